Background: an optimization exercise with open tools, aiming at small area. Do not read the settings as production practice. In this exercise RTL edits were held to simulation tests only and were not proved equivalent to the original. Order is by start time. A run may have started before the one above it ended, and the first run may already hold edits. Not every run is shown, and edits may drop behaviour that the tests do not exercise. Power and IR drop assume default switching activity. No driver is modelled on the clock port, so clocking that relies on it looks cheaper here than on a real chip.

==> flow/design.v <==
`default_nettype none
package sort_pkg;
  localparam int KEY_W = 32;
  localparam int PAY_W = 32;
  localparam int REC_W = KEY_W + PAY_W;
  localparam int PACK_LOG = 2;
  localparam int WORD_W   = REC_W << PACK_LOG;
  localparam int IN_DEPTH_LOG = 3;
endpackage
`default_nettype wire
`timescale 1ns/1ps
`default_nettype none
module key_to_int (
  input  wire                           CLK,
  input  wire                           RST,
  input  wire                           i_valid,
  input  wire  [sort_pkg::REC_W-1:0]    i_record,
  output logic                          o_valid,
  output logic [sort_pkg::REC_W-1:0]    o_record
);
  localparam int KEY_W = sort_pkg::KEY_W;
  localparam int PAY_W = sort_pkg::PAY_W;
  logic             neg_s1;
  logic             neg_s2;
  logic [KEY_W-1:0] inv_s1;
  logic [KEY_W-1:0] plus_s2;
  logic [KEY_W-1:0] key_s1;
  logic [KEY_W-1:0] key_s2;
  logic [PAY_W-1:0] pay_s1;
  logic [PAY_W-1:0] pay_s2;
  logic             valid_s1;
  logic             valid_s2;
  always_ff @(posedge CLK) begin
    neg_s1 <= i_record[KEY_W-1];
    inv_s1 <= ~{1'b0, i_record[KEY_W-2:0]};
    key_s1 <= i_record[KEY_W-1:0];
    pay_s1 <= i_record[KEY_W +: PAY_W];
  end
  always_ff @(posedge CLK) begin
    neg_s2  <= neg_s1;
    plus_s2 <= inv_s1 + 1'b1;
    key_s2  <= key_s1;
    pay_s2  <= pay_s1;
  end
  always_ff @(posedge CLK) begin
    o_record[KEY_W-1:0]      <= neg_s2 ? plus_s2 : key_s2;
    o_record[KEY_W +: PAY_W] <= pay_s2;
  end
  always_ff @(posedge CLK) begin
    if (RST) begin
      valid_s1 <= 1'b0;
      valid_s2 <= 1'b0;
      o_valid  <= 1'b0;
    end else begin
      valid_s1 <= i_valid;
      valid_s2 <= valid_s1;
      o_valid  <= valid_s2;
    end
  end
endmodule
`default_nettype wire
`timescale 1ns/1ps
`default_nettype none
module sync_fifo #(
  parameter int WIDTH     = 8,
  parameter int DEPTH_LOG = 3
) (
  input  wire                 CLK,
  input  wire                 RST,
  input  wire                 i_enq,
  input  wire                 i_deq,
  input  wire  [WIDTH-1:0]    i_din,
  output logic [WIDTH-1:0]    o_dout,
  output logic                o_empty,
  output logic                o_full,
  output logic [DEPTH_LOG:0]  o_count
);
  localparam int DEPTH = 1 << DEPTH_LOG;
  logic [WIDTH-1:0]     mem [DEPTH];
  logic [DEPTH_LOG-1:0] wr_ptr;
  logic [DEPTH_LOG-1:0] rd_ptr;
  logic [DEPTH_LOG:0]   count;
  always_ff @(posedge CLK) begin
    if (i_enq) begin
      mem[wr_ptr] <= i_din;
    end
  end
  always_ff @(posedge CLK) begin
    if (RST) begin
      wr_ptr <= '0;
      rd_ptr <= '0;
    end else begin
      if (i_enq) begin
        wr_ptr <= wr_ptr + 1'b1;
      end
      if (i_deq) begin
        rd_ptr <= rd_ptr + 1'b1;
      end
    end
  end
  always_ff @(posedge CLK) begin
    if (RST) begin
      count <= '0;
    end else begin
      case ({i_enq, i_deq})
        2'b10:   count <= count + 1'b1;
        2'b01:   count <= count - 1'b1;
        default: count <= count;
      endcase
    end
  end
  assign o_dout  = mem[rd_ptr];
  assign o_count = count;
  assign o_empty = (count == '0);
  assign o_full  = count[DEPTH_LOG];
endmodule
`default_nettype wire
`timescale 1ns/1ps
`default_nettype none
module data_packer (
  input  wire                           CLK,
  input  wire                           RST,
  input  wire                           i_valid,
  input  wire  [sort_pkg::REC_W-1:0]    i_record,
  output logic                          o_valid,
  output logic [sort_pkg::WORD_W-1:0]   o_word
);
  localparam int REC_W    = sort_pkg::REC_W;
  localparam int WORD_W   = sort_pkg::WORD_W;
  localparam int PACK_LOG = sort_pkg::PACK_LOG;
  logic [WORD_W-1:0]   pack_q;
  logic [PACK_LOG-1:0] slot;
  always_ff @(posedge CLK) begin
    if (i_valid) begin
      pack_q <= {i_record, pack_q[WORD_W-1:REC_W]};
    end
  end
  always_ff @(posedge CLK) begin
    if (RST) begin
      slot <= '0;
    end else if (i_valid) begin
      slot <= slot + 1'b1;
    end
  end
  always_ff @(posedge CLK) begin
    if (RST) begin
      o_valid <= 1'b0;
    end else begin
      o_valid <= i_valid && (&slot);
    end
  end
  assign o_word = pack_q;
endmodule
`default_nettype wire
`timescale 1ns/1ps
`default_nettype none
module write_buffer #(
  parameter int OUT_DEPTH_LOG       = 4,
  parameter int WRITE_REQ_THRESHOLD = 4
) (
  input  wire                           CLK,
  input  wire                           RST,
  input  wire                           i_valid,
  input  wire  [sort_pkg::REC_W-1:0]    i_record,
  input  wire                           i_deq,
  output logic [sort_pkg::WORD_W-1:0]   o_data,
  output logic                          o_empty,
  output logic                          o_full,
  output logic                          o_write_req
);
  localparam int REC_W        = sort_pkg::REC_W;
  localparam int WORD_W       = sort_pkg::WORD_W;
  localparam int IN_DEPTH_LOG = sort_pkg::IN_DEPTH_LOG;
  localparam int REQ_LOG      = $clog2(WRITE_REQ_THRESHOLD);
  logic [REC_W-1:0]      in_dout;
  logic                  in_deq;
  logic                  in_empty;
  logic                  in_full;
  logic [IN_DEPTH_LOG:0] in_count;
  logic                  pack_valid;
  logic [WORD_W-1:0]     pack_word;
  logic                   out_full;
  logic [OUT_DEPTH_LOG:0] out_count;
  logic                  write_req_q;
  sync_fifo #(
    .WIDTH     (REC_W),
    .DEPTH_LOG (IN_DEPTH_LOG)
  ) in_fifo_i (
    .CLK     (CLK),
    .RST     (RST),
    .i_enq   (i_valid),
    .i_deq   (in_deq),
    .i_din   (i_record),
    .o_dout  (in_dout),
    .o_empty (in_empty),
    .o_full  (in_full),
    .o_count (in_count)
  );
  assign in_deq = !in_empty && !out_full;
  data_packer data_packer_i (
    .CLK      (CLK),
    .RST      (RST),
    .i_valid  (in_deq),
    .i_record (in_dout),
    .o_valid  (pack_valid),
    .o_word   (pack_word)
  );
  sync_fifo #(
    .WIDTH     (WORD_W),
    .DEPTH_LOG (OUT_DEPTH_LOG)
  ) out_fifo_i (
    .CLK     (CLK),
    .RST     (RST),
    .i_enq   (pack_valid),
    .i_deq   (i_deq),
    .i_din   (pack_word),
    .o_dout  (o_data),
    .o_empty (o_empty),
    .o_full  (out_full),
    .o_count (out_count)
  );
  assign o_full = |in_count[IN_DEPTH_LOG:2];
  always_ff @(posedge CLK) begin
    if (RST) begin
      write_req_q <= 1'b0;
    end else begin
      write_req_q <= |out_count[OUT_DEPTH_LOG:REQ_LOG];
    end
  end
  assign o_write_req = write_req_q;
endmodule
`default_nettype wire
`timescale 1ns/1ps
`default_nettype none
module sort_write_path #(
  parameter int OUT_DEPTH_LOG       = 4,
  parameter int WRITE_REQ_THRESHOLD = 4
) (
  input  wire                           CLK,
  input  wire                           RST,
  input  wire                           i_valid,
  input  wire  [sort_pkg::REC_W-1:0]    i_record,
  input  wire                           i_deq,
  output logic [sort_pkg::WORD_W-1:0]   o_data,
  output logic                          o_empty,
  output logic                          o_full,
  output logic                          o_write_req
);
  logic                       conv_valid;
  logic [sort_pkg::REC_W-1:0] conv_record;
  key_to_int key_to_int_i (
    .CLK      (CLK),
    .RST      (RST),
    .i_valid  (i_valid),
    .i_record (i_record),
    .o_valid  (conv_valid),
    .o_record (conv_record)
  );
  write_buffer #(
    .OUT_DEPTH_LOG       (OUT_DEPTH_LOG),
    .WRITE_REQ_THRESHOLD (WRITE_REQ_THRESHOLD)
  ) write_buffer_i (
    .CLK         (CLK),
    .RST         (RST),
    .i_valid     (conv_valid),
    .i_record    (conv_record),
    .i_deq       (i_deq),
    .o_data      (o_data),
    .o_empty     (o_empty),
    .o_full      (o_full),
    .o_write_req (o_write_req)
  );
endmodule
`default_nettype wire
==> flow/run.sh <==
#!/bin/bash
# synth_recipe.tcl (not shown) runs the flow's synth.tcl, then flattens the netlist and writes it again
# the make line also repeats each setting of config.mk as NAME=value (left out here)
make -C /OpenROAD-flow-scripts/flow DESIGN_CONFIG=/design/flow/config.mk WORK_HOME=/design/flow/orfs CLKGATE_MAP_FILE= SYNTH_SCRIPT=/design/flow/synth_recipe.tcl finish
==> flow/config.mk <==
export PLATFORM = sky130hd
export DESIGN_NAME = sort_write_path
export DESIGN_NICKNAME = sort_write_path
export VERILOG_FILES = /design/flow/design.v
export SDC_FILE = /design/flow/constraint.sdc
export NUM_CORES = 4
export LEC_CHECK = 0
export CAP_MARGIN = 20
export CORE_MARGIN = 2
export CORE_UTILIZATION = 40
export SLEW_MARGIN = 20
==> flow/constraint.sdc <==
create_clock -name core_clock -period 6.5 [get_ports {CLK}]
set_input_delay 1.3000 -clock core_clock [delete_from_list [all_inputs] [get_ports {CLK}]]
set_output_delay 1.3000 -clock core_clock [all_outputs]
set_load 0.01 [all_outputs]
==> results.yml, run 1 <==
sta:
  setup_viol: 0
  fin_ws_ns: 0.7533
  max_slew.worst_pin.slew_ns: 1.241
  skew_ns: 0.03640
  max_freq_mhz: 174.0
  rsz0062_at_grt: "false"
  hold_slack_ns: 0.3192
  slew_headroom_pct: 17.25
  hold_viol: 0
  finalCritPeriodShare_pct: 88.41
  drv_slew: 0
  setup-tns-final_ns: 0
  period_minus_slack_ns: 5.747
yosys:
  synthArstFlopShare_pct: 0
  synth_area_leaders: "edfxtp_1 77%, mux4_2 16%, dfxtp_1 3.1%, mux2i_1 0.58%, mux2_2 0.57%"
  synth-edff-count: 4864
  synth_area_um2: 188500
  netlist_instances: 7587
  ys_types: 37
  yosys_warnings: 5
  synth.top_cell.area_share_pct: 77.49
  ys_seq_elements: 5153
  yosys.area.top_type: "edfxtp_1"
  avgSynthCellArea_um2: 24.84
  synth_flop_cell: "edfxtp_1"
  synth_nets: 7672
  yosysSeqAreaShare_pct: 80.56
clock_tree:
  ctsHtreeMaxLevel: 6
  post_cts_buffers: 0
  clkTransAtPathRegs_ns: 0.06
  holdBufCountCts: 0
  cts.repair.resized: 0
  cts_tree: "done"
  cts_buffers: 537
  clockBufferDepth: 4
  clock_latency_ns: 1.04
  cts.sinks: 5153
  cts_root_buf: "clkbuf_16"
route:
  drt_iter0_markers: 8909
  first_pass_iters: 5
  drc: 0
  wirelength_mm: 460.6
  antenna_left: 0
  routedWlPerCell_um: 30.76
  drt-vias-per-instance: 5.551
  vias: 83107
critical_path:
  cp_max_fo: 40
  critPathLaunchType: "flip-flop"
  critPathCaptureType: "output port"
  critPathKind: "flip-flop to output port"
  cp_data_arrival_time_ns: 4.45
  cp_data_required_time_ns: 5.20
floorplanning:
  num_rows: 252
  die_y_um: 690.5
  fp.dieW_um: 690.5
  core-area_um2: 470100
  pin_count: 327
  die_area_um2: 476700
  start_util_pct: 40.09
pwr:
  power.leakage_nw: 66.25
  ir_worst_vdd_mv: 0.2923
  total_power_mw: 81.87
  p_per_area_nw_per_um2: 375.7
cells_and_area:
  final_core_util_pct: 46.35
  stdcell_count: 14972
  fin_nets: 8380
  final_cell_area_um2: 217900
  area_growth_pct: 15.60
  drive_above_1_share_pct: 27.15
  layout_common_cells: "4864 x edfxtp_1, 1306 x mux4_2, 544 x clkbuf_16, 325 x clkdlybuf4s50_1, 282 x dfxtp_1"
  final_common_cell: "edfxtp_1"
grt:
  antenna_found_initial: 47
  grt_max_degree: 112
  grtUsageTotal_pct: 18.95
  grt_pass1_vias: 86652
  grt_pass1_wl_mm: 650.4
  overflow: 0
place:
  dpl_cell_area_um2: 200700
  numPortBuffers: 326
  dpl.hpwl_mm: 245.8
  gp_congestion: 0.7324
  dp_slack_ns: 1.656
  dp_cells: 13979
outcome:
  status: "timing/DRC/antenna clean"
min_path:
  hp-class: "flip-flop to flip-flop"
flow_run:
  maxCapViolCount: 0
## where the power goes
group / internal, mW / switching [mW]
Clock: 17.1 / 12.8
Combinational: 2.49 / 2.79
Sequential: 42.0 / 4.73
## Yosys cell counts (2+ instances only)
cell type  count
a211oi_1     103
a21oi_1      110
and2_1        18
and3_1         9
and4_1         4
buf_1         36
buf_2        137
buf_4          2
buf_6          7
clkbuf_1     183
dfxtp_1      289
edfxtp_1    4864
ha_1          16
inv_1         41
mux2_2        96
mux2i_1      109
mux4_2      1306
nand2_1       20
nand2b_1       5
nand3_1       14
nand4_1        6
nor2_1        38
nor2b_1      109
nor3_1         7
o21ai_0        2
or3_1          2
xnor2_1       27
xor2_1        18
## area by class of cell
class                           instances  area, um2
Timing Repair Buffer                  534       5861
Fill cell                           37852     252200
Multi-Input combinational cell       2028      34990
Sequential cell                      5153     151900
Clock buffer                          686      14310
Inverter                               41      153.9
Antenna cell                           13      32.53
Tap cell                             6223       7786
Clock inverter                        294       2889
## path summary, 6_finish.rpt
check	slack [ns]	startpoint	cells after the start	to
setup / recovery	0.75	flip-flop	7	o_data[216]
hold / removal	0.32	key_to_int_i.pay_s1[30]	0	key_to_int_i.pay_s2[30]
setup reg to reg	3.03	write_buffer_i.in_fifo_i.count[1]	5	write_buffer_i.data_packer_i.pack_q[30]
hold reg to reg	0.32	key_to_int_i.pay_s1[30]	0	key_to_int_i.pay_s2[30]
## metal layers
layer  track usage, %  share of wire [%]  vias up
met5                0              0.024        -
met4            4.423                2.2       16
met1            26.44                 42    45642
li1                 -                  -    33949
met2            31.91                 50     2924
met3            2.462                6.0      576
## flip-flops by register name, summed over array words and instances, names as in the netlist, 2 cells and up, named ones only
| name | flops |
|---|---|
| write_buffer_i.out_fifo_i.wr_ptr | 4 |
| key_to_int_i.inv_s1 | 31 |
| key_to_int_i.key_s2 | 31 |
| write_buffer_i.in_fifo_i.count | 4 |
| key_to_int_i.pay_s2 | 32 |
| write_buffer_i.data_packer_i.slot | 2 |
| key_to_int_i.pay_s1 | 32 |
| write_buffer_i.in_fifo_i.rd_ptr | 3 |
| write_buffer_i.in_fifo_i.mem | 512 |
| key_to_int_i.key_s1 | 31 |
| key_to_int_i.o_record | 64 |
| key_to_int_i.plus_s2 | 32 |
| write_buffer_i.out_fifo_i.count | 5 |
| write_buffer_i.data_packer_i.pack_q | 256 |
| write_buffer_i.out_fifo_i.rd_ptr | 4 |
| write_buffer_i.out_fifo_i.mem | 4096 |
| write_buffer_i.in_fifo_i.wr_ptr | 3 |
## cells by family after synthesis
group                    share of synthesized area [%]
AND/OR/NAND/NOR                                 0.7090
XOR/XNOR                                        0.2091
AO/OA/AOI/OAI                                   0.7156
flip-flops                                       80.56
adder cells (fa/ha/maj)                         0.1168
multiplexers                                     16.76
buffers and inverters                           0.9313
## worst max-delay path, stage by stage (launching register included)
cell and delay, ns:
dfxtp_4 0.92, buf_12 0.33, buf_12 0.33, mux4_2 0.55, nor2b_1 0.14, a211oi_1 0.29, a21oi_1 0.21, clkdlybuf4s50_1 0.56
==> inputs of run 2 (changes only) <==
==> flow/design.v (replaced) <==
`default_nettype none
package sort_pkg;
  localparam int KEY_W = 32;
  localparam int PAY_W = 32;
  localparam int REC_W = KEY_W + PAY_W;
  localparam int PACK_LOG = 2;
  localparam int WORD_W   = REC_W << PACK_LOG;
  localparam int IN_DEPTH_LOG = 3;
endpackage
`default_nettype wire
`timescale 1ns/1ps
`default_nettype none
module key_to_int (
  input  wire  [sort_pkg::REC_W-1:0]    i_record,
  output logic [sort_pkg::REC_W-1:0]    o_record
);
  localparam int KEY_W = sort_pkg::KEY_W;
  localparam int PAY_W = sort_pkg::PAY_W;
  wire             neg = i_record[KEY_W-1];
  wire [KEY_W-1:0] key = i_record[KEY_W-1:0];
  assign o_record[KEY_W-1:0]      = neg ? (KEY_W'(0) - {1'b0, key[KEY_W-2:0]}) : key;
  assign o_record[KEY_W +: PAY_W] = i_record[KEY_W +: PAY_W];
endmodule
`default_nettype wire
`timescale 1ns/1ps
`default_nettype none
module write_buffer #(
  parameter int OUT_DEPTH_LOG       = 4,
  parameter int WRITE_REQ_THRESHOLD = 4
) (
  input  wire                           CLK,
  input  wire                           RST,
  input  wire                           i_valid,
  input  wire  [sort_pkg::REC_W-1:0]    i_record,
  input  wire                           i_deq,
  output logic [sort_pkg::WORD_W-1:0]   o_data,
  output logic                          o_empty,
  output logic                          o_full,
  output logic                          o_write_req
);
  localparam int REC_W   = sort_pkg::REC_W;
  localparam int WORD_W  = sort_pkg::WORD_W;
  localparam int PACK    = 1 << sort_pkg::PACK_LOG;
  localparam int DEPTH   = 1 << OUT_DEPTH_LOG;
  localparam int NW      = DEPTH + 2;
  localparam int REQ_LOG = $clog2(WRITE_REQ_THRESHOLD);
  logic                   v1, v2, v3;
  logic [2:0]             rcnt;
  logic [1:0]             slot;
  logic                   pend;
  logic [OUT_DEPTH_LOG:0] wcnt;
  logic                   write_req_q;
  wire drain = (rcnt != 3'd0) && !wcnt[OUT_DEPTH_LOG];
  always_ff @(posedge CLK) begin
    if (RST) begin
      v1          <= 1'b0;
      v2          <= 1'b0;
      v3          <= 1'b0;
      rcnt        <= '0;
      slot        <= '0;
      pend        <= 1'b0;
      wcnt        <= '0;
      write_req_q <= 1'b0;
    end else begin
      v1          <= i_valid;
      v2          <= v1;
      v3          <= v2;
      rcnt        <= rcnt + {2'b0, v3} - {2'b0, drain};
      slot        <= slot + {1'b0, drain};
      pend        <= drain && (&slot);
      wcnt        <= wcnt + {{OUT_DEPTH_LOG{1'b0}}, pend} - {{OUT_DEPTH_LOG{1'b0}}, i_deq};
      write_req_q <= |wcnt[OUT_DEPTH_LOG:REQ_LOG];
    end
  end
  assign o_empty     = (wcnt == '0);
  assign o_full      = rcnt[2];
  assign o_write_req = write_req_q;
  logic [NW-1:0] wr_word;
  logic [1:0]    wr_pos;
  logic [NW-1:0] rd_word;
  always_ff @(posedge CLK) begin
    if (RST) begin
      wr_word <= {{(NW-1){1'b0}}, 1'b1};
      wr_pos  <= '0;
      rd_word <= {{(NW-1){1'b0}}, 1'b1};
    end else begin
      if (i_valid) begin
        wr_pos <= wr_pos + 1'b1;
        if (&wr_pos) wr_word <= {wr_word[NW-2:0], wr_word[NW-1]};
      end
      if (i_deq) begin
        rd_word <= {rd_word[NW-2:0], rd_word[NW-1]};
      end
    end
  end
  logic [NW-1:0][WORD_W-1:0] store;
  for (genvar j = 0; j < NW; j++) begin : g_word
    for (genvar p = 0; p < PACK; p++) begin : g_rec
      always_ff @(posedge CLK) begin
        if (i_valid && wr_word[j] && wr_pos == p) begin
          store[j][p*REC_W +: REC_W] <= i_record;
        end
      end
    end
  end
  always_comb begin
    o_data = '0;
    for (int j = 0; j < NW; j++) begin
      o_data = o_data | ({WORD_W{rd_word[j]}} & store[j]);
    end
  end
endmodule
`default_nettype wire
`timescale 1ns/1ps
`default_nettype none
module sort_write_path #(
  parameter int OUT_DEPTH_LOG       = 4,
  parameter int WRITE_REQ_THRESHOLD = 4
) (
  input  wire                           CLK,
  input  wire                           RST,
  input  wire                           i_valid,
  input  wire  [sort_pkg::REC_W-1:0]    i_record,
  input  wire                           i_deq,
  output logic [sort_pkg::WORD_W-1:0]   o_data,
  output logic                          o_empty,
  output logic                          o_full,
  output logic                          o_write_req
);
  logic [sort_pkg::REC_W-1:0] conv_record;
  key_to_int key_to_int_i (
    .i_record (i_record),
    .o_record (conv_record)
  );
  write_buffer #(
    .OUT_DEPTH_LOG       (OUT_DEPTH_LOG),
    .WRITE_REQ_THRESHOLD (WRITE_REQ_THRESHOLD)
  ) write_buffer_i (
    .CLK         (CLK),
    .RST         (RST),
    .i_valid     (i_valid),
    .i_record    (conv_record),
    .i_deq       (i_deq),
    .o_data      (o_data),
    .o_empty     (o_empty),
    .o_full      (o_full),
    .o_write_req (o_write_req)
  );
endmodule
`default_nettype wire
==> results.yml, run 2 <==
yosys:
  avgSynthCellArea_um2: 19.89
  ys_types: 46
  synthArstFlopShare_pct: 0
  synth-edff-count: 4608
  yosysSeqAreaShare_pct: 83.96
  synth_area_um2: 166100
  synth.top_cell.area_share_pct: 83.32
  ys_seq_elements: 4661
  yosys.area.top_type: "edfxtp_1"
  synth_nets: 8432
  synth_area_leaders: "edfxtp_1 83%, a221oi_1 4.1%, a22o_1 4.1%, a22oi_1 3.5%, and3_1 1.2%"
  synth_flop_cell: "edfxtp_1"
  yosysMostFrequentCell: "edfxtp_1"
  netlist_instances: 8348
  yosys_warnings: 1
  ys_top_cells_by_count: "4608 x edfxtp_1, 768 x a221oi_1, 768 x a22o_1, 768 x a22oi_1, 453 x clkbuf_1"
grt:
  overflow: 0
  grt_max_degree: 98
  grt_pass1_vias: 92647
  antenna_found_initial: 41
  grtUsageTotal_pct: 25.47
  grt_pass1_wl_mm: 745.4
route:
  drc: 0
  vias: 95420
  drt_iter0_markers: 16132
  antenna_left: 0
  drt-vias-per-instance: 6.471
  routedWlPerCell_um: 37.35
  wirelength_mm: 550.8
  first_pass_iters: 8
sta:
  finalCritPeriodShare_pct: 84.10
  hold_viol: 0
  rsz0062_at_grt: "false"
  setup_viol: 0
  max_slew.worst_pin.slew_ns: 1.199
  drv_slew: 0
  hold_slack_ns: 0.4418
  period_minus_slack_ns: 5.467
  setup-tns-final_ns: 0
  max_freq_mhz: 182.9
  slew_headroom_pct: 20.07
  skew_ns: 0.04242
  fin_ws_ns: 1.033
clock_tree:
  post_cts_buffers: 0
  cts_tree: "done"
  cts.sinks: 4661
  cts_root_buf: "clkbuf_16"
  cts.repair.resized: 0
  ctsHtreeMaxLevel: 5
  cts_buffers: 449
  holdBufCountCts: 0
  clock_latency_ns: 0.99
  clkTransAtPathRegs_ns: 0.06
  clockBufferDepth: 4
cells_and_area:
  area_growth_pct: 15.64
  fin_nets: 8982
  drive_above_1_share_pct: 11.88
  top_regs: "write_buffer_i.store (4608), write_buffer_i.rd_word (18), write_buffer_i.wr_word (18)"
  layout_common_cells: "4608 x edfxtp_1, 768 x a22o_1, 768 x a221oi_1, 768 x a22oi_1, 453 x clkbuf_16"
  fillers: 34273
  top_register: "write_buffer_i.store"
  seq_area_um2: 139500
  final_core_util_pct: 46.45
  final_common_cell: "edfxtp_1"
  multi_input_area_um2: 25050
  largest_reg_flops: 4608
critical_path:
  cp_data_arrival_time_ns: 4.17
  critPathCaptureType: "output port"
  r2r_cells: 4
  reg2reg_from: "write_buffer_i.wr_pos[0]"
  cp_data_required_time_ns: 5.20
  critPathKind: "flip-flop to output port"
  ff2ff_setup_slack_ns: 3.45
  critPathLaunchType: "flip-flop"
  cp_max_fo: 41
  r2r-end: "write_buffer_i.store[43]"
pwr:
  power.leakage_nw: 58.56
  total_power_mw: 61.45
  p_per_area_nw_per_um2: 320.0
  ir_worst_vdd_mv: 0.2465
floorplanning:
  fp.dieW_um: 648.3
  pin_count: 327
  die_area_um2: 420300
  start_util_pct: 40.17
  core-area_um2: 413400
  die_y_um: 648.3
  num_rows: 236
min_path:
  worst_hold_path.num_cells: 1
  holdPathEnd: "write_buffer_i.v2"
  min_from: "write_buffer_i.v1"
  hp-class: "flip-flop to flip-flop"
outcome:
  status: "timing/DRC/antenna clean"
place:
  numPortBuffers: 326
  dpl.hpwl_mm: 285.9
  gp_congestion: 0.8040
  dp_slack_ns: 1.815
flow_run:
  maxCapViolCount: 0
==> run 2: worst max path at each step <==
stage	from	endpoint	cells after the start
2_1_floorplan	i_record[31]	write_buffer_i.store[1025]	2
3_3_place_gp	i_record[1]	write_buffer_i.store[280]	8
3_5_place_dp	i_record[1]	write_buffer_i.store[3608]	8
4_1_cts	write_buffer_i.rd_word[2]	o_data[252]	6
5_1_grt	write_buffer_i.rd_word[4]	o_data[155]	6
6_report	write_buffer_i.rd_word[4]	o_data[155]	6
==> run 2: stage by stage <==
stage	area [um2]	instances
floorplan	166100	8348
global placement	177800	13918
detailed placement	177800	13919
CTS	192000	14736
global route	192000	14739
finish	192000	14746
==> run 2: logic make-up (layout without fill, tap and decap cells) <==
group	after synthesis	in the layout	share of synthesized area, %
XOR/XNOR	35	35	0.1846
flip-flops	4661	4661	83.96
adder cells (fa/ha/maj)	16	16	0.1296
buffers and inverters	565	1481	1.307
other	0	8	0
multiplexers	18	18	0.1085
AO/OA/AOI/OAI	2352	2352	11.76
AND/OR/NAND/NOR	701	701	2.546
==> run 2: power breakdown <==
part	total [mW]	switching, mW	internal (mW)	leakage, nW
Combinational	2.60	1.88	0.721	9.78
Clock	25.4	11.2	14.2	6.90
Sequential	33.5	0.0785	33.4	41.9
==> run 2: cell type report <==
| cell class | count | share of cell area [%] |
|---|---|---|
| diodes | 8 | 0.01042 |
| clock buffers | 536 | 6.065 |
| clock inverters | 281 | 1.314 |
| inverters | 17 | 0.03323 |
| multi-input cells | 3122 | 13.04 |
| flip-flops and latches | 4661 | 72.64 |
| well taps | 5474 | 3.567 |
| repair buffers | 647 | 3.322 |
==> run 2: critical path, cell delays in order, from the launching register on <==
cell,delay [ns]
dfxtp_4,1.02
buf_4,0.58
a22o_1,0.23
a221oi_1,0.05
and3_1,0.21
nand4_1,0.40
clkdlybuf4s50_1,0.65
==> run 2: routing by layer <==
layer	vias to the layer above	GRT usage (%)	wire, um	share of wire (%)
met5	-	0	28	0.0051
met4	6	8.349	19630	3.6
met3	849	4.183	61740	11
met2	6788	41.53	260000	47
met1	50561	34.94	209300	38
li1	37216	-	-	-
==> inputs of run 3 (changes only) <==
--- a/flow/config.mk
+++ b/flow/config.mk
@@ -9,3 +9,6 @@
 export CORE_MARGIN = 2
 export CORE_UTILIZATION = 40
+export CTS_BUF_LIST = sky130_fd_sc_hd__clkbuf_8
+export CTS_CLUSTER_DIAMETER = 50
+export CTS_CLUSTER_SIZE = 18
 export SLEW_MARGIN = 20
==> results.yml, run 3 <==
pwr:
  p_switching_mw: 12.91
  p_per_area_nw_per_um2: 293.8
  ir_worst_vdd_mv: 0.1974
  p_comb_share_pct: 4.7
  internal_power_mw: 42.11
  power.leakage_nw: 56.33
  sequentialPowerShare_pct: 60.7
  switching_share_pct: 23.47
  p_clk_share_pct: 34.6
yosys:
  synth_area_um2: 166100
  yosys.area_share.simple_pct: 2.546
  yosys.area.top_type: "edfxtp_1"
  synth-edff-count: 4608
  synth_area_leaders: "edfxtp_1 83%, a221oi_1 4.1%, a22o_1 4.1%, a22oi_1 3.5%, and3_1 1.2%"
  yosysMostFrequentCell: "edfxtp_1"
  synth.top_cell.area_share_pct: 83.32
  synth_comb_area_leader: "compound AO/OA/AOI/OAI gates"
  yosysSeqAreaShare_pct: 83.96
  synthArstFlopShare_pct: 0
  synthMuxAreaShare_pct: 0.1085
  ys_types: 46
  synth_compound_area_share_pct: 11.76
  avgSynthCellArea_um2: 19.89
  yosys_warnings: 1
  netlist_instances: 8348
  ys_top_cells_by_count: "4608 x edfxtp_1, 768 x a221oi_1, 768 x a22o_1, 768 x a22oi_1, 453 x clkbuf_1"
  synth_fa_ha_area_share_pct: 0.1296
  synth_nets: 8432
  ys_seq_elements: 4661
  synth-xor-area-share_pct: 0.1846
  synth_flop_cell: "edfxtp_1"
place:
  dp_slack_ns: 1.815
  dpl.hpwl_mm: 285.9
  numPortBuffers: 326
  gp_congestion: 0.8040
  dp_cells: 13919
flow_run:
  maxCapViolCount: 0
clock_tree:
  clock_latency_ns: 1.17
  holdBufCountCts: 0
  clockBufferDepth: 4
  cts.repair.resized: 0
  post_cts_buffers: 0
  cts.sinks: 4661
  cts_root_buf: "clkbuf_8"
  clkTransAtPathRegs_ns: 0.11
  cts_tree: "done"
  ctsHtreeMaxLevel: 5
  cts_buffers: 415
sta:
  rsz0062_at_grt: "false"
  max_slew.worst_pin.slew_ns: 1.217
  setup_viol: 0
  finalCritPeriodShare_pct: 86.87
  skew_ns: 0.07497
  hold_viol: 0
  fin_ws_ns: 0.8534
  drv_slew: 0
  period_minus_slack_ns: 5.647
  setup-tns-final_ns: 0
  slew_headroom_pct: 18.88
  max_freq_mhz: 177.1
critical_path:
  cp_data_arrival_time_ns: 4.35
  critPathLaunchType: "flip-flop"
  cp_data_required_time_ns: 5.20
  cp_max_fo: 41
  critPathKind: "flip-flop to output port"
  critPathCaptureType: "output port"
cells_and_area:
  fin_nets: 8948
  largest_reg_flops: 4608
  final_common_cell: "edfxtp_1"
  top_register: "write_buffer_i.store"
  final_core_util_pct: 45.30
  stdcell_count: 14715
  drive_above_1_share_pct: 13.04
  area_growth_pct: 12.77
  top_regs: "write_buffer_i.store (4608), write_buffer_i.rd_word (18), write_buffer_i.wr_word (18)"
  layout_common_cells: "4608 x edfxtp_1, 768 x a22o_1, 768 x a221oi_1, 768 x a22oi_1, 421 x clkbuf_8"
grt:
  grt_pass1_wl_mm: 742.8
  antenna_found_initial: 33
  overflow: 0
  grt_max_degree: 98
  grtUsageTotal_pct: 25.40
  grt_pass1_vias: 91949
floorplanning:
  fp.dieW_um: 648.3
  num_rows: 236
  die_y_um: 648.3
  die_area_um2: 420300
  core-area_um2: 413400
  start_util_pct: 40.17
  pin_count: 327
route:
  drt-vias-per-instance: 6.451
  drt_iter0_markers: 16031
  first_pass_iters: 6
  routedWlPerCell_um: 37.34
  drc: 0
  vias: 94929
  wirelength_mm: 549.4
  antenna_left: 0
outcome:
  status: "timing/DRC/antenna clean"
min_path:
  hp-class: "primary input to flip-flop"
run 3: cell counts after synthesis:
Identical to the previous run, type by type.
run 3: power groups by stage:
stage                     Clock [mW]  Sequential (mW)  Combinational, mW
after detailed placement           0             34.1               2.59
final                           19.0             33.4               2.60
after global routing            20.3             33.4               2.72
after floorplan                    0             34.1              0.926
after global placement             0             34.1               2.52
after CTS                       19.1             33.4               2.60
run 3: critical path, cell delays in order (launching register included):
cell and delay, ns:
dfxtp_4 1.01, buf_4 0.59, a22o_1 0.23, a221oi_1 0.05, and3_1 0.21, nand4_1 0.42
clkdlybuf4s50_1 0.66
run 3: area by class of cell:
type	instances	area, um2
timing repair buffer	647	6379
tap	5474	6849
antenna	16	40.04
clock inverter	357	3598
fill	34782	226100
sequential	4661	139500
multi-input combinational	3122	25050
clock buffer	421	5794
inverter	17	63.81
run 3: path summary, 6_finish.rpt:
check                                               start                    endpoint  slack, ns  cells past startpoint
worst min-delay path                         i_record[48]  write_buffer_i.store[2096]       0.36                      1
worst max register to register   write_buffer_i.wr_pos[0]  write_buffer_i.store[2063]       3.39                      4
worst min register to register          write_buffer_i.v1           write_buffer_i.v2       0.45                      1
worst max-delay path            write_buffer_i.rd_word[4]                 o_data[155]       0.85                      6
run 3: kinds of logic after synthesis:
group           Yosys count
simple gates            701
fa+ha+maj                16
flops                  4661
compound gates         2352
mux                      18
xor+xnor                 35
buf+inv                 565
run 3: metal layers:
metal	track usage (%)	wire length, um
met5	0	0
met4	7.739	18310
met3	4.096	62410
met2	41.58	260100
met1	34.96	208700
run 3: metrics by stage:
stage | area [um2] | power, mW | hold WS [ns]
floorplan | 166100 | 35.02 | 0.4138
global placement | 177800 | 36.60 | 0.4241
detailed placement | 177800 | 36.68 | 0.4287
CTS | 187200 | 55.14 | 0.2635
global route | 187200 | 56.39 | 0.3380
finish | 187300 | 55.02 | 0.3596
==> inputs of run 4 (changes only) <==
--- a/flow/config.mk
+++ b/flow/config.mk
@@ -9,6 +9,6 @@
 export CORE_MARGIN = 2
 export CORE_UTILIZATION = 40
-export CTS_BUF_LIST = sky130_fd_sc_hd__clkbuf_8
-export CTS_CLUSTER_DIAMETER = 50
-export CTS_CLUSTER_SIZE = 18
+export CTS_BUF_LIST = sky130_fd_sc_hd__clkbuf_16
+export CTS_CLUSTER_DIAMETER = 80
+export CTS_CLUSTER_SIZE = 32
 export SLEW_MARGIN = 20
==> results.yml, run 4 <==
outcome:
  status: "timing/DRC/antenna clean"
yosys:
  synth_area_um2: 166100
  synth_nets: 8432
  avgSynthCellArea_um2: 19.89
  yosys.area.top_type: "edfxtp_1"
  yosysSeqAreaShare_pct: 83.96
  synth.top_cell.area_share_pct: 83.32
  yosysMostFrequentCell: "edfxtp_1"
  synthArstFlopShare_pct: 0
  synth_flop_cell: "edfxtp_1"
  synth-edff-count: 4608
  yosys_warnings: 1
  synth_area_leaders: "edfxtp_1 83%, a221oi_1 4.1%, a22o_1 4.1%, a22oi_1 3.5%, and3_1 1.2%"
  ys_types: 46
  netlist_instances: 8348
  ys_seq_elements: 4661
  ys_top_cells_by_count: "4608 x edfxtp_1, 768 x a221oi_1, 768 x a22o_1, 768 x a22oi_1, 453 x clkbuf_1"
critical_path:
  critPathCaptureType: "output port"
  cp_max_fo: 39
  cp_data_arrival_time_ns: 4.21
  critPathKind: "flip-flop to output port"
  cp_data_required_time_ns: 5.20
  critPathLaunchType: "flip-flop"
place:
  gp_congestion: 0.8040
  numPortBuffers: 326
  dpl.hpwl_mm: 285.9
cells_and_area:
  top_regs: "write_buffer_i.store (4608), write_buffer_i.rd_word (18), write_buffer_i.wr_word (18)"
  top_register: "write_buffer_i.store"
  fillers: 34973
  area_growth_pct: 10.68
  layout_common_cells: "4608 x edfxtp_1, 768 x a22o_1, 768 x a221oi_1, 768 x a22oi_1, 290 x clkdlybuf4s50_1"
  largest_reg_flops: 4608
  drive_above_1_share_pct: 8.510
  multi_input_area_um2: 25050
  final_common_cell: "edfxtp_1"
  fin_nets: 8718
  seq_area_um2: 139500
sta:
  max_slew.worst_pin.slew_ns: 1.231
  rsz0062_at_grt: "false"
  hold_viol: 0
  max_freq_mhz: 181.5
  drv_slew: 0
  hold_slack_ns: 0.4480
  setup-tns-final_ns: 0
  period_minus_slack_ns: 5.510
  finalCritPeriodShare_pct: 84.78
  slew_headroom_pct: 17.93
  skew_ns: 0.07718
  setup_viol: 0
route:
  drc: 0
  drt-vias-per-instance: 6.552
  routedWlPerCell_um: 38.27
  vias: 93198
  drt_iter0_markers: 17039
  antenna_left: 0
  wirelength_mm: 544.4
  first_pass_iters: 6
floorplanning:
  start_util_pct: 40.17
  pin_count: 327
  fp.dieW_um: 648.3
  core-area_um2: 413400
  num_rows: 236
  die_area_um2: 420300
  die_y_um: 648.3
clock_tree:
  ctsHtreeMaxLevel: 4
  clkTransAtPathRegs_ns: 0.12
  cts_buffers: 187
  cts.sinks: 4661
  post_cts_buffers: 0
  holdBufCountCts: 0
  clock_latency_ns: 0.98
  clockBufferDepth: 4
  cts.repair.resized: 0
  cts_root_buf: "clkbuf_16"
  cts_tree: "done"
grt:
  overflow: 0
  grtUsageTotal_pct: 25.16
  antenna_found_initial: 41
  grt_max_degree: 98
  grt_pass1_vias: 89423
  grt_pass1_wl_mm: 734.1
pwr:
  power.leakage_nw: 54.58
  ir_worst_vdd_mv: 0.2325
  p_per_area_nw_per_um2: 279.3
flow_run:
  maxCapViolCount: 0
min_path:
  hp-class: "flip-flop to flip-flop"
-- run 4: cell types whose count changed in the layout (fill, tap and decap cells not counted), moves of 39 or more --
cell / before / now
clkbuf_8: 421 / 0
inv_6: 59 / 20
clkbuf_16: 0 / 193
clkinv_4: 47 / 3
clkinvlp_4: 74 / 7
-- run 4: layer usage --
| metal | global-route usage [%] | up-vias | wire length [um] |
|---|---|---|---|
| met5 | 0 | - | 7 |
| met2 | 41.43 | 6302 | 258800 |
| met1 | 34.86 | 49887 | 208800 |
| li1 | - | 36321 | - |
| met3 | 3.746 | 686 | 59380 |
| met4 | 7.074 | 2 | 17370 |
-- run 4: kinds of logic (layout without fill, tap and decap cells) --
| family | Yosys count | in the layout | synth area share (%) |
|---|---|---|---|
| buffers and inverters | 565 | 948 | 1.307 |
| XOR/XNOR | 35 | 35 | 0.1846 |
| flip-flops | 4661 | 4661 | 83.96 |
| AO/OA/AOI/OAI | 2352 | 2352 | 11.76 |
| multiplexers | 18 | 18 | 0.1085 |
| adder cells (fa/ha/maj) | 16 | 16 | 0.1296 |
| AND/OR/NAND/NOR | 701 | 701 | 2.546 |
| other | 0 | 20 | 0 |
-- run 4: critical path: stages (launching register included) --
cell and delay (ns):
dfxtp_4 0.98, buf_4 0.59, a22o_1 0.24, a221oi_1 0.05, and3_1 0.18, nand4_1 0.39, clkdlybuf4s50_1 0.65
-- run 4: layout make-up --
class | count | area share [%]
tap | 5474 | 3.726
sequential | 4661 | 75.90
inverter | 17 | 0.03472
clock inverter | 93 | 0.6174
multi-input combinational | 3122 | 13.63
clock buffer | 193 | 2.628
antenna | 20 | 0.02723
timing repair buffer | 645 | 3.442
-- run 4: metrics by stage --
step	worst slack [ns]	instance area, um2	utilization, %	power [mW]	std cells
floorplan	1.369	166100	-	35.02	8348
global placement	1.809	177800	43.00	36.60	13918
detailed placement	1.815	177800	43.01	36.68	13919
CTS	0.9870	183800	44.45	51.44	14205
global route	1.049	183800	44.45	52.50	14206
finish	0.9896	183800	44.46	51.34	14225
-- run 4: worst paths after layout --
kind	start	end	slack (ns)	depth (start not counted)
max	write_buffer_i.rd_word[2]	o_data[250]	0.99	6
min	write_buffer_i.v1	write_buffer_i.v2	0.45	1
max reg2reg	write_buffer_i.wr_pos[0]	write_buffer_i.store[2574]	3.41	4
min reg2reg	write_buffer_i.v1	write_buffer_i.v2	0.45	1
-- run 4: power breakdown --
group / internal (mW) / switching [mW] / total (mW)
sequential: 33.3 / 0.0785 / 33.4
combinational: 0.716 / 1.87 / 2.58
clock: 6.01 / 9.33 / 15.3
==> inputs of run 5 (changes only) <==
--- a/flow/config.mk
+++ b/flow/config.mk
@@ -6,5 +6,5 @@
 export NUM_CORES = 4
 export LEC_CHECK = 0
-export CAP_MARGIN = 20
+export CAP_MARGIN = 5
 export CORE_MARGIN = 2
 export CORE_UTILIZATION = 40
@@ -12,3 +12,3 @@
 export CTS_CLUSTER_DIAMETER = 80
 export CTS_CLUSTER_SIZE = 32
-export SLEW_MARGIN = 20
+export SLEW_MARGIN = 5
==> results.yml, run 5 <==
critical_path:
  r2r_cells: 4
  cp_cell_sequence: "buf_4 > a22o_1 > a221oi_1 > and3_1 > nand4_1 > clkdlybuf4s50_1"
  critPathKind: "flip-flop to output port"
  max_stage_delay_ns: 1.08
  critPathLaunchType: "flip-flop"
  cp_max_fo: 37
  ff2ff_setup_slack_ns: 3.40
  cp_data_arrival_time_ns: 4.18
  crit_slowest_cell: "dfxtp_4"
  cp_data_required_time_ns: 5.20
  reg2reg_from: "write_buffer_i.wr_pos[0]"
  critPathCapture: "o_data[250]"
  critPathCaptureType: "output port"
  r2r-end: "write_buffer_i.store[2592]"
  critPathLaunch: "write_buffer_i.rd_word[2]"
cells_and_area:
  final_core_util_pct: 44.43
  fillers: 34954
  top_regs: "write_buffer_i.store (4608), write_buffer_i.rd_word (18), write_buffer_i.wr_word (18)"
  drive_above_1_share_pct: 8.452
  fin_nets: 8716
  final_cell_area_um2: 183700
  top_register: "write_buffer_i.store"
  area_growth_pct: 10.60
  stdcell_count: 14209
  layout_common_cells: "4608 x edfxtp_1, 768 x a22o_1, 768 x a221oi_1, 768 x a22oi_1, 291 x clkdlybuf4s50_1"
  largest_reg_flops: 4608
  final_common_cell: "edfxtp_1"
place:
  dp_cells: 13918
  dp_slack_ns: 1.791
  dpl.hpwl_mm: 285.5
  gp_congestion: 0.8040
  dpl_cell_area_um2: 177800
  numPortBuffers: 326
yosys:
  ys_types: 46
  yosysSeqAreaShare_pct: 83.96
  ys_top_cells_by_count: "4608 x edfxtp_1, 768 x a221oi_1, 768 x a22o_1, 768 x a22oi_1, 453 x clkbuf_1"
  synth_area_leaders: "edfxtp_1 83%, a221oi_1 4.1%, a22o_1 4.1%, a22oi_1 3.5%, and3_1 1.2%"
  synth_nets: 8432
  synthArstFlopShare_pct: 0
  ys_seq_elements: 4661
  avgSynthCellArea_um2: 19.89
  synth_flop_cell: "edfxtp_1"
  yosys_warnings: 1
  yosysMostFrequentCell: "edfxtp_1"
  synth_area_um2: 166100
  synth.top_cell.area_share_pct: 83.32
  netlist_instances: 8348
  yosys.area.top_type: "edfxtp_1"
  synth-edff-count: 4608
pwr:
  ir_worst_vdd_mv: 0.2363
  p_per_area_nw_per_um2: 278.9
  power.leakage_nw: 54.52
sta:
  skew_ns: 0.06928
  fin_ws_ns: 1.022
  slew_headroom_pct: 15.28
  period_minus_slack_ns: 5.478
  hold_viol: 0
  finalCritPeriodShare_pct: 84.28
  max_freq_mhz: 182.5
  max_slew.worst_pin.slew_ns: 1.271
  rsz0062_at_grt: "false"
  setup-tns-final_ns: 0
  drv_slew: 0
  setup_viol: 0
grt:
  grtUsageTotal_pct: 25.12
  grt_pass1_wl_mm: 733.6
  grt_pass1_vias: 89169
  antenna_found_initial: 42
  overflow: 0
  grt_max_degree: 98
floorplanning:
  num_rows: 236
  core-area_um2: 413400
  start_util_pct: 40.17
  pin_count: 327
  die_y_um: 648.3
  die_area_um2: 420300
  fp.dieW_um: 648.3
min_path:
  hp-class: "flip-flop to flip-flop"
route:
  vias: 93080
  drc: 0
  wirelength_mm: 544.5
  antenna_left: 0
  drt_iter0_markers: 16422
  drt-vias-per-instance: 6.551
  routedWlPerCell_um: 38.32
  first_pass_iters: 11
clock_tree:
  clock_latency_ns: 0.97
  ctsHtreeMaxLevel: 4
  clkTransAtPathRegs_ns: 0.11
  cts_buffers: 186
  cts_tree: "done"
  holdBufCountCts: 0
  post_cts_buffers: 0
  cts.sinks: 4661
  cts.repair.resized: 0
  clockBufferDepth: 4
  cts_root_buf: "clkbuf_16"
outcome:
  status: "timing/DRC/antenna clean"
flow_run:
  maxCapViolCount: 0
[run 5: cell counts after synthesis]
Identical to the previous run, type by type.
[run 5: through the flow]
step	hold slack, ns	total power [mW]
2_1_floorplan	0.4138	35.02
3_3_place_gp	0.4241	36.60
3_5_place_dp	0.4364	36.68
4_1_cts	0.4570	51.30
5_1_grt	0.4709	52.35
6_report	0.4551	51.22
[run 5: worst min-delay path by stage]
| stage | from | end | slack (ns) | cells after the start |
|---|---|---|---|---|
| 2_1_floorplan | write_buffer_i.v1 | write_buffer_i.v2 | 0.41 | 1 |
| 3_3_place_gp | write_buffer_i.v2 | write_buffer_i.v3 | 0.42 | 1 |
| 3_5_place_dp | write_buffer_i.v2 | write_buffer_i.v3 | 0.44 | 1 |
| 4_1_cts | write_buffer_i.slot[1] | write_buffer_i.pend | 0.46 | 2 |
| 5_1_grt | write_buffer_i.v1 | write_buffer_i.v2 | 0.47 | 1 |
| 6_report | write_buffer_i.slot[0] | write_buffer_i.pend | 0.46 | 2 |
[run 5: power by group]
part / switching [mW] / internal, mW / total (mW)
logic: 1.87 / 0.714 / 2.59
registers: 0.0787 / 33.3 / 33.4
clock network: 9.26 / 5.96 / 15.2
total: 11.2 / 40.0 / 51.2
[run 5: layer usage]
layer	wire length, um	track usage (%)	up-vias
met1	208800	34.95	49779
met2	260300	41.44	6325
li1	-	-	36310
met3	58960	3.573	658
met5	86	0	-
met4	16390	6.876	8
[run 5: layout make-up]
type	instances	area, um2	share of cell area [%]
clock inverters	86	1106	0.6022
inverters	17	63.81	0.03474
diodes	15	37.54	0.02044
flip-flops and latches	4661	139500	75.95
clock buffers	190	4755	2.589
repair buffers	644	6301	3.431
well taps	5474	6849	3.729
multi-input cells	3122	25050	13.64
[run 5: logic make-up (layout without fill, tap and decap cells)]
group / after synthesis / count (layout) / synth area share (%)
AO/OA/AOI/OAI: 2352 / 2352 / 11.76
XOR/XNOR: 35 / 35 / 0.1846
adder cells (fa/ha/maj): 16 / 16 / 0.1296
buffers and inverters: 565 / 937 / 1.307
flip-flops: 4661 / 4661 / 83.96
multiplexers: 18 / 18 / 0.1085
other: 0 / 15 / 0
AND/OR/NAND/NOR: 701 / 701 / 2.546
[run 5: worst max-delay path, delay by kind of cell (launching register included)]
family / cells / cell delay (ns)
AOI/OAI and AO/OA: 2 / 0.29
buffers and inverters: 2 / 1.24
DFF: 1 / 1.08
and+or+nand+nor: 2 / 0.57
==> inputs of run 6 (changes only) <==
==> flow/flow/run.sh (new file) <==
#!/bin/bash
# The standard layout (standard.sh: the standard flow's synthesis and ORFS steps, unchanged), with two
# arguments changed: the port buffers are the smallest buffer cell, and clock tree synthesis
# inserts no dummy loads. The full make output goes to flow_make.log in the work folder; each
# ORFS step also keeps its own log under orfs/logs/.
set -euo pipefail
CTS="-sink_clustering_enable -repair_clock_nets -sink_clustering_size 28 -sink_clustering_max_diameter 70 -buf_list sky130_fd_sc_hd__clkbuf_16 -dont_use_dummy_load"
bash standard.sh "CTS_ARGS=$CTS" "BUFFER_PORTS_ARGS=-buffer_cell sky130_fd_sc_hd__buf_1" finish > flow_make.log 2>&1
==> flow/standard.sh (new file) <==
#!/bin/bash
# synth_recipe.tcl (not shown) runs the flow's synth.tcl, then flattens the netlist and writes it again
# the make line also repeats each setting of config.mk as NAME=value (left out here)
make -C /OpenROAD-flow-scripts/flow DESIGN_CONFIG=/design/flow/config.mk WORK_HOME=/design/flow/orfs CLKGATE_MAP_FILE= SYNTH_SCRIPT=/design/flow/synth_recipe.tcl "${@:-finish}"
--- a/flow/config.mk
+++ b/flow/config.mk
@@ -6,9 +6,9 @@
 export NUM_CORES = 4
 export LEC_CHECK = 0
-export CAP_MARGIN = 5
+export CAP_MARGIN = 20
 export CORE_MARGIN = 2
 export CORE_UTILIZATION = 40
 export CTS_BUF_LIST = sky130_fd_sc_hd__clkbuf_16
-export CTS_CLUSTER_DIAMETER = 80
-export CTS_CLUSTER_SIZE = 32
-export SLEW_MARGIN = 5
+export CTS_CLUSTER_DIAMETER = 70
+export CTS_CLUSTER_SIZE = 28
+export SLEW_MARGIN = 20
removed: flow/run.sh
==> results.yml, run 6 <==
critical_path:
  critPathKind: "flip-flop to output port"
  crit_slowest_cell: "dfxtp_4"
  max_stage_delay_ns: 1.09
  ff2ff_setup_slack_ns: 3.31
  cp_max_fo: 43
  critPathLaunchType: "flip-flop"
  cp_data_required_time_ns: 5.20
  critPathCaptureType: "output port"
  cp_cell_sequence: "buf_4 > a22o_1 > a221oi_1 > and3_1 > nand4_1 > buf_1"
  cp_data_arrival_time_ns: 3.99
place:
  dpl.hpwl_mm: 281.7
  dpl_cell_area_um2: 175500
  numPortBuffers: 326
  dp_slack_ns: 1.851
  gp_congestion: 0.8028
yosys:
  synth_area_leaders: "edfxtp_1 83%, a221oi_1 4.1%, a22o_1 4.1%, a22oi_1 3.5%, and3_1 1.2%"
  avgSynthCellArea_um2: 19.89
  yosys.area_share.simple_pct: 2.546
  yosysMostFrequentCell: "edfxtp_1"
  synth.top_cell.area_share_pct: 83.32
  ys_seq_elements: 4661
  synthArstFlopShare_pct: 0
  ys_top_cells_by_count: "4608 x edfxtp_1, 768 x a221oi_1, 768 x a22o_1, 768 x a22oi_1, 453 x clkbuf_1"
  synth-xor-area-share_pct: 0.1846
  yosys.area.top_type: "edfxtp_1"
  ys_types: 46
  yosysSeqAreaShare_pct: 83.96
  yosys_warnings: 1
  synth_fa_ha_area_share_pct: 0.1296
  synth_comb_area_leader: "compound AO/OA/AOI/OAI gates"
  synth_flop_cell: "edfxtp_1"
  synth_compound_area_share_pct: 11.76
  netlist_instances: 8348
  synthMuxAreaShare_pct: 0.1085
  synth-edff-count: 4608
  synth_nets: 8432
  synth_area_um2: 166100
cells_and_area:
  fin_nets: 8710
  final_cell_area_um2: 180900
  top_register: "write_buffer_i.store"
  drive_above_1_share_pct: 7.688
  layout_common_cells: "4608 x edfxtp_1, 768 x a22o_1, 768 x a221oi_1, 768 x a22oi_1, 290 x buf_1"
  largest_reg_flops: 4608
  final_core_util_pct: 43.77
  final_common_cell: "edfxtp_1"
  area_growth_pct: 8.962
  top_regs: "write_buffer_i.store (4608), write_buffer_i.rd_word (18), write_buffer_i.wr_word (18)"
sta:
  fin_ws_ns: 1.214
  max_slew.worst_pin.slew_ns: 1.218
  slew_headroom_pct: 18.78
  rsz0062_at_grt: "false"
  setup_viol: 0
  max_freq_mhz: 189.2
  hold_viol: 0
  drv_slew: 0
  skew_ns: 0.1027
  period_minus_slack_ns: 5.286
  setup-tns-final_ns: 0
  hold_slack_ns: 0.4517
  finalCritPeriodShare_pct: 81.32
route:
  wirelength_mm: 544.7
  antenna_left: 0
  routedWlPerCell_um: 38.60
  vias: 93232
  drt_iter0_markers: 16721
  drc: 0
  drt-vias-per-instance: 6.607
  first_pass_iters: 6
floorplanning:
  die_area_um2: 420300
  pin_count: 327
  die_y_um: 648.3
  start_util_pct: 40.17
  core-area_um2: 413400
  fp.dieW_um: 648.3
  num_rows: 236
clock_tree:
  clkTransAtPathRegs_ns: 0.10
  cts_tree: "done"
  cts_root_buf: "clkbuf_16"
  ctsHtreeMaxLevel: 4
  clock_latency_ns: 1.01
  cts.repair.resized: 0
  clockBufferDepth: 4
  cts_buffers: 214
  cts.sinks: 4661
  post_cts_buffers: 0
  holdBufCountCts: 0
grt:
  grt_max_degree: 91
  grt_pass1_vias: 88896
  grtUsageTotal_pct: 25.09
  grt_pass1_wl_mm: 731.7
  overflow: 0
  antenna_found_initial: 47
outcome:
  status: "timing/DRC/antenna clean"
pwr:
  ir_worst_vdd_mv: 0.2307
  power.leakage_nw: 53.27
  p_per_area_nw_per_um2: 279.1
flow_run:
  maxCapViolCount: 0
min_path:
  hp-class: "flip-flop to flip-flop"
## run 6: cell counts after synthesis
Identical to the previous run, type by type.
## run 6: layer usage
metal / vias to the layer above / part of all wire (%) / track usage (%) / wire [um]
met3: 716 / 11 / 3.703 / 60520
met5: - / 0.010 / 0 / 57
met1: 49661 / 38 / 35.05 / 209400
li1: 36188 / - / - / -
met2: 6659 / 47 / 40.82 / 256700
met4: 8 / 3.3 / 7.530 / 18110
## run 6: cell type report
type	instances	area (um2)
flip-flops and latches	4661	139500
inverters	17	63.81
repair buffers	610	4095
multi-input cells	3122	25050
well taps	5474	6849
fillers	35150	232400
clock buffers	214	5355
diodes	13	32.53
## run 6: critical path: cells and delay by family, from the launching register on
kind	cells	cell delay [ns]
AO/OA/AOI/OAI	2	0.30
buffers and inverters	2	0.94
flip-flops	1	1.09
AND/OR/NAND/NOR	2	0.63
## run 6: worst paths after layout
check | start | endpoint | depth (start not counted)
hold reg to reg | write_buffer_i.slot[0] | write_buffer_i.pend | 2
setup reg to reg | write_buffer_i.wr_pos[0] | write_buffer_i.store[1839] | 4
hold / removal | write_buffer_i.slot[0] | write_buffer_i.pend | 2
setup / recovery | write_buffer_i.rd_word[7] | o_data[255] | 6
## run 6: cells by family after synthesis
| kind of cell | Yosys count |
|---|---|
| adders and majority gates | 16 |
| muxes | 18 |
| and+or+nand+nor | 701 |
| DFF | 4661 |
| xor gates and xnor gates | 35 |
| AOI/OAI and AO/OA | 2352 |
| buffers and inverters | 565 |
## run 6: per-stage QoR
| stage | total power [mW] | std cells |
|---|---|---|
| 2_1_floorplan | 35.02 | 8348 |
| 3_3_place_gp | 36.41 | 13881 |
| 3_5_place_dp | 36.49 | 13883 |
| 4_1_cts | 50.60 | 14097 |
| 5_1_grt | 51.58 | 14101 |
| 6_report | 50.50 | 14111 |
## run 6: power breakdown
group          internal, mW  leakage (nW)  total (mW)  switching [mW]
Combinational         0.507          8.75        2.40            1.90
Sequential             33.3          41.9        33.4          0.0661
Clock                  5.88          2.64        14.7            8.82
==> inputs of run 7 (changes only) <==
--- a/flow/design.v
+++ b/flow/design.v
@@ -21,4 +21,18 @@
   assign o_record[KEY_W-1:0]      = neg ? (KEY_W'(0) - {1'b0, key[KEY_W-2:0]}) : key;
   assign o_record[KEY_W +: PAY_W] = i_record[KEY_W +: PAY_W];
+endmodule
+`default_nettype wire
+`timescale 1ns/1ps
+`default_nettype none
+module word_select3 #(
+  parameter int WIDTH = 256
+) (
+  input  wire  [2:0]            i_sel,
+  input  wire  [3*WIDTH-1:0]    i_data,
+  output logic [WIDTH-1:0]      o_nor
+);
+  assign o_nor = ~(({WIDTH{i_sel[0]}} & i_data[0*WIDTH +: WIDTH]) |
+                   ({WIDTH{i_sel[1]}} & i_data[1*WIDTH +: WIDTH]) |
+                   ({WIDTH{i_sel[2]}} & i_data[2*WIDTH +: WIDTH]));
 endmodule
 `default_nettype wire
@@ -94,19 +108,31 @@
     end
   end
-  logic [NW-1:0][WORD_W-1:0] store;
+  logic [NW*WORD_W-1:0] store;
   for (genvar j = 0; j < NW; j++) begin : g_word
     for (genvar p = 0; p < PACK; p++) begin : g_rec
       always_ff @(posedge CLK) begin
         if (i_valid && wr_word[j] && wr_pos == p) begin
-          store[j][p*REC_W +: REC_W] <= i_record;
+          store[j*WORD_W + p*REC_W +: REC_W] <= i_record;
         end
       end
     end
   end
+  localparam int NG = (NW + 2) / 3;
+  logic [NG-1:0][WORD_W-1:0] grp_n;
+  wire [3*NG-1:0]        rd_sel  = (3*NG)'(rd_word);
+  wire [3*NG*WORD_W-1:0] rd_data = (3*NG*WORD_W)'(store);
+  for (genvar g = 0; g < NG; g++) begin : g_grp
+    word_select3 #(.WIDTH(WORD_W)) sel_i (
+      .i_sel  (rd_sel[3*g +: 3]),
+      .i_data (rd_data[3*g*WORD_W +: 3*WORD_W]),
+      .o_nor  (grp_n[g])
+    );
+  end
   always_comb begin
-    o_data = '0;
-    for (int j = 0; j < NW; j++) begin
-      o_data = o_data | ({WORD_W{rd_word[j]}} & store[j]);
+    o_data = '1;
+    for (int g = 0; g < NG; g++) begin
+      o_data = o_data & grp_n[g];
     end
+    o_data = ~o_data;
   end
 endmodule
--- a/flow/config.mk
+++ b/flow/config.mk
@@ -13,2 +13,4 @@
 export CTS_CLUSTER_SIZE = 28
 export SLEW_MARGIN = 20
+export SYNTH_HIERARCHICAL = 1
+export SYNTH_MINIMUM_KEEP_SIZE = 0
==> results.yml, run 7 <==
yosys:
  ys_top_cells_by_count: "4608 x edfxtp_1, 1536 x a222oi_1, 277 x buf_2, 261 x nand3_1, 256 x and4_1"
  synth_nets: 7679
  yosysMostFrequentCell: "edfxtp_1"
  synth_area_leaders: "edfxtp_1 84%, a222oi_1 9.3%, and4_1 1.4%, buf_6 1.3%, buf_2 0.84%"
  netlist_instances: 7597
  avgSynthCellArea_um2: 21.67
  yosys.area.top_type: "edfxtp_1"
  ys_seq_elements: 4661
  ys_types: 42
  synth_area_um2: 164600
  synthArstFlopShare_pct: 0
  synth.top_cell.area_share_pct: 84.06
  synth_flop_cell: "edfxtp_1"
  synth-edff-count: 4608
  yosys_warnings: 7
  yosysSeqAreaShare_pct: 84.70
cells_and_area:
  drive_above_1_share_pct: 7.927
  top_regs: "write_buffer_i.store (4608), write_buffer_i.rd_word (18), write_buffer_i.wr_word (18)"
  layout_common_cells: "4608 x edfxtp_1, 1536 x a222oi_1, 290 x buf_1, 261 x nand3_1, 256 x and4_1"
  top_register: "write_buffer_i.store"
  stdcell_count: 13261
  area_growth_pct: 7.478
  fin_nets: 7880
  largest_reg_flops: 4608
  final_common_cell: "edfxtp_1"
route:
  wirelength_mm: 475.8
  drc: 0
  drt-vias-per-instance: 6.501
  antenna_left: 0
  first_pass_iters: 12
  routedWlPerCell_um: 35.88
  drt_iter0_markers: 20216
  vias: 86205
floorplanning:
  num_rows: 235
  core-area_um2: 409600
  die_y_um: 645.5
  start_util_pct: 40.19
  die_area_um2: 416700
  fp.dieW_um: 645.5
  pin_count: 327
grt:
  grtUsageTotal_pct: 21.98
  grt_pass1_wl_mm: 651.3
  grt_max_degree: 91
  grt_pass1_vias: 83202
  antenna_found_initial: 34
  overflow: 0
sta:
  max_freq_mhz: 203.4
  finalCritPeriodShare_pct: 75.65
  hold_viol: 0
  slew_headroom_pct: 21.38
  setup_viol: 0
  hold_slack_ns: 0.4732
  skew_ns: 0.05900
  max_slew.worst_pin.slew_ns: 1.179
  rsz0062_at_grt: "false"
  setup-tns-final_ns: 0
  drv_slew: 0
  period_minus_slack_ns: 4.917
place:
  numPortBuffers: 326
  dp_cells: 13035
  dpl.hpwl_mm: 251.2
  gp_congestion: 0.7835
outcome:
  status: "timing/DRC/antenna clean"
clock_tree:
  holdBufCountCts: 0
  ctsHtreeMaxLevel: 4
  cts.sinks: 4661
  cts_root_buf: "clkbuf_16"
  clockBufferDepth: 4
  cts.repair.resized: 0
  cts_tree: "done"
  post_cts_buffers: 0
  cts_buffers: 205
  clock_latency_ns: 0.97
  clkTransAtPathRegs_ns: 0.10
flow_run:
  maxCapViolCount: 0
critical_path:
  cp_data_arrival_time_ns: 3.62
  cp_data_required_time_ns: 5.20
  critPathKind: "flip-flop to output port"
  critPathLaunchType: "flip-flop"
  ff2ff_setup_slack_ns: 3.47
  cp_max_fo: 55
  critPathCaptureType: "output port"
pwr:
  p_per_area_nw_per_um2: 281.2
  power.leakage_nw: 50.96
  switching_share_pct: 20.83
  p_switching_mw: 10.36
  ir_worst_vdd_mv: 0.2381
  sequentialPowerShare_pct: 67.2
  p_comb_share_pct: 4.2
  total_power_mw: 49.74
  p_clk_share_pct: 28.7
  internal_power_mw: 39.38
min_path:
  hp-class: "flip-flop to flip-flop"
-- run 7: worst max-delay path, stage by stage, from the launching register on --
cell	delay [ns]
dfxtp_4	1.13
buf_12	0.43
a222oi_1	0.20
and4_1	0.22
nand3_1	0.41
buf_1	0.22
-- run 7: kinds of logic (layout without fill, tap and decap cells) --
logic type / count (synthesis) / in the layout / synth area share [%]
XOR/XNOR: 34 / 34 / 0.1809
flip-flops: 4661 / 4661 / 84.70
adder cells (fa/ha/maj): 14 / 14 / 0.1155
AND/OR/NAND/NOR: 699 / 699 / 2.777
other: 0 / 14 / 0
AO/OA/AOI/OAI: 1590 / 1590 / 9.573
buffers and inverters: 579 / 778 / 2.527
multiplexers: 20 / 20 / 0.1224
-- run 7: power by group through the flow --
| stage | Clock, mW | Sequential, mW | Combinational [mW] |
|---|---|---|---|
| 3_5_place_dp | 0 | 34.1 | 2.10 |
| 6_report | 14.3 | 33.4 | 2.09 |
| 2_1_floorplan | 0 | 34.1 | 0.969 |
| 4_1_cts | 14.4 | 33.4 | 2.10 |
| 5_1_grt | 15.3 | 33.4 | 2.21 |
| 3_3_place_gp | 0 | 34.1 | 2.03 |
-- run 7: area by class of cell --
type | instances | area (um2)
antenna | 14 | 35.03
clock buffer | 205 | 5130
fill | 34647 | 232700
inverter | 15 | 56.30
multi-input combinational | 2357 | 21610
sequential | 4661 | 139500
tap | 5451 | 6820
timing repair buffer | 558 | 3771
-- run 7: layer usage --
metal  vias up  wire [um]  GRT usage [%]  part of all wire, %
li1      34565          -              -                    -
met1     45274     179600          30.30                   38
met2      5759     226900          36.27                   48
met3       603      52510          3.176                   11
met4         4      16490          6.658                  3.5
met5         -        322              0                0.068
-- run 7: stage by stage --
step           util (%)  worst slack, ns  cell area [um2]
3_3_place_gp      41.89            2.087           171600
4_1_cts           43.14            1.538           176700
3_5_place_dp      41.89            2.363           171600
2_1_floorplan         -            1.464           164600
6_report          43.20            1.583           176900
5_1_grt           43.19            1.509           176900
-- run 7: path summary, 6_finish.rpt --
path	cells past startpoint	endpoint	start
min reg2reg	1	write_buffer_i.v2	write_buffer_i.v1
max	5	o_data[76]	write_buffer_i.rd_word[10]
max reg2reg	4	write_buffer_i.store[2226]	write_buffer_i.wr_pos[0]
min	1	write_buffer_i.v2	write_buffer_i.v1
==> inputs of run 8 (changes only) <==
--- a/flow/config.mk
+++ b/flow/config.mk
@@ -8,5 +8,5 @@
 export CAP_MARGIN = 20
 export CORE_MARGIN = 2
-export CORE_UTILIZATION = 40
+export CORE_UTILIZATION = 50
 export CTS_BUF_LIST = sky130_fd_sc_hd__clkbuf_16
 export CTS_CLUSTER_DIAMETER = 70
==> results.yml, run 8 <==
outcome:
  status: "timing/DRC/antenna clean"
yosys:
  avgSynthCellArea_um2: 21.67
  yosysMostFrequentCell: "edfxtp_1"
  yosysSeqAreaShare_pct: 84.70
  synth-edff-count: 4608
  synthArstFlopShare_pct: 0
  synth.top_cell.area_share_pct: 84.06
  synth_flop_cell: "edfxtp_1"
  ys_seq_elements: 4661
  synth_area_leaders: "edfxtp_1 84%, a222oi_1 9.3%, and4_1 1.4%, buf_6 1.3%, buf_2 0.84%"
  ys_top_cells_by_count: "4608 x edfxtp_1, 1536 x a222oi_1, 277 x buf_2, 261 x nand3_1, 256 x and4_1"
  synth_nets: 7679
  ys_types: 42
  synth_area_um2: 164600
  yosys.area.top_type: "edfxtp_1"
  yosys_warnings: 7
  netlist_instances: 7597
sta:
  finalCritPeriodShare_pct: 79.73
  fin_ws_ns: 1.318
  period_minus_slack_ns: 5.182
  setup_viol: 0
  skew_ns: 0.1012
  slew_headroom_pct: 18.87
  drv_slew: 0
  rsz0062_at_grt: "false"
  setup-tns-final_ns: 0
  hold_slack_ns: 0.4563
  hold_viol: 0
  max_slew.worst_pin.slew_ns: 1.217
  max_freq_mhz: 193.0
place:
  gp_congestion: 0.7830
  dpl.hpwl_mm: 249.9
  numPortBuffers: 326
  dpl_cell_area_um2: 170300
  dp_cells: 11964
  dp_slack_ns: 1.892
clock_tree:
  clkTransAtPathRegs_ns: 0.10
  clockBufferDepth: 4
  cts_buffers: 206
  clock_latency_ns: 0.96
  cts_root_buf: "clkbuf_16"
  ctsHtreeMaxLevel: 4
  post_cts_buffers: 0
  cts.sinks: 4661
  holdBufCountCts: 0
  cts.repair.resized: 0
  cts_tree: "done"
cells_and_area:
  final_core_util_pct: 53.60
  fin_nets: 7909
  top_register: "write_buffer_i.store"
  largest_reg_flops: 4608
  final_common_cell: "edfxtp_1"
  area_growth_pct: 6.596
  top_regs: "write_buffer_i.store (4608), write_buffer_i.rd_word (18), write_buffer_i.wr_word (18)"
  fillers: 25040
  layout_common_cells: "4608 x edfxtp_1, 1536 x a222oi_1, 291 x buf_1, 261 x nand3_1, 256 x and4_1"
  stdcell_count: 12176
  final_cell_area_um2: 175500
  drive_above_1_share_pct: 8.256
route:
  vias: 87616
  first_pass_iters: 13
  drc: 0
  drt_iter0_markers: 20729
  wirelength_mm: 482.8
  routedWlPerCell_um: 39.65
  drt-vias-per-instance: 7.196
  antenna_left: 0
grt:
  antenna_found_initial: 41
  grt_pass1_vias: 84759
  grt_pass1_wl_mm: 661.0
  grtUsageTotal_pct: 28.24
  grt_max_degree: 112
  overflow: 0
floorplanning:
  core-area_um2: 327400
  num_rows: 210
  pin_count: 327
  start_util_pct: 50.28
  fp.dieW_um: 577.8
  die_y_um: 577.8
  die_area_um2: 333800
critical_path:
  reg2reg_from: "write_buffer_i.wr_pos[0]"
  critPathTopFamily: "flip-flops"
  crit_slowest_cell: "dfxtp_4"
  max_stage_delay_ns: 1.14
  cp.buffers_inverters: 2
  critPathLaunch: "write_buffer_i.rd_word[7]"
  cp_data_arrival_time_ns: 3.88
  cp_max_fo: 54
  critPathKind: "flip-flop to output port"
  ff2ff_setup_slack_ns: 3.31
  critPathCapture: "o_data[151]"
  r2r_cells: 3
  path_depth: 5
  cp_cell_sequence: "buf_4 > a222oi_1 > and4_1 > nand3_1 > buf_1"
  r2r-end: "write_buffer_i.store[100]"
  critPathLaunchType: "flip-flop"
  critPathCaptureType: "output port"
  cp_data_required_time_ns: 5.20
flow_run:
  maxCapViolCount: 0
pwr:
  ir_worst_vdd_mv: 0.2081
  total_power_mw: 49.73
  power.leakage_nw: 51.05
  p_per_area_nw_per_um2: 283.4
min_path:
  hp-class: "flip-flop to flip-flop"
-- run 8: final cells by class --
cell class                 instances  area, um2  share of cell area [%]
tap                             4346       5438                   3.099
multi-input combinational       2357      21610                   12.32
antenna                            5      12.51                0.007131
sequential                      4661     139500                   79.50
inverter                          15      56.30                 0.03209
clock buffer                     206       5155                   2.938
timing repair buffer             586       3697                   2.107
-- run 8: logic make-up after synthesis --
kind of cell	after synthesis	share of synthesized area [%]
buffers and inverters	579	2.527
adder cells (fa/ha/maj)	14	0.1155
XOR/XNOR	34	0.1809
multiplexers	20	0.1224
AND/OR/NAND/NOR	699	2.777
flip-flops	4661	84.70
AO/OA/AOI/OAI	1590	9.573
-- run 8: report_power, final --
part | switching, mW | internal (mW) | total, mW
clock | 8.58 | 5.67 | 14.2
combinational | 1.69 | 0.393 | 2.08
sequential | 0.0677 | 33.3 | 33.4
-- run 8: worst register-to-register path: cells and delay by family, from the launching register on --
kind | cells | cell delay, ns
adders and majority gates | 1 | 0.71
and+or+nand+nor | 1 | 0.97
DFF | 1 | 0.48
buffers and inverters | 1 | 0.57
-- run 8: routing by layer --
metal	track usage, %	vias up	share of wire [%]
met4	7.239	14	2.6
li1	-	34605	-
met1	40.28	45989	38
met2	45.86	6419	48
met5	0	-	0.019
met3	4.372	589	12
-- run 8: worst min-delay path by stage --
| stage | cells past startpoint | startpoint | end |
|---|---|---|---|
| after global routing | 1 | write_buffer_i.v2 | write_buffer_i.v3 |
| final | 1 | write_buffer_i.v2 | write_buffer_i.v3 |
| after detailed placement | 1 | write_buffer_i.v2 | write_buffer_i.v3 |
| after global placement | 1 | write_buffer_i.v1 | write_buffer_i.v2 |
| after CTS | 1 | write_buffer_i.v2 | write_buffer_i.v3 |
| after floorplan | 1 | write_buffer_i.v1 | write_buffer_i.v2 |
==> inputs of run 9 (changes only) <==
--- a/flow/config.mk
+++ b/flow/config.mk
@@ -8,5 +8,5 @@
 export CAP_MARGIN = 20
 export CORE_MARGIN = 2
-export CORE_UTILIZATION = 50
+export CORE_UTILIZATION = 60
 export CTS_BUF_LIST = sky130_fd_sc_hd__clkbuf_16
 export CTS_CLUSTER_DIAMETER = 70
==> results.yml, run 9 <==
outcome:
  status: "timing/DRC/antenna clean"
sta:
  slew_headroom_pct: 20.80
  skew_ns: 0.04686
  period_minus_slack_ns: 5.082
  max_freq_mhz: 196.8
  finalCritPeriodShare_pct: 78.19
  setup-tns-final_ns: 0
  hold_viol: 0
  setup_viol: 0
  rsz0062_at_grt: "false"
  max_slew.worst_pin.slew_ns: 1.188
  drv_slew: 0
yosys:
  synth_area_um2: 164600
  yosysSeqAreaShare_pct: 84.70
  synth_area_leaders: "edfxtp_1 84%, a222oi_1 9.3%, and4_1 1.4%, buf_6 1.3%, buf_2 0.84%"
  ys_seq_elements: 4661
  yosys_warnings: 7
  synth_comb_area_leader: "compound AO/OA/AOI/OAI gates"
  synth_fa_ha_area_share_pct: 0.1155
  yosys.area.top_type: "edfxtp_1"
  ys_top_cells_by_count: "4608 x edfxtp_1, 1536 x a222oi_1, 277 x buf_2, 261 x nand3_1, 256 x and4_1"
  yosysMostFrequentCell: "edfxtp_1"
  synth.top_cell.area_share_pct: 84.06
  synth_nets: 7679
  synthMuxAreaShare_pct: 0.1224
  avgSynthCellArea_um2: 21.67
  synth_flop_cell: "edfxtp_1"
  ys_types: 42
  synth_compound_area_share_pct: 9.573
  synth-xor-area-share_pct: 0.1809
  netlist_instances: 7597
  yosys.area_share.simple_pct: 2.777
  synth-edff-count: 4608
  synthArstFlopShare_pct: 0
route:
  drt-vias-per-instance: 7.653
  wirelength_mm: 469.9
  routedWlPerCell_um: 41.30
  drc: 0
  vias: 87082
  drt_iter0_markers: 20253
  first_pass_iters: 11
  antenna_left: 0
critical_path:
  cp_max_fo: 107
  critPathLaunch: "write_buffer_i.rd_word[9]"
  critPathLaunchType: "flip-flop"
  ff2ff_setup_slack_ns: 3.40
  cp_data_arrival_time_ns: 3.78
  critPathKind: "flip-flop to output port"
  reg2reg_from: "write_buffer_i.wr_pos[0]"
  critPathCaptureType: "output port"
  cp_data_required_time_ns: 5.20
pwr:
  ir_worst_vdd_mv: 0.2244
  p_per_area_nw_per_um2: 285.6
  power.leakage_nw: 50.87
cells_and_area:
  fin_nets: 7872
  final_common_cell: "edfxtp_1"
  drive_above_1_share_pct: 7.820
  top_register: "write_buffer_i.store"
  top_regs: "write_buffer_i.store (4608), write_buffer_i.rd_word (18), write_buffer_i.wr_word (18)"
  layout_common_cells: "4608 x edfxtp_1, 1536 x a222oi_1, 291 x buf_1, 261 x nand3_1, 256 x and4_1"
  multi_input_area_um2: 21620
  area_growth_pct: 5.901
  largest_reg_flops: 4608
  seq_area_um2: 139500
  fillers: 18374
  final_core_util_pct: 63.77
clock_tree:
  clkTransAtPathRegs_ns: 0.10
  cts.sinks: 4661
  cts_root_buf: "clkbuf_16"
  ctsHtreeMaxLevel: 4
  post_cts_buffers: 0
  clock_latency_ns: 0.92
  cts_tree: "done"
  holdBufCountCts: 0
  clockBufferDepth: 4
  cts.repair.resized: 0
  cts_buffers: 209
grt:
  overflow: 0
  grt_pass1_vias: 84242
  antenna_found_initial: 34
  grt_max_degree: 131
  grt_pass1_wl_mm: 648.0
  grtUsageTotal_pct: 33.15
floorplanning:
  core-area_um2: 273400
  die_y_um: 527.8
  pin_count: 327
  die_area_um2: 278600
  fp.dieW_um: 527.8
  num_rows: 192
  start_util_pct: 60.21
min_path:
  min_from: "write_buffer_i.v1"
  hp-class: "flip-flop to flip-flop"
flow_run:
  maxCapViolCount: 0
place:
  dpl.hpwl_mm: 233.6
  gp_congestion: 0.7862
  numPortBuffers: 326
[run 9: changes by cell type in the layout (fill, tap and decap cells not counted), sizes merged]
cell    delta
clkbuf     -1
diode      -3
buf       -36
[run 9: cells by family after synthesis]
family	after synthesis
simple gates	699
flops	4661
buf+inv	579
xor+xnor	34
mux	20
fa+ha+maj	14
compound gates	1590
[run 9: through the flow]
stage               worst slack, ns  std cells  total power, mW  hold WS, ns  instance area [um2]
global route                  1.339      11379            50.94       0.4800               174300
global placement              2.120      11167            36.03       0.4513               169000
detailed placement            2.028      11167            36.10       0.4546               169000
finish                        1.418      11379            49.78       0.4618               174300
floorplan                     1.464       7597            35.06       0.4138               164600
CTS                           1.442      11376            49.90       0.4606               174300
[run 9: report_power, final]
group / internal (mW) / switching, mW / total (mW)
registers: 33.3 / 0.0848 / 33.4
logic: 0.398 / 1.62 / 2.02
clock network: 5.75 / 8.60 / 14.3
[run 9: path summary, 6_finish.rpt]
kind	cells after the start	end
max	5	o_data[79]
min	1	write_buffer_i.v2
max reg2reg	4	write_buffer_i.store[4225]
min reg2reg	1	write_buffer_i.v2
[run 9: layout make-up]
type / count / area share [%]
antenna: 2 / 0.002871
clock buffer: 209 / 3.000
inverter: 15 / 0.03230
tap: 3589 / 2.576
multi-input combinational: 2357 / 12.40
timing repair buffer: 546 / 1.963
sequential: 4661 / 80.02
[run 9: worst max-delay path, stage by stage, from the launching register on]
cell	delay [ns]
dfxtp_4	1.07
buf_12	0.65
a222oi_1	0.22
and4_1	0.25
nand3_1	0.30
buf_1	0.20
[run 9: per-layer routing]
metal  GRT usage [%]  routed length [um]
met5               0                  27
met4           8.142               13060
met3           4.805               53900
met2           54.39              227300
met1           47.60              175600
==> inputs of run 10 (changes only) <==
--- a/flow/flow/run.sh
+++ b/flow/flow/run.sh
@@ -5,4 +5,4 @@
 # ORFS step also keeps its own log under orfs/logs/.
 set -euo pipefail
-CTS="-sink_clustering_enable -repair_clock_nets -sink_clustering_size 28 -sink_clustering_max_diameter 70 -buf_list sky130_fd_sc_hd__clkbuf_16 -dont_use_dummy_load"
+CTS="-sink_clustering_enable -repair_clock_nets -sink_clustering_size 32 -sink_clustering_max_diameter 80 -buf_list sky130_fd_sc_hd__clkbuf_16 -dont_use_dummy_load"
 bash standard.sh "CTS_ARGS=$CTS" "BUFFER_PORTS_ARGS=-buffer_cell sky130_fd_sc_hd__buf_1" finish > flow_make.log 2>&1
==> flow/config.mk (replaced) <==
export PLATFORM = sky130hd
export DESIGN_NAME = sort_write_path
export DESIGN_NICKNAME = sort_write_path
export VERILOG_FILES = /design/flow/design.v
export SDC_FILE = /design/flow/constraint.sdc
export NUM_CORES = 4
export LEC_CHECK = 0
export CAP_MARGIN = 10
export CORE_MARGIN = 2
export CORE_UTILIZATION = 40
export CTS_BUF_LIST = sky130_fd_sc_hd__clkbuf_16
export CTS_CLUSTER_DIAMETER = 80
export CTS_CLUSTER_SIZE = 32
export SLEW_MARGIN = 10
export SYNTH_HIERARCHICAL = 1
export SYNTH_MINIMUM_KEEP_SIZE = 0
==> results.yml, run 10 <==
clock_tree:
  ctsHtreeMaxLevel: 4
  cts_tree: "done"
  post_cts_buffers: 0
  clkTransAtPathRegs_ns: 0.11
  clock_latency_ns: 0.95
  cts_buffers: 183
  cts.repair.resized: 0
  cts_root_buf: "clkbuf_16"
  cts.sinks: 4661
  holdBufCountCts: 0
  clockBufferDepth: 4
floorplanning:
  die_area_um2: 416700
  start_util_pct: 40.19
  core-area_um2: 409600
  pin_count: 327
  num_rows: 235
  die_y_um: 645.5
  fp.dieW_um: 645.5
pwr:
  p_switching_mw: 10.18
  p_per_area_nw_per_um2: 278.1
  p_clk_share_pct: 27.6
  p_comb_share_pct: 4.2
  ir_worst_vdd_mv: 0.2143
  sequentialPowerShare_pct: 68.2
  switching_share_pct: 20.78
  power.leakage_nw: 50.60
  internal_power_mw: 38.82
  total_power_mw: 49.00
critical_path:
  cp_max_fo: 51
  cp_data_arrival_time_ns: 3.67
  critPathCaptureType: "output port"
  cp_data_required_time_ns: 5.20
  critPathLaunchType: "flip-flop"
  critPathKind: "flip-flop to output port"
sta:
  hold_slack_ns: 0.4813
  finalCritPeriodShare_pct: 76.40
  drv_slew: 0
  setup_viol: 0
  period_minus_slack_ns: 4.966
  setup-tns-final_ns: 0
  slew_headroom_pct: 16.07
  fin_ws_ns: 1.534
  rsz0062_at_grt: "false"
  skew_ns: 0.08955
  max_freq_mhz: 201.4
  hold_viol: 0
  max_slew.worst_pin.slew_ns: 1.259
cells_and_area:
  layout_common_cells: "4608 x edfxtp_1, 1536 x a222oi_1, 290 x buf_1, 261 x nand3_1, 256 x and4_1"
  final_common_cell: "edfxtp_1"
  drive_above_1_share_pct: 7.571
  fillers: 34726
  largest_reg_flops: 4608
  area_growth_pct: 7.021
  top_register: "write_buffer_i.store"
  fin_nets: 7850
  top_regs: "write_buffer_i.store (4608), write_buffer_i.rd_word (18), write_buffer_i.wr_word (18)"
  final_core_util_pct: 43.01
route:
  routedWlPerCell_um: 35.92
  vias: 85783
  first_pass_iters: 13
  drt_iter0_markers: 19596
  antenna_left: 0
  drt-vias-per-instance: 6.484
  wirelength_mm: 475.2
  drc: 0
yosys:
  ys_seq_elements: 4661
  yosys.area.top_type: "edfxtp_1"
  avgSynthCellArea_um2: 21.67
  synth.top_cell.area_share_pct: 84.06
  synth_nets: 7679
  synth_area_um2: 164600
  ys_types: 42
  synth_flop_cell: "edfxtp_1"
  netlist_instances: 7597
  yosysMostFrequentCell: "edfxtp_1"
  synthArstFlopShare_pct: 0
  ys_top_cells_by_count: "4608 x edfxtp_1, 1536 x a222oi_1, 277 x buf_2, 261 x nand3_1, 256 x and4_1"
  synth_area_leaders: "edfxtp_1 84%, a222oi_1 9.3%, and4_1 1.4%, buf_6 1.3%, buf_2 0.84%"
  yosys_warnings: 7
  synth-edff-count: 4608
  yosysSeqAreaShare_pct: 84.70
outcome:
  status: "timing/DRC/antenna clean"
grt:
  grt_max_degree: 91
  grt_busiest_layer: "met2"
  met1_usage_pct: 30.13
  antenna_found_initial: 32
  use_met2_pct: 36.72
  overflow: 0
  grt_pass1_wl_mm: 649.2
  met3_usage_pct: 3.015
  grtUsageTotal_pct: 21.92
  grt_pass1_vias: 82965
min_path:
  hp-class: "flip-flop to flip-flop"
place:
  gp_congestion: 0.7835
  numPortBuffers: 326
  dpl.hpwl_mm: 251.0
  dp_slack_ns: 2.040
flow_run:
  maxCapViolCount: 0
## run 10: changes by cell type in the layout (fill, tap and decap cells not counted), sizes merged
| cell | delta |
|---|---|
| diode | +10 |
| buf | +3 |
| clkbuf | -25 |
## run 10: path summary, 6_finish.rpt
check / from / endpoint / slack [ns] / cells after the start
worst min-delay path: write_buffer_i.slot[0] / write_buffer_i.slot[0] / 0.48 / 2
worst max register to register: write_buffer_i.wr_pos[0] / write_buffer_i.store[2190] / 3.48 / 4
worst min register to register: write_buffer_i.slot[0] / write_buffer_i.slot[0] / 0.48 / 2
worst max-delay path: write_buffer_i.rd_word[9] / o_data[76] / 1.53 / 5
## run 10: worst max-delay path: stages, from the launching register on
cell      delay, ns
dfxtp_4        0.69
buf_12         0.42
a222oi_1       0.53
and4_1         0.29
nand3_1        0.46
buf_1          0.28
## run 10: cell families (layout without fill, tap and decap cells)
family / Yosys count / in the layout / share of synthesized area (%)
DFF: 4661 / 4661 / 84.70
AOI/OAI and AO/OA: 1590 / 1590 / 9.573
and+or+nand+nor: 699 / 699 / 2.777
buffers and inverters: 579 / 748 / 2.527
xor gates and xnor gates: 34 / 34 / 0.1809
muxes: 20 / 20 / 0.1224
adders and majority gates: 14 / 14 / 0.1155
other: 0 / 12 / 0
## run 10: area by class of cell
cell class / count / area (um2) / area share [%]
inverters: 15 / 56.30 / 0.03196
diodes: 12 / 30.03 / 0.01705
multi-input cells: 2357 / 21610 / 12.27
well taps: 5451 / 6820 / 3.871
flip-flops and latches: 4661 / 139500 / 79.19
clock buffers: 183 / 4579 / 2.599
repair buffers: 550 / 3573 / 2.028
## run 10: through the flow
step	cell area [um2]	std cells
finish	176200	13229
global route	176100	13220
CTS	176100	13217
detailed placement	171600	13034
global placement	171600	13034
floorplan	164600	7597
## run 10: power by group through the flow
stage | Combinational (mW) | Clock, mW | Sequential, mW
6_report | 2.07 | 13.5 | 33.4
5_1_grt | 2.19 | 14.6 | 33.4
4_1_cts | 2.10 | 13.7 | 33.4
3_5_place_dp | 2.10 | 0 | 34.1
3_3_place_gp | 2.03 | 0 | 34.1
2_1_floorplan | 0.969 | 0 | 34.1
## run 10: routing by layer
layer,vias up,routed length (um),share of wire [%]
met5,-,11,0.0023
met4,2,13710,2.9
met3,521,50320,11
met2,5619,230400,48
met1,45174,180800,38
li1,34467,-,-

[re-timing with driven ports]
No port has a modelled driver above. Below, the same layouts with a new extraction and two added sets of constraints. Step 1 assumes that a clkbuf_16 drives the clock port and a buf_2 every other input. Step 2 adds t to the input delays and takes it off the output delays; t is the mean of the earliest and latest rising clock arrival at the registers after step 1. Input paths then give back, and output paths get back, about the clock's delay inside the block. Slacks: ideal / step 1 / step 2; pairs: ideal / step 1.
run	shift t [ns]	setup slack, ns	clock arrival spread, ns	worst slew at a driven data input, ns	cell pins on the clock port's net
run 1	1.128	0.753 / 0.644 / 1.772	0.054 / 0.054	0.18	1
run 2	1.078	1.033 / 0.926 / 1.689	0.054 / 0.054	0.11	1
run 3	1.248	0.853 / 0.746 / 1.655	0.099 / 0.099	0.11	1
run 4	1.056	0.990 / 0.880 / 1.716	0.092 / 0.091	0.11	1
run 5	1.054	1.022 / 0.911 / 1.649	0.084 / 0.084	0.13	1
run 6	1.061	1.214 / 1.098 / 1.731	0.132 / 0.133	0.26	1
run 7	1.023	1.583 / 1.475 / 2.306	0.114 / 0.115	0.17	1
run 8	1.000	1.318 / 1.230 / 1.932	0.109 / 0.110	0.04	1
run 9	1.018	1.418 / 1.311 / 1.995	0.066 / 0.066	0.17	1
run 10	1.003	1.534 / 1.429 / 2.239	0.114 / 0.114	0.19	1
After both steps setup and hold are still met in every run listed.
